Background: an optimization exercise with open tools, aiming at small area. Do not read the settings as production practice.
Where RTL was checked, it was by simulation tests only, not by an equivalence proof against the original.
The runs stand in the order in which they began. Some may have run side by side, so a run need not build on the results above it, and the first need not be the original design.
The series may have gaps, and a smaller design here may also do less where the tests do not look.
For run 2, only the layout was checked, not whether the RTL still works.
Power figures rest on the tool's default switching activity, not on a simulated workload.

$ cat design/flow/design.v
module regfile_param_rdport #(
  parameter int DATA_W   = 64,
  parameter int ADDR_W   = 5,
  parameter int ZERO_REG = 31
) (
  input  logic              ready,
  input  logic [ADDR_W-1:0] raddr,
  input  logic [DATA_W-1:0] rword,
  output logic [DATA_W-1:0] rdata
);
  localparam logic [ADDR_W-1:0] ZR = ADDR_W'(ZERO_REG);
  always_comb begin
    rdata = '0;
    if (ready && (raddr != ZR)) rdata = rword;
  end
endmodule
module regfile_param #(
  parameter int DATA_W   = 64,
  parameter int ADDR_W   = 5,
  parameter int ZERO_REG = 31
) (
  input  logic              clk,
  input  logic              rst_n,
  input  logic              clr,
  input  logic [ADDR_W-1:0] Rn,
  input  logic [ADDR_W-1:0] Rm,
  input  logic [ADDR_W-1:0] Rd,
  input  logic              RegWr,
  input  logic [DATA_W-1:0] data,
  output logic [DATA_W-1:0] out1,
  output logic [DATA_W-1:0] out2,
  output logic              ready
);
  localparam int              DEPTH  = 2**ADDR_W;
  localparam int              NUM_RD = 2;
  localparam logic [ADDR_W-1:0] ZR   = ADDR_W'(ZERO_REG);
  typedef enum logic {CLEAR, RUN} state_e;
  state_e              state_q, state_d;
  logic [ADDR_W-1:0]   cnt_q, cnt_d;
  logic                ready_q, ready_d;
  logic [DATA_W-1:0]   mem_q [DEPTH];
  logic                mem_we;
  logic [ADDR_W-1:0]   mem_waddr;
  logic [DATA_W-1:0]   mem_wdata;
  logic                wr_fire;
  logic [NUM_RD-1:0][ADDR_W-1:0] raddr;
  logic [NUM_RD-1:0][DATA_W-1:0] rword;
  logic [NUM_RD-1:0][DATA_W-1:0] rdata;
  always_comb begin
    state_d = state_q;
    cnt_d   = cnt_q;
    case (state_q)
      CLEAR: begin
        cnt_d = cnt_q + 1'b1;
        if (cnt_q == '1) state_d = RUN;
      end
      RUN: begin
        if (clr) begin
          state_d = CLEAR;
          cnt_d   = '0;
        end
      end
      default: state_d = CLEAR;
    endcase
    ready_d = (state_d == RUN);
  end
  always_ff @(posedge clk or negedge rst_n) begin
    if (!rst_n) begin
      state_q <= CLEAR;
      cnt_q   <= '0;
      ready_q <= 1'b0;
    end else begin
      state_q <= state_d;
      cnt_q   <= cnt_d;
      ready_q <= ready_d;
    end
  end
  assign ready   = ready_q;
  assign wr_fire = ready_q && RegWr && !clr && (Rd != ZR);
  always_comb begin
    mem_we    = wr_fire;
    mem_waddr = Rd;
    mem_wdata = data;
    if (state_q == CLEAR) begin
      mem_we    = 1'b1;
      mem_waddr = cnt_q;
      mem_wdata = '0;
    end
  end
  always_ff @(posedge clk) begin
    if (mem_we) mem_q[mem_waddr] <= mem_wdata;
  end
  assign raddr = {Rm, Rn};
  for (genvar i = 0; i < NUM_RD; i++) begin : g_rd
    assign rword[i] = (wr_fire && (raddr[i] == Rd)) ? data : mem_q[raddr[i]];
    regfile_param_rdport #(
      .DATA_W  (DATA_W),
      .ADDR_W  (ADDR_W),
      .ZERO_REG(ZERO_REG)
    ) u_rd (
      .ready(ready_q),
      .raddr(raddr[i]),
      .rword(rword[i]),
      .rdata(rdata[i])
    );
  end
  assign out1 = rdata[0];
  assign out2 = rdata[1];
endmodule
$ cat design/flow/run.sh
#!/bin/bash
# synth_recipe.tcl (not shown) runs the flow's synth.tcl, then flattens the netlist and writes it again
# the make line also repeats each setting of config.mk as NAME=value (left out here)
make -C /OpenROAD-flow-scripts/flow DESIGN_CONFIG=/design/flow/config.mk WORK_HOME=/design/flow/orfs CLKGATE_MAP_FILE= SYNTH_SCRIPT=/design/flow/synth_recipe.tcl finish
$ cat design/flow/config.mk
export PLATFORM = sky130hd
export DESIGN_NAME = regfile_param
export DESIGN_NICKNAME = regfile_param
export VERILOG_FILES = /design/flow/design.v
export SDC_FILE = /design/flow/constraint.sdc
export NUM_CORES = 4
export LEC_CHECK = 0
export CAP_MARGIN = 20
export CORE_MARGIN = 2
export CORE_UTILIZATION = 40
export SETUP_SLACK_MARGIN = 0.1
export SLEW_MARGIN = 20
$ cat design/flow/constraint.sdc
create_clock -name core_clock -period 8.0 [get_ports {clk}]
set_input_delay 1.6000 -clock core_clock [delete_from_list [all_inputs] [get_ports {clk}]]
set_output_delay 1.6000 -clock core_clock [all_outputs]
set_load 0.01 [all_outputs]
==> results list, run 1 <==
* Run status: timing/DRC/antenna clean
- For this run, design rule violations remaining after detail routing come to 0.
* GPL Wtd Cong: 0.837
* Ys async rst share: 0.00292
- Number of global-route vias before repair: 61.0k
- In this run the horizontal extent of the chip is 497 um.
- Dividing the detail-routed via count by the number of cells gives 6.81.
- The count of endpoints failing hold in the final timing report came to 0.
- Amount of wire on met3 after detailed routing: 35100 um
- CTS root buffer: clkbuf_16
- The startpoint identified for the worst register-to-register timing path is state_q.
- Compared with the post-synthesis result, the final layout area differs by 13.8%.
- The detail route stage leaves a number of antenna-violating nets equal to 0.
- Hold path start: cnt_q[0]
- With fillers left out, the area of the finished cells amounts to 0.111 sq mm.
- Yosys reg bits: 2054
- The core region is 0.243 sq mm.
- Max Clk Rate: 139 MHz
* Number of top-level pins: 212
- At the worst endpoint, the required time is 6400 ps.
* Clock latency on the worst-skew pair: 860 ps
* Routed length per instance: 38.2 um
- The longest clock path from root to sink contains 3 buffers.
* Count of mapped cells out of synthesis: 5385
- Grt ovf: 0
* Top layer in use: met5
- Overall power consumption: 29.3 mW
- Slew Limit Fails: 0
- Clock net sink count: 2054
- Setup total negative slack on the finished layout was measured at 0 ps.
- Clock tree synthesis inserted a total of 209 buffers.
- Along the worst hold path, the cell count comes to 1.
* Largest area contributor in the synthesized netlist: edfxtp_1
* Arrival time of data at the critical path endpoint: 5610 ps
- Post-CTS timing repair inserted 0 buffers for setup.
- For this run, the leading register cell type out of synthesis is edfxtp_1.
* Share of synthesized area occupied by flip-flops and latches: 0.633
- The first detailed-routing pass took 6 iterations.
- Input and output buffers added on the ports amount to 211.
- Setup repair after global routing left no endpoint under its margin.
* End of the worst register-to-register path: mem_q[20][7]
- In the global route stage, overall resource usage came out at 0.272.
- After detailed placement, the total cell area comes to 0.104 sq mm.
- Detailed placement finished with a half-perimeter wire length of 187000 um.
- TritonCTS built the clock tree.
* Count of synthesis-stage warnings from yosys: 2
* Total nets after synthesis: 5470
- The first global-routing pass estimated 478000 um of wire.
- Met2 routed wirelength: 160000 um
- CP Class: primary input to primary output
- CP Capture Type: primary output
- Max-cap violations in this run came to 0.
* Static leakage: 36.5 nW
- Filler Cells Inserted: 20.5k
- The net count of the finished layout is 5684.
- Clock-pin slew was measured on the worst setup and hold paths at 60 ps.
- In the final layout, the share of cells above drive strength 1 is 0.251.
- Total standard cell area after synthesis: 0.0974 sq mm
* DRT met1 WL: 132000 um
* Maximum number of pins on one net before global-route repair: 94
- Peak supply drop: 186 uV
- Fin crit share: 0.901
- Worst Tran Pin Value: 1180 ps
- Of the post-synthesis cell area, the dominant cell type holds 0.631.
* Final Util: 0.457
- Number of failing setup endpoints in the final timing report: 0
* Dominant cells by area after synthesis: edfxtp_1, mux4_2, mux2i_1
- The first routing iteration left 8642 violations.
- Hold/Removal Path Class: register to register
* Count of cells along the worst register-to-register path: 6
- Across the routed clock network, the largest skew measured is 32.3 ps.
- The library cells used most frequently in the layout, excluding fill and tap cells, are edfxtp_1, mux4_2, mux2i_1.
- In this run the tightest slew margin relative to its limit is 0.212.
- Commonest non-fill, non-tap cell in the layout: edfxtp_1
* Tmin final: 7210 ps
- Dividing the synthesized area by the synthesized cell count gives 18.1 sq um.
- The H-tree generated during clock tree synthesis spans 4 levels.
* Largest fanout on the critical path: 29
* PostCTS Resize Cnt: 0
* Number of antenna violations at the first check in global routing: 12
- Post-synth EDFFs: 2048
* Cell Rows: 181
- Power spread over the standard cell area amounts to 265 mW/mm^2.
* Unique masters post-synth: 50
- From bottom edge to top edge, the die measures 497 um.
- FF-to-FF setup slack: 3020 ps
- Worst hold endpoint: cnt_q[0]
* Final wirelength: 343000 um
- Initial Utilization: 0.401
- STA classifies the critical path startpoint as a primary input.
* Total Die Area: 0.247 sq mm
* Hold buffers post-CTS: 0
* Vias: 61.1k
-- sequential cells by signal, indices dropped and copies added (netlist names) --
signal	flops
cnt_q	5
state_q	1
mem_q	2048
-- how the worst max path moves through the flow --
stage,from,end,slack [ps],cells after the start
floorplan,Rd[3],mem_q[11][0],2160,6
global placement,Rd[3],out1[51],1010,7
detailed placement,Rd[3],out1[51],1020,7
CTS,Rd[3],out1[51],1020,7
global route,Rd[3],out1[1],960,7
finish,Rd[3],out1[1],790,7
-- per-stage QoR --
stage	cells	worst slack (ps)	hold WS, ps
detailed placement	8586	1020	556
floorplan	5385	2160	511
CTS	8972	1020	570
finish	8978	794	568
global placement	8586	1010	541
global route	8976	964	607
-- cell type report --
type	count	area (sq um)	area share
diodes	2	5.00	0.0000452
clock buffers	259	5500	0.0496
clock inverters	127	1070	0.00970
inverters	42	169	0.00152
multi-input cells	2801	33500	0.302
flip-flops and latches	2054	61700	0.556
well taps	3202	4010	0.0361
repair buffers	491	4950	0.0447
-- critical path: stages --
cell	delay, ps
clkdlybuf4s50_1	580
xor2_1	260
nor3_4	230
buf_4	410
nand3_4	800
o32ai_1	890
clkdlybuf4s50_1	710
-- power by group --
group,internal [mW],switching [mW]
clock,5.38,4.23
combinational,1.83,3.74
sequential,13.6,0.515
-- layer usage --
layer  vias up  GRT usage
met5         -          0
met3       830     0.0535
met2      4063      0.429
li1      23700          -
met1     32600      0.368
met4         2      0.115
-- cell usage after synthesis (42+ instances only) --
library cell,count
a2111oi_0,46
buf_4,49
and2_1,109
a2bb2oi_1,131
a22o_1,63
edfxtp_1,2048
a211oi_1,117
mux2i_1,669
nor2_1,76
o31ai_1,93
clkbuf_1,242
a21oi_1,132
o221ai_1,146
mux2_2,118
a221oi_1,117
nand2_1,42
buf_6,48
buf_2,131
mux4_2,690
nand4_1,57
o22ai_1,57
-- cells by family (layout without fill, tap and decap cells) --
kind of cell / after synthesis / in the layout / share of synthesized area
xor gates and xnor gates: 12 / 12 / 0.00108
other: 0 / 2 / 0
adders and majority gates: 2 / 2 / 0.000257
muxes: 1477 / 1477 / 0.242
AOI/OAI and AO/OA: 964 / 964 / 0.0774
buffers and inverters: 530 / 919 / 0.0277
and+or+nand+nor: 346 / 346 / 0.0188
DFF: 2054 / 2054 / 0.633
==> run 2: changes to the inputs <==
==> design/flow/design.v (replaced) <==
module regfile_param_o22ai (
  input  logic a1, a2, b1, b2,
  output logic y
);
  assign y = ~((a1 | a2) & (b1 | b2));
endmodule
module regfile_param_or4 (
  input  logic a, b, c, d,
  output logic y
);
  assign y = a | b | c | d;
endmodule
module regfile_param_hold #(parameter int W = 64) (
  input  logic [W-1:0] s,
  input  logic         e,
  input  logic         e_n,
  input  logic [W-1:0] wl,
  output logic [W-1:0] d
);
  for (genvar b = 0; b < W; b++) begin : g_b
    regfile_param_o22ai u_g (.a1(s[b]), .a2(e), .b1(wl[b]), .b2(e_n), .y(d[b]));
  end
endmodule
module regfile_param_rd2 #(parameter int W = 64) (
  input  logic [W-1:0] s0,
  input  logic         n0,
  input  logic [W-1:0] s1,
  input  logic         n1,
  output logic [W-1:0] y
);
  for (genvar b = 0; b < W; b++) begin : g_b
    regfile_param_o22ai u_g (.a1(s0[b]), .a2(n0), .b1(s1[b]), .b2(n1), .y(y[b]));
  end
endmodule
module regfile_param_rd8 #(parameter int W = 64) (
  input  logic [W-1:0] y0,
  input  logic [W-1:0] y1,
  input  logic [W-1:0] y2,
  input  logic [W-1:0] y3,
  output logic [W-1:0] z
);
  for (genvar b = 0; b < W; b++) begin : g_b
    regfile_param_or4 u_g (.a(y0[b]), .b(y1[b]), .c(y2[b]), .d(y3[b]), .y(z[b]));
  end
endmodule
module regfile_param_rd32 #(parameter int W = 64) (
  input  logic [W-1:0] z0,
  input  logic [W-1:0] z1,
  input  logic [W-1:0] z2,
  input  logic [W-1:0] z3,
  input  logic         q,
  output logic [W-1:0] o
);
  assign o = ~(z0 | z1 | z2 | z3) ^ {W{q}};
endmodule
module regfile_param #(
  parameter int DATA_W   = 64,
  parameter int ADDR_W   = 5,
  parameter int ZERO_REG = 31
) (
  input  logic              clk,
  input  logic              rst_n,
  input  logic              clr,
  input  logic [ADDR_W-1:0] Rn,
  input  logic [ADDR_W-1:0] Rm,
  input  logic [ADDR_W-1:0] Rd,
  input  logic              RegWr,
  input  logic [DATA_W-1:0] data,
  output logic [DATA_W-1:0] out1,
  output logic [DATA_W-1:0] out2,
  output logic              ready
);
  localparam int              NENT = 2**ADDR_W - 1;    
  localparam logic [ADDR_W-1:0] ZR = ADDR_W'(ZERO_REG);
  logic              run_q;      
  logic [ADDR_W-1:0] cnt_q;      
  logic              ph_q;       
  always_ff @(posedge clk or negedge rst_n) begin
    if (!rst_n) begin
      run_q <= 1'b0;
      cnt_q <= '0;
      ph_q  <= 1'b0;
    end else begin
      ph_q <= ~ph_q;
      if (run_q) begin
        if (clr) run_q <= 1'b0;
      end else begin
        cnt_q <= cnt_q + 1'b1;
        if (cnt_q == '1) run_q <= 1'b1;
      end
    end
  end
  assign ready = run_q;
  logic wr_fire;
  assign wr_fire = run_q && RegWr && !clr && (Rd != ZR);
  logic              wen;
  logic [ADDR_W-1:0] waddr;
  assign wen   = wr_fire | ~run_q;
  assign waddr = run_q ? Rd : cnt_q;
  logic [NENT-1:0] we, we_n;
  always_comb begin
    for (int i = 0; i < NENT; i++) begin
      we[i]   = wen && (waddr == ADDR_W'(i));
      we_n[i] = !wen || (waddr != ADDR_W'(i));
    end
  end
  logic [DATA_W-1:0] wl;
  assign wl = (data & {DATA_W{run_q}}) ^ {DATA_W{ph_q}};
  logic [DATA_W-1:0] mem_q [NENT];
  logic [DATA_W-1:0] mem_d [NENT];
  for (genvar i = 0; i < NENT; i++) begin : g_ent
    regfile_param_hold #(.W(DATA_W)) u_hold (
      .s(mem_q[i]), .e(we[i]), .e_n(we_n[i]), .wl(wl), .d(mem_d[i])
    );
    always_ff @(posedge clk) mem_q[i] <= mem_d[i];
  end
  logic [1:0][ADDR_W-1:0] raddr;
  logic [1:0][DATA_W-1:0] rdata;
  assign raddr = {Rm, Rn};
  for (genvar p = 0; p < 2; p++) begin : g_rd
    logic                    byp;
    logic                    zero;
    logic [NENT:0]           rsel_n;
    logic [DATA_W-1:0]       y [16];
    logic [DATA_W-1:0]       z [4];
    assign byp  = wr_fire && (raddr[p] == Rd);
    assign zero = !run_q || (raddr[p] == ZR);
    always_comb begin
      for (int k = 0; k < NENT; k++)
        rsel_n[k] = !run_q || byp || (raddr[p] != ADDR_W'(k));
      rsel_n[NENT] = !byp;
    end
    for (genvar j = 0; j < 15; j++) begin : g_l1
      regfile_param_rd2 #(.W(DATA_W)) u_rd2 (
        .s0(mem_q[2*j]), .n0(rsel_n[2*j]), .s1(mem_q[2*j+1]), .n1(rsel_n[2*j+1]), .y(y[j])
      );
    end
    regfile_param_rd2 #(.W(DATA_W)) u_rd2_byp (
      .s0(mem_q[NENT-1]), .n0(rsel_n[NENT-1]), .s1(wl), .n1(rsel_n[NENT]), .y(y[15])
    );
    for (genvar j = 0; j < 4; j++) begin : g_l2
      regfile_param_rd8 #(.W(DATA_W)) u_rd8 (
        .y0(y[4*j]), .y1(y[4*j+1]), .y2(y[4*j+2]), .y3(y[4*j+3]), .z(z[j])
      );
    end
    regfile_param_rd32 #(.W(DATA_W)) u_rd32 (
      .z0(z[0]), .z1(z[1]), .z2(z[2]), .z3(z[3]), .q(ph_q | zero), .o(rdata[p])
    );
  end
  assign out1 = rdata[0];
  assign out2 = rdata[1];
endmodule
--- a/design/flow/config.mk
+++ b/design/flow/config.mk
@@ -7,6 +7,11 @@
 export LEC_CHECK = 0
 export CAP_MARGIN = 20
 export CORE_MARGIN = 2
-export CORE_UTILIZATION = 40
+export CORE_UTILIZATION = 65
+export CTS_BUF_LIST = sky130_fd_sc_hd__clkbuf_8
+export CTS_CLUSTER_DIAMETER = 60
+export CTS_CLUSTER_SIZE = 30
+export GPL_TIMING_DRIVEN = 0
 export SETUP_SLACK_MARGIN = 0.1
 export SLEW_MARGIN = 20
+export SYNTH_HIERARCHICAL = 1
==> run 2 against run 1 <==
Net effect:
- the run now fails in global routing
- synthesized cell count is 34% higher
- area after synthesis is 24% lower
==> results list, run 2 <==
* Mean instance size in the synthesized netlist: 10.2 sq um (-43%)
* Inserted Clock Buffers: 131 (-37%)
- The flow did not finish.
* Deepest clock path buffer count: 3 (unchanged)
- The share of Yosys cell area claimed by the top area cell type is 0.539 (-0.0925).
- The post-synth net total is 7295 (+33%).
- The via count of the first global-routing pass came to 99.0k.
- Share of synthesized area occupied by flip-flops and latches: 0.541 (-0.0917)
- For this run, the leading register cell type out of synthesis is dfxtp_1.
- Largest area contributor in the synthesized netlist: dfxtp_1
- The tool reported: "[ERROR GRT-0116] Global routing finished with congestion. Check the congestion regions in the DRC Viewer".
- Terminating stage of the flow: global routing
* Chip Width: 341 um (-32%)
- First-pass GRT wire length: 677000 um
- Unique masters post-synth: 49 (-2.0%)
- The async set or reset register ratio after synthesis was 0.00352 (+0.000595).
* GPL Wtd Cong: 0.909 (+8.6%)
- The vertical die dimension is 341 um (-32%).
* Worst slack, placed: -378 ps (-1400 ps)
* Grt ovf: 1050
* Commonest cells post-synth: o22ai_1, dfxtp_1, or4_1
- The number of buffer cells added on primary ports is 201 (-4.7%).
* Number of top-level pins: 212 (unchanged)
* Yosys reg bits: 1991 (-3.1%)
- Post-DP HPWL: 303000 um (+62%)
- Dominant cells by area after synthesis: dfxtp_1, o22ai_1, or4_1
- Maximum number of pins on one net before global-route repair: 35
* Total standard cell area after synthesis: 0.0737 sq mm (-24%)
- The number of cell rows was 123 (-32%).
- In the post-synthesis netlist, the cell with the most instances is o22ai_1.
- The total number of yosys warnings came to 14 (+12).
- For this run, the total global-route usage over all layers was measured as 0.778.
* Count of mapped cells out of synthesis: 7210 (+34%)
- Initial Utilization: 0.655 (+0.254)
* Level count of the clock H-tree: 4 (unchanged)
- The count of clock tree sinks came to 1991 (-3.1%).
- CTS root buffer: clkbuf_8
* Post-synth EDFFs: 0 (-100%)
==> run 2: through the flow <==
| stage | utilization | hold WS [ps] | cell area, sq um | std cells | setup TNS (ps) |
|---|---|---|---|---|---|
| CTS | 0.829 | 476 | 93200 | 10400 | 0 |
| detailed placement | 0.795 | 461 | 89400 | 10100 | -9970 |
| global placement | 0.690 | 453 | 77600 | 8911 | - |
| floorplan | - | 445 | 73700 | 7210 | 0 |
==> run 2: cells by family after synthesis <==
kind of cell,Yosys count,synth area share
muxes,2,0.000305
DFF,1991,0.541
xor gates and xnor gates,205,0.0244
AOI/OAI and AO/OA,4117,0.352
adders and majority gates,2,0.000339
buffers and inverters,68,0.00664
and+or+nand+nor,825,0.0754
==> run 2: timing repair <==
action	in CTS
resized for setup	14
setup buffers	70
endpoints found under the hold margin	0
setup endpoints to repair	92
hold buffers	0
pin swaps	46
==> run 2: worst max-delay path by stage <==
stage,end,slack [ps]
CTS,out1[26],120
detailed placement,out2[41],-380
global placement,out2[26],-6210
floorplan,out1[0],400
==> run 2: per-module statistics from Yosys (local to each module, per instance), excerpt <==
module,copies in the design,flops+latches,cells
regfile_param,1,1991,2396
regfile_param_or4,512,0,1
regfile_param_o22ai,4032,0,1
==> run 2: power by group through the flow <==
stage	Clock, mW	Sequential (mW)	Combinational, mW
after floorplan	0	18.5	5.56
after global placement	0	19.1	7.94
after detailed placement	0	19.6	9.50
after CTS	5.87	19.5	9.61
==> run 2: per-layer routing <==
layer	overflow	track usage
met1	94	0.814
met2	635	0.927
met3	45	0.619
met4	266	0.722
met5	10	0.335
==> run 3: changes to the inputs <==
--- a/design/flow/design.v
+++ b/design/flow/design.v
@@ -3,6 +3,12 @@
   output logic y
 );
   assign y = ~((a1 | a2) & (b1 | b2));
+endmodule
+module regfile_param_inv (
+  input  logic a,
+  output logic y
+);
+  assign y = ~a;
 endmodule
 module regfile_param_or4 (
   input  logic a, b, c, d,
@@ -97,15 +103,25 @@
   logic [ADDR_W-1:0] waddr;
   assign wen   = wr_fire | ~run_q;
   assign waddr = run_q ? Rd : cnt_q;
-  logic [NENT-1:0] we, we_n;
+  logic [NENT-1:0] wsel, we, we_n;
   always_comb begin
-    for (int i = 0; i < NENT; i++) begin
-      we[i]   = wen && (waddr == ADDR_W'(i));
-      we_n[i] = !wen || (waddr != ADDR_W'(i));
-    end
+    for (int i = 0; i < NENT; i++)
+      wsel[i] = wen && (waddr == ADDR_W'(i));
   end
-  logic [DATA_W-1:0] wl;
-  assign wl = (data & {DATA_W{run_q}}) ^ {DATA_W{ph_q}};
+  for (genvar i = 0; i < NENT; i++) begin : g_we
+    regfile_param_inv u_we_n (.a(wsel[i]), .y(we_n[i]));
+    regfile_param_inv u_we   (.a(we_n[i]), .y(we[i]));
+  end
+  logic              run_n, ph_n, run_b, ph_b;
+  logic [DATA_W-1:0] wl, wl_n;
+  assign run_n = ~run_q;
+  assign ph_n  = ~ph_q;
+  regfile_param_inv u_run_b (.a(run_n), .y(run_b));
+  regfile_param_inv u_ph_b  (.a(ph_n),  .y(ph_b));
+  assign wl_n = ~((data & {DATA_W{run_b}}) ^ {DATA_W{ph_b}});
+  for (genvar b = 0; b < DATA_W; b++) begin : g_wl
+    regfile_param_inv u_wl (.a(wl_n[b]), .y(wl[b]));
+  end
   logic [DATA_W-1:0] mem_q [NENT];
   logic [DATA_W-1:0] mem_d [NENT];
   for (genvar i = 0; i < NENT; i++) begin : g_ent
@@ -120,16 +136,22 @@
   for (genvar p = 0; p < 2; p++) begin : g_rd
     logic                    byp;
     logic                    zero;
-    logic [NENT:0]           rsel_n;
+    logic [NENT:0]           rsel, rsel_n;
+    logic                    q, q_n;
     logic [DATA_W-1:0]       y [16];
     logic [DATA_W-1:0]       z [4];
     assign byp  = wr_fire && (raddr[p] == Rd);
     assign zero = !run_q || (raddr[p] == ZR);
     always_comb begin
       for (int k = 0; k < NENT; k++)
-        rsel_n[k] = !run_q || byp || (raddr[p] != ADDR_W'(k));
-      rsel_n[NENT] = !byp;
+        rsel[k] = run_q && !byp && (raddr[p] == ADDR_W'(k));
+      rsel[NENT] = byp;
     end
+    for (genvar k = 0; k <= NENT; k++) begin : g_sel
+      regfile_param_inv u_sel_n (.a(rsel[k]), .y(rsel_n[k]));
+    end
+    assign q_n = ~(ph_q | zero);
+    regfile_param_inv u_q (.a(q_n), .y(q));
     for (genvar j = 0; j < 15; j++) begin : g_l1
       regfile_param_rd2 #(.W(DATA_W)) u_rd2 (
         .s0(mem_q[2*j]), .n0(rsel_n[2*j]), .s1(mem_q[2*j+1]), .n1(rsel_n[2*j+1]), .y(y[j])
@@ -144,7 +166,7 @@
       );
     end
     regfile_param_rd32 #(.W(DATA_W)) u_rd32 (
-      .z0(z[0]), .z1(z[1]), .z2(z[2]), .z3(z[3]), .q(ph_q | zero), .o(rdata[p])
+      .z0(z[0]), .z1(z[1]), .z2(z[2]), .z3(z[3]), .q(q), .o(rdata[p])
     );
   end
   assign out1 = rdata[0];
==> design/flow/flow/run.sh (new file) <==
#!/bin/bash
# Own flow: the standard layout, except that the global placement step (3_3)
# is replaced by a structured placement of the register array (place.tcl).
set -euo pipefail
WORK=$PWD
RES=$WORK/orfs/results/$FLOW_PLATFORM/regfile_param/base
PDIR=$FLOW_HOME/platforms/$FLOW_PLATFORM

bash standard.sh synth floorplan 3_2_place_iop > log_1_synth_to_iop.txt 2>&1

LIB_FILE=$PDIR/lib/sky130_fd_sc_hd__tt_025C_1v80.lib PLATFORM_DIR=$PDIR \
  ODB_IN=$RES/3_2_place_iop.odb SDC_IN=$RES/2_floorplan.sdc ODB_OUT=$RES/3_3_place_gp.odb \
  PORT_BUF=sky130_fd_sc_hd__buf_1 IO_PLACER_H=met3 IO_PLACER_V=met2 TILE_W=32 BAND_H=8 ROW0=4 X0=12 SPINE=48 EARLY_SETUP_MARGIN=1.0 MISC_DENSITY=0.7 \
  openroad -no_init -exit flow/place.tcl > log_2_place.txt 2>&1

bash standard.sh finish > log_3_finish.txt 2>&1
==> design/flow/flow/place.tcl (new file) <==
# Structured placement of the register array, in place of ORFS's global
# placement (step 3_3). Reads 3_2_place_iop.odb, writes 3_3_place_gp.odb.
#
# Layout: bits along x, entries along y. The core is cut into 32 tiles across
# (two bits each, TILE_W sites wide, with a free spine of SPINE sites in the
# middle for the decoders and line drivers) and 16 bands up (two entries each,
# BAND_H rows). In its tile and band, each stored bit gets its flip-flop and
# hold gate side by side in one of the band's even rows, and the first-level
# read gate of one port in the odd row above; the second-level read gates sit
# in odd rows too, and the last read level of each output bit in the bottom
# rows, over the bit's pins. Every other cell (decoders, line drivers, port
# buffers) starts at the mean position of what it connects to and is then
# spread by the global placer with the array held in place; detailed
# placement legalises the result.

read_liberty $::env(LIB_FILE)
read_db $::env(ODB_IN)
read_sdc $::env(SDC_IN)
source $::env(PLATFORM_DIR)/setRC.tcl

set db    [ord::get_db]
set block [ord::get_db_block]

# ---- synthesis buffers out; strong drivers on the long lines ----
remove_buffers
set n 0
foreach net [$block getNets] {
  set drv ""
  set fo 0
  foreach it [$net getITerms] {
    if {[$it isOutputSignal]} { set drv $it } elseif {[$it isInputSignal]} { incr fo }
  }
  if {$drv eq "" || $fo < 24} continue
  set inst [$drv getInst]
  set m [[$inst getMaster] getName]
  if {![regexp {^(sky130_fd_sc_hd__inv)_([0-9]+)$} $m -> base sz]} continue
  if {$sz >= 4} continue
  set nm [$db findMaster ${base}_4]
  if {$nm eq "NULL" || $nm eq ""} continue
  $inst swapMaster $nm
  incr n
}
puts "upsized $n drivers"

# ---- port buffers, as the standard flow's global placement step makes them ----
buffer_ports -buffer_cell $::env(PORT_BUF)

# ---- rows ----
set rows {}
foreach r [$block getRows] { lappend rows [list [lindex [$r getOrigin] 1] $r] }
set rows [lsort -integer -index 0 $rows]
set nrows [llength $rows]
set r0 [lindex $rows 0 1]
set SX [lindex [$r0 getOrigin] 0]
set SW [[$r0 getSite] getWidth]
set RH [[$r0 getSite] getHeight]
set nsites [$r0 getSiteCount]

set TILE_W $::env(TILE_W)
set HOLD_X [expr {$TILE_W > 28 ? 17 : 16}]
set L1_X   [expr {$TILE_W > 28 ? 23 : 21}]
set BAND_H $::env(BAND_H)
set ROW0   $::env(ROW0)
set X0     $::env(X0)

set SPINE $::env(SPINE)
# site of tile t's left edge: tiles 0-15, then a free spine for the decoders
# and line drivers, then tiles 16-31
proc tx {t} {
  global X0 TILE_W SPINE
  return [expr {$X0 + $TILE_W * $t + ($t >= 16 ? $SPINE : 0)}]
}

proc put {inst row site} {
  global rows SX SW
  set r [lindex $rows $row 1]
  $inst setOrient [$r getOrient]
  $inst setLocation [expr {$SX + $site * $SW}] [lindex $rows $row 0]
  $inst setPlacementStatus PLACED
}

# classify by instance name (flops) or output net name (read/hold gates)
set BR {\\?\[}
set KT {\\?\]}
set placed [dict create]
set l2info [dict create]
set misc {}
foreach inst [$block getInsts] {
  set master [$inst getMaster]
  if {[$master getType] ne "CORE"} continue
  if {[$inst isFixed]} continue
  set iname [$inst getName]
  set onet ""
  foreach it [$inst getITerms] {
    if {[$it isOutputSignal] && [$it getNet] ne "NULL"} { set onet [[$it getNet] getName] }
  }
  if {[regexp "^mem_q${BR}(\\d+)${KT}${BR}(\\d+)${KT}" $iname -> k b]} {
    set j [expr {$k / 2}]; set e [expr {$k % 2}]; set q [expr {$b % 2}]; set t [expr {$b / 2}]
    put $inst [expr {$ROW0 + $BAND_H * $j + 2 * (2 * $e + $q)}] [tx $t]
  } elseif {[regexp "^g_ent${BR}(\\d+)${KT}\\.u_hold\\.g_b${BR}(\\d+)${KT}\\.u_g\\.y$" $onet -> k b]} {
    set j [expr {$k / 2}]; set e [expr {$k % 2}]; set q [expr {$b % 2}]; set t [expr {$b / 2}]
    put $inst [expr {$ROW0 + $BAND_H * $j + 2 * (2 * $e + $q)}] [expr {[tx $t] + $HOLD_X}]
  } elseif {[regexp "^g_rd${BR}(\\d)${KT}\\.g_l1${BR}(\\d+)${KT}\\.u_rd2\\.g_b${BR}(\\d+)${KT}\\.u_g\\.y$" $onet -> p j b]} {
    set q [expr {$b % 2}]; set t [expr {$b / 2}]
    put $inst [expr {$ROW0 + $BAND_H * $j + 2 * (2 * $p + $q) + 1}] [expr {[tx $t] + $L1_X}]
  } elseif {[regexp "^g_rd${BR}(\\d)${KT}\\.g_l2${BR}(\\d+)${KT}\\.u_rd8\\.g_b${BR}(\\d+)${KT}\\.u_g\\.y$" $onet -> p g b]} {
    set q [expr {$b % 2}]; set t [expr {$b / 2}]
    put $inst [expr {$ROW0 + $BAND_H * (4 * $g + 1) + 1 + 2 * $p}] [expr {[tx $t] + 7 * $q}]
    dict set l2info $inst [list $p $b]
  } else {
    lappend misc $inst
    continue
  }
  dict set placed $inst 1
}
# the last first-level gate (entry 30 and the bypass) has no name of its own:
# find it as the gate that feeds a second-level gate and is not placed yet
set rest {}
foreach inst $misc {
  set hit ""
  if {[string match "*o22ai*" [[$inst getMaster] getName]]} {
    foreach it [$inst getITerms] {
      if {![$it isOutputSignal] || [$it getNet] eq "NULL"} continue
      foreach o [[$it getNet] getITerms] {
        if {[dict exists $l2info [$o getInst]]} { set hit [dict get $l2info [$o getInst]] }
      }
    }
  }
  if {$hit eq ""} { lappend rest $inst; continue }
  lassign $hit p b
  set q [expr {$b % 2}]; set t [expr {$b / 2}]
  put $inst [expr {$ROW0 + $BAND_H * 15 + 2 * (2 * $p + $q) + 1}] [expr {[tx $t] + $L1_X}]
  dict set placed $inst 1
}
set misc $rest

# last read level (nor4 and phase xor of each output bit): bottom rows, under
# the bit's tile; found as the loads of the second-level gates
set l3 [dict create]
dict for {inst pb} $l2info {
  foreach it [$inst getITerms] {
    if {![$it isOutputSignal] || [$it getNet] eq "NULL"} continue
    foreach o [[$it getNet] getITerms] {
      if {[$o isInputSignal]} { dict set l3 [$o getInst] $pb }
    }
  }
}
set l4 [dict create]
dict for {inst pb} $l3 {
  foreach it [$inst getITerms] {
    if {![$it isOutputSignal] || [$it getNet] eq "NULL"} continue
    foreach o [[$it getNet] getITerms] {
      if {[$o isInputSignal]} { dict set l4 [$o getInst] $pb }
    }
  }
}
set rest {}
foreach inst $misc {
  if {[dict exists $l3 $inst]} {
    lassign [dict get $l3 $inst] p b
    set q [expr {$b % 2}]; set t [expr {$b / 2}]
    put $inst [expr {2 * $p + $q}] [tx $t]
    dict set placed $inst 1
  } elseif {[dict exists $l4 $inst]} {
    lassign [dict get $l4 $inst] p b
    set q [expr {$b % 2}]; set t [expr {$b / 2}]
    put $inst [expr {2 * $p + $q}] [expr {[tx $t] + 6}]
    dict set placed $inst 1
  } else {
    lappend rest $inst
  }
}
set misc $rest
puts "array cells placed: [dict size $placed], other cells: [llength $misc]"

# ---- other cells: mean position of their connections ----
proc inst_xy {inst} {
  set bb [$inst getBBox]
  return [list [expr {([$bb xMin] + [$bb xMax]) / 2.0}] [expr {([$bb yMin] + [$bb yMax]) / 2.0}]]
}
proc bterm_xy {bt} {
  set bb [$bt getBBox]
  return [list [expr {([$bb xMin] + [$bb xMax]) / 2.0}] [expr {([$bb yMin] + [$bb yMax]) / 2.0}]]
}
set core [$block getCoreArea]
set cx [expr {([$core xMin] + [$core xMax]) / 2}]
set cy [expr {([$core yMin] + [$core yMax]) / 2}]
foreach inst $misc {
  $inst setLocation $cx $cy
  $inst setPlacementStatus PLACED
}

set XLO [$core xMin]
set XHI [$core xMax]
set YLO [$core yMin]
set YHI [$core yMax]

proc spread_misc {iters} {
  global misc XLO XHI YLO YHI
  for {set it 0} {$it < $iters} {incr it} {
    foreach inst $misc {
      set sx 0.0; set sy 0.0; set nn 0
      foreach iterm [$inst getITerms] {
        set net [$iterm getNet]
        if {$net eq "NULL"} continue
        set st [$net getSigType]
        if {$st eq "POWER" || $st eq "GROUND" || $st eq "CLOCK"} continue
        set px 0.0; set py 0.0; set np 0
        foreach o [$net getITerms] {
          set oi [$o getInst]
          if {$oi eq $inst} continue
          lassign [inst_xy $oi] x y
          set px [expr {$px + $x}]; set py [expr {$py + $y}]; incr np
        }
        foreach bt [$net getBTerms] {
          lassign [bterm_xy $bt] x y
          set px [expr {$px + $x}]; set py [expr {$py + $y}]; incr np
        }
        if {$np == 0} continue
        set sx [expr {$sx + $px / $np}]; set sy [expr {$sy + $py / $np}]; incr nn
      }
      if {$nn == 0} continue
      set w [[$inst getMaster] getWidth]
      set h [[$inst getMaster] getHeight]
      set x [expr {int($sx / $nn - $w / 2)}]
      set y [expr {int($sy / $nn - $h / 2)}]
      set x [expr {max($XLO, min($x, $XHI - $w))}]
      set y [expr {max($YLO, min($y, $YHI - $h))}]
      $inst setLocation $x $y
    }
  }
}

# ---- pins: each bit's data and read outputs on the bottom edge under its
# tile, the address and control pins on the bottom edge under the spine ----
set die [$block getDieArea]
set dbu [$block getDbUnitsPerMicron]
proc um {v} { global dbu; return [expr {double($v) / $dbu}] }
for {set b 0} {$b < 64} {incr b} {
  set q [expr {$b % 2}]; set t [expr {$b / 2}]
  set x0 [expr {$SX + ([tx $t] + 8 * $q) * $SW + $SW / 2}]
  place_pin -pin_name "out1\[$b\]" -layer $::env(IO_PLACER_V) -location [list [um [expr {$x0 + 2 * $SW}]] 0] -pin_size {0.14 0.485} -force_to_die_boundary
  place_pin -pin_name "out2\[$b\]" -layer $::env(IO_PLACER_V) -location [list [um [expr {$x0 + 4 * $SW}]] 0] -pin_size {0.14 0.485} -force_to_die_boundary
  place_pin -pin_name "data\[$b\]" -layer $::env(IO_PLACER_V) -location [list [um [expr {$x0 + 6 * $SW}]] 0] -pin_size {0.14 0.485} -force_to_die_boundary
}
set ctl {clk rst_n clr RegWr}
foreach n {Rn Rm Rd} { for {set i 0} {$i < 5} {incr i} { lappend ctl "${n}\[$i\]" } }
set i 0
foreach n $ctl {
  set x [expr {$SX + ([tx 16] - $SPINE + 4 + 2 * $i) * $SW + $SW / 2}]
  place_pin -pin_name $n -layer $::env(IO_PLACER_V) -location [list [um $x] 0] -pin_size {0.14 0.485} -force_to_die_boundary
  incr i
}

spread_misc 40

# spread the other cells with the global placer, the array held in place
foreach inst [dict keys $placed] { $inst setPlacementStatus FIRM }
global_placement -skip_initial_place -density $::env(MISC_DENSITY) -pad_left 0 -pad_right 0
foreach inst [dict keys $placed] { $inst setPlacementStatus PLACED }

detailed_placement

# ---- early timing repair with a wide margin (routing adds delay later) ----
estimate_parasitics -placement
repair_design
repair_timing -setup -setup_margin $::env(EARLY_SETUP_MARGIN) -repair_tns 100
report_worst_slack
detailed_placement
check_placement -verbose
write_db $::env(ODB_OUT)
==> design/flow/standard.sh (new file) <==
#!/bin/bash
# synth_recipe.tcl (not shown) runs the flow's synth.tcl, then flattens the netlist and writes it again
# the make line also repeats each setting of config.mk as NAME=value (left out here)
make -C /OpenROAD-flow-scripts/flow DESIGN_CONFIG=/design/flow/config.mk WORK_HOME=/design/flow/orfs CLKGATE_MAP_FILE= SYNTH_SCRIPT=/design/flow/synth_recipe.tcl "${@:-finish}"
==> design/flow/config.mk (replaced) <==
export PLATFORM = sky130hd
export DESIGN_NAME = regfile_param
export DESIGN_NICKNAME = regfile_param
export VERILOG_FILES = /design/flow/design.v
export SDC_FILE = /design/flow/constraint.sdc
export NUM_CORES = 4
export LEC_CHECK = 0
export CAP_MARGIN = 20
export CORE_AREA = 4.6 5.44 508.76 369.92
export CTS_BUF_LIST = sky130_fd_sc_hd__clkbuf_16
export CTS_CLUSTER_DIAMETER = 70
export CTS_CLUSTER_SIZE = 30
export DIE_AREA = 0 0 513.36 375.36
export GPL_TIMING_DRIVEN = 0
export SETUP_SLACK_MARGIN = 0.1
export SLEW_MARGIN = 20
export SYNTH_HIERARCHICAL = 1
removed: design/flow/run.sh
==> run 3 against run 2 <==
Net effect:
- now clean on timing, DRC and antenna
- area after synthesis is 0.63% higher
- synthesized cell count is 2.1% higher
==> results list, run 3 <==
- The flow ran to the end and the layout has no timing, DRC or antenna violations.
* Post-synth EDFFs: 0 (unchanged)
- Routed length per instance: 35.1 um
- Cell Int Power: 21.5 mW
- Arrival time of data at the critical path endpoint: 5820 ps
- STA puts the critical path data required time at 6400 ps.
* DRC marker count from the first detailed-route iteration: 6429
- PostCTS Resize Cnt: 0 (-14)
* Hold/Removal Path Class: register to register
* Relative max-transition margin: 0.247
- The register bit total from synthesis is 1991 (unchanged).
- Setup violations remaining at the end of the flow were counted as 0.
- The pre-antenna-repair detailed-routing pass consisted of 6 iterations.
- CTS tree: done
- The vertical die dimension was 375 um (+10%).
- First-pass GRT wire length: 509000 um
- Largest fanout on the critical path: 64
- Critical Path Max Stage Delay: 1060 ps
- Of the total power, the share spent switching nets is 0.361.
* Share of final-layout standard cells stronger than drive strength 1: 0.0557
- Initial Utilization: 0.404 (-0.252)
- Count of mapped cells out of synthesis: 7358 (+2.1%)
- The area fraction in compound gates after synthesis came to 0.348 (-0.00375).
- The count of clock tree sinks is 1991 (unchanged).
* Post-DP HPWL: 277000 um (-8.3%)
- Power Density: 408 mW/mm^2
- The count of nets left with antenna violations once routing finished came out at 0.
* Hold buffers post-CTS: 0 (unchanged)
* Clock slew at the register clock pins of the worst setup and hold paths: 110 ps
- The number of buffers created by CTS is 106 (-19%).
- The library cell used most frequently in the layout, excluding fill and tap cells, is o22ai_1.
- Critical path depth in cells: 11
* Cell Rows: 134 (+8.9%)
* Final #Nets: 7732
- Largest registers: mem_q (1984), cnt_q (5)
- In the synthesized netlist the dominant register cell turns out to be dfxtp_1.
- The share of total power dissipated in sequential elements is 0.578.
- Worst slack, placed: 923 ps (+1300 ps)
* Count of buffering cells on the critical path with inverters included: 4
* Postcts setup bufs: 0 (-100%)
* Global-route usage over all layers: 0.354
- The share of total power dissipated in combinational logic is 0.222.
- Setup repair after global routing left no endpoint under its margin.
* Mean instance size in the synthesized netlist: 10.1 sq um (-1.4%)
* CP Class: register to primary output
* Total net switching power: 12.1 mW
* Unique masters post-synth: 46 (-6.1%)
- The worst-case IR drop observed on VDD is 186 uV.
- Summed over all failing endpoints, the final setup total negative slack is 0 ps.
- Wires add up to 358000 um.
- CP Capture Type: primary output
- After synthesis, the cell types taking the most area are dfxtp_1, o22ai_1, or4_1.
- Max Clk Rate: 135 MHz
* Total core area: 0.184 sq mm
- The share of Yosys cell area claimed by the top area cell type came to 0.535 (-0.00337).
* Share of synthesized area occupied by flip-flops and latches: 0.538 (-0.00339)
- In the routed design, unresolved DRC markers number 0.
* WHS: 466 ps
* Count of final hold-check violations: 0
- Total standard cell area after synthesis: 0.0742 sq mm (+0.63%)
* Share of total power in the clock network: 0.200
- Average vias per placed instance: 7.15
- The level count of the clock H-tree was 3 (-1).
* Ys async rst share: 0.00352 (unchanged)
* Number of antenna violations at the first check in global routing: 4
- The synthesized design spends more area on one cell type than any other, namely dfxtp_1.
- Across the routed clock network, the largest skew measured is 33.3 ps.
- Tmin final: 7420 ps
- For this run the aggregate overflow at the end of global routing stands at 0.
- The worst path meets setup with 581 ps of slack.
- In the finished design, the share of the clock period the worst path needs comes to 0.927.
- Max FFs per register: 1984
- The die covers 0.193 sq mm.
- Clock latency on the worst-skew pair: 790 ps
- Entering global routing, the biggest net connects 66 pins.
- Fraction of synthesized cell area in xor and xnor cells: 0.0242 (-0.000152)
- The total placed instance area was 0.0785 sq mm (-12%).
- Finished layout cell area: 0.0825 sq mm
- Share of cell area taken by muxes after synthesis: 0.000590 (+0.000285)
- Ranked by flip-flop count, first place goes to mem_q.
- Max-cap violations in this run came to 0.
* Library cell with the highest instance count after synthesis: o22ai_1
- Sort of element at the start of the critical path: register
- The x dimension of the die came to 513 um (+51%).
- Vias: 72.8k
- Post-synthesis simple-gate area fraction: 0.0730 (-0.00243)
- Total nets after synthesis: 7443 (+2.0%)
- The number of cells on the worst reg-to-reg path is 6.
- Slew Limit Fails: 0
- Worst Tran Pin Value: 1130 ps
- Sorting the synthesized cells by how often they occur yields o22ai_1, dfxtp_1, or4_1.
- Static leakage: 29.3 nW
- Synthesis-to-layout area growth: 11.2%
* Deepest clock path buffer count: 3 (unchanged)
- The total number of yosys warnings is 14 (unchanged).
- CTS root buffer: clkbuf_16
- Fraction of the mapped netlist area in adder cells: 0.000337 (-0.00000212)
* Dominant combinational cell family by area after synthesis: compound AO/OA/AOI/OAI gates
- The count of boundary I/O pins came to 212 (unchanged).
* Cell family with the largest share of critical-path delay: simple AND/OR/NAND/NOR gates
* Sequence of cells on the critical path: nand3b_1 > a211oi_4 > buf_12 > buf_4 > a211oi_1 > clkinv_4 > o22ai_1 > or4_1 > nor4_1 > xor2_1 > buf_1
- Along the worst hold path, the cell count comes to 1.
* Number of global-route vias before repair: 72.5k
- Crit path max-delay cell type: dfrtp_1
- Commonest cells after routing, fill and taps aside: o22ai_1, dfxtp_1, or4_1
-- run 3: cell types whose count changed after synthesis, sizes merged, moves of 4 or more --
cell    before  now
nand3       34    6
a211oi       0   64
nor2         7   22
nor3        34    2
nor3b       10    3
o211ai      64    0
inv          4  198
nand3b       0    8
xor2       128  202
xnor2       77    3
nor2b        5    1
nor4       128  145
buf         56   51
-- run 3: through the flow --
stage	total power, mW	cells	util
2_1_floorplan	23.9	7358	-
3_5_place_dp	26.8	9986	0.427
4_1_cts	33.4	10200	0.449
5_1_grt	35.5	10200	0.449
6_report	33.6	10200	0.449
-- run 3: area by class of cell --
cell class                      instances  area (sq um)
Clock buffer                          107          2680
Tap cell                             2448          3060
Antenna cell                            7          17.5
Fill cell                           18000        101000
Timing Repair Buffer                  237          1030
Sequential cell                      1991         39900
Clock inverter                         86          1240
Multi-Input combinational cell       5113         33200
Inverter                              198          1360
-- run 3: kinds of logic after synthesis --
family	Yosys count
AOI/OAI and AO/OA	4108
xor gates and xnor gates	205
adders and majority gates	2
buffers and inverters	257
DFF	1991
muxes	4
and+or+nand+nor	791
-- run 3: layer usage --
metal | routed length [um] | up-vias | GRT usage | share of wire
met5 | 24 | - | 0 | 0.000067
met4 | 58900 | 4 | 0.466 | 0.16
met3 | 11500 | 1093 | 0.0325 | 0.032
met2 | 167000 | 2603 | 0.596 | 0.47
met1 | 120000 | 36300 | 0.343 | 0.33
li1 | - | 32800 | - | -
-- run 3: path summary, 6_finish.rpt --
path	start	endpoint	slack (ps)
max	run_q	out2[8]	580
min	ph_q	ph_q	470
max reg2reg	run_q	mem_q[30][12]	3560
min reg2reg	ph_q	ph_q	470
max in group asynchronous	rst_n	cnt_q[1]	6960
min in group asynchronous	rst_n	cnt_q[3]	720
-- run 3: power by group through the flow --
stage	logic (mW)	registers [mW]	clock network (mW)
after global routing	8.12	20.1	7.25
final	7.46	19.4	6.71
after CTS	7.29	19.3	6.84
after floorplan	5.45	18.4	0
after detailed placement	7.30	19.5	0
-- run 3: modules after synthesis, one instance, submodules excluded, a selection --
module | copies in the design | cells
regfile_param | 1 | 2350
regfile_param_or4 | 512 | 1
regfile_param_o22ai | 4032 | 1
regfile_param_inv | 194 | 1
==> run 4: changes to the inputs <==
--- a/design/flow/config.mk
+++ b/design/flow/config.mk
@@ -8,7 +8,7 @@
 export CAP_MARGIN = 20
 export CORE_AREA = 4.6 5.44 508.76 369.92
 export CTS_BUF_LIST = sky130_fd_sc_hd__clkbuf_16
-export CTS_CLUSTER_DIAMETER = 70
+export CTS_CLUSTER_DIAMETER = 60
 export CTS_CLUSTER_SIZE = 30
 export DIE_AREA = 0 0 513.36 375.36
 export GPL_TIMING_DRIVEN = 0
==> run 4 against run 3 <==
Net effect:
- register-to-register slack worse by 30 ps
- cell count increased by 0.65%
- non-clock buffer count unchanged
- power up 2.8%
- first-iteration DRC count is 5.6% lower
- maximum frequency increased by 0.27%
- routed wire length rose by 0.25%
- sequential cell count stayed put
- area after synthesis unchanged
- via count grew 0.37%
- clock power up 14%
- largest power group unchanged
- highest routed layer unchanged
==> results list, run 4 <==
- Run status: timing/DRC/antenna clean
* Hold buffers post-CTS: 0 (unchanged)
- Final wirelength: 358000 um (+0.25%)
* Final #Nets: 7765 (+0.43%)
- Leading register cell type out of synthesis: dfxtp_1
- Max FFs per register: 1984 (unchanged)
- Grt ovf: 0 (unchanged)
- The endpoint required time on the critical path was 6400 ps (about the same).
* CTS root buffer: clkbuf_16
- PostCTS Resize Cnt: 0 (unchanged)
- The sequential power share came to 0.563 (-0.015).
* Total Die Area: 0.193 sq mm (unchanged)
- The remaining max-slew budget at the tightest pin is 0.247 (about the same).
- Filler Cells Inserted: 17.9k (-0.41%)
- Inserted Clock Buffers: 139 (+31%)
* Largest fanout on the critical path: 64 (unchanged)
- The data arrival at the endpoint of the critical path came to 5800 ps (-20 ps).
- Largest registers: mem_q (1984), cnt_q (5)
* Post-synth EDFFs: 0 (unchanged)
- Sequence of cells on the critical path: nand3b_1 > a211oi_4 > buf_12 > buf_4 > a211oi_1 > clkinv_4 > o22ai_1 > or4_1 > nor4_1 > xor2_1 > buf_1
* Start point of the critical path: run_q
- The maximum vdd drop came to 238 uV (+28%).
- Slew Limit Fails: 0 (unchanged)
- The final-report setup violation count is 0 (unchanged).
* CP Class: register to primary output
* Share of final-layout standard cells stronger than drive strength 1: 0.0613 (+0.00556)
- Count of mapped cells out of synthesis: 7358 (unchanged)
- The worst register-to-register path begins at run_q.
- Worst hold endpoint: ph_q
* Unique masters post-synth: 46 (unchanged)
- The total number of yosys warnings is 14 (unchanged).
* Cell Rows: 134 (unchanged)
- CP Capture Type: primary output
- Largest Register: mem_q
* Setup TNS: 0 ps (unchanged)
- Fin crit share: 0.925 (-0.00248)
- The setup slack on the worst flop-to-flop path was 3530 ps (-30 ps).
- Total net switching power: 12.1 mW (-0.39%)
* Worst slack, placed: 923 ps (unchanged)
- Total core area: 0.184 sq mm (unchanged)
* Fraction of synthesized cell area in xor and xnor cells: 0.0242 (unchanged)
* Area fraction in compound gates after synthesis: 0.348 (unchanged)
- Tmin final: 7400 ps (-19.8 ps)
* Commonest cells post-synth: o22ai_1, dfxtp_1, or4_1
* Routed length per instance: 35.0 um (-0.40%)
- Share of synthesized area occupied by flip-flops and latches: 0.538 (unchanged)
- Commonest non-fill, non-tap cell in the layout: o22ai_1
- Share of cell area taken by muxes after synthesis: 0.000590 (unchanged)
- The total power per unit cell area was 415 mW/mm^2 (+1.8%).
* Finished layout cell area: 0.0833 sq mm (+1.0%)
- Dominant combinational cell family by area after synthesis: compound AO/OA/AOI/OAI gates
* Reported max-cap violation count: 0 (unchanged)
- Average vias per placed instance: 7.13 (-0.27%)
* Level count of the clock H-tree: 4 (+1)
- Slack of the critical path: 601 ps (+19.8 ps)
- Worst clock skew: 23.9 ps (-9.43 ps)
- Post-DP HPWL: 277000 um (unchanged)
* CTS tree: done
* Clock latency on the worst-skew pair: 780 ps (about the same)
* Library cell with the highest instance count after synthesis: o22ai_1
* Synthesis-to-layout area growth: 12.3%
- The worst reg2reg path depth is 6 (unchanged).
- The total placed instance area came to 0.0785 sq mm (unchanged).
* Sort of element at the start of the critical path: register
- The number of detailed-routing iterations run before antenna repair is 5 (-1).
- The count of clock tree sinks came to 1991 (unchanged).
- Mean instance size in the synthesized netlist: 10.1 sq um (unchanged)
* Static leakage: 29.8 nW (+1.5%)
- Hold Path Depth: 1 (unchanged)
- Deepest clock path buffer count: 3 (unchanged)
* Fraction of the mapped netlist area in adder cells: 0.000337 (unchanged)
* Chip Width: 513 um (unchanged)
- Postcts setup bufs: 0 (unchanged)
- The area fraction in and, or, nand and nor cells after synthesis was 0.0730 (unchanged).
* Post-route ant nets: 0 (unchanged)
- Clock slew at the register clock pins of the worst setup and hold paths: 80 ps (-30 ps)
- Worst Tran Pin Value: 1130 ps (-0.0579 ps)
* Count of final hold-check violations: 0 (unchanged)
- Total standard cell area after synthesis: 0.0742 sq mm (unchanged)
- The post-synth net total was 7443 (unchanged).
- The largest stage delay on the critical path is 1060 ps (about the same).
- Switching Share: 0.349 (-0.0113)
* Global-route usage over all layers: 0.355 (+0.00111)
* Dominant cells by area after synthesis: dfxtp_1, o22ai_1, or4_1
- Die height: 375 um (unchanged)
- The count of boundary I/O pins came to 212 (unchanged).
- End of the worst register-to-register path: mem_q[30][54]
- The logic gate share of total power was 0.216 (-0.006).
- Ys async rst share: 0.00352 (unchanged)
- Cell Int Power: 22.5 mW (+4.6%)
* Max Clk Rate: 135 MHz (+0.27%)
- Setup repair after global routing left no endpoint under its margin.
* Number of antenna violations at the first check in global routing: 2 (-2)
- Among all stages on the critical path, the largest delay is contributed by dfrtp_1.
* Commonest cells after routing, fill and taps aside: o22ai_1, dfxtp_1, or4_1
- Vias: 73.1k (+0.37%)
- dfxtp_1 takes more of the synthesized area than any other cell.
* Maximum number of pins on one net before global-route repair: 66 (unchanged)
* Initial Utilization: 0.404 (unchanged)
- The startpoint identified for the worst hold timing path is ph_q.
- The share of Yosys cell area claimed by the top area cell type was 0.535 (unchanged).
* DRC errors left: 0 (unchanged)
- Hold/Removal Path Class: register to register
- The initial detailed-routing violation count came to 6066 (-5.6%).
* First-pass GRT wire length: 510000 um (+0.27%)
* Yosys reg bits: 1991 (unchanged)
- The clock network fraction of total power is 0.221 (+0.021).
* Number of global-route vias before repair: 73.0k (+0.73%)
run 4: cell counts after synthesis:
Identical to the previous run, type by type.
run 4: layout make-up:
| class | count | area, sq um | area share |
|---|---|---|---|
| sequential | 1991 | 39900 | 0.479 |
| clock inverter | 110 | 1060 | 0.0128 |
| inverter | 198 | 1360 | 0.0163 |
| multi-input combinational | 5113 | 33200 | 0.398 |
| tap | 2448 | 3060 | 0.0368 |
| clock buffer | 148 | 3700 | 0.0445 |
| antenna | 8 | 20.0 | 0.000240 |
| timing repair buffer | 237 | 1030 | 0.0123 |
run 4: cells by family (layout without fill, tap and decap cells):
family / after synthesis / count (layout)
buffers and inverters: 257 / 693
multiplexers: 4 / 4
AND/OR/NAND/NOR: 791 / 791
flip-flops: 1991 / 1991
other: 0 / 8
adder cells (fa/ha/maj): 2 / 2
XOR/XNOR: 205 / 205
AO/OA/AOI/OAI: 4108 / 4111
run 4: power by group through the flow:
| stage | combinational [mW] | sequential [mW] | clock, mW |
|---|---|---|---|
| after floorplan | 5.45 | 18.4 | 0 |
| after detailed placement | 7.30 | 19.5 | 0 |
| after CTS | 7.29 | 19.3 | 7.79 |
| after global routing | 8.11 | 20.1 | 8.19 |
| final | 7.46 | 19.5 | 7.64 |
run 4: per-module statistics from Yosys, one instance, submodules excluded, a selection:
| module | cells inside | flip-flops and latches |
|---|---|---|
| regfile_param_inv | 1 | 0 |
| regfile_param | 2350 | 1991 |
| regfile_param_o22ai | 1 | 0 |
| regfile_param_or4 | 1 | 0 |
run 4: worst max-delay path by stage:
stage,slack [ps],cells past startpoint,end
final,600,11,out1[12]
after global routing,390,10,out1[12]
after CTS,760,10,out2[4]
after detailed placement,920,13,out2[4]
after floorplan,1580,10,out1[0]
run 4: routing by layer:
metal  track usage  part of all wire  vias to the layer above
met5             0          0.000036                        -
met2         0.601              0.47                     2608
met1         0.343              0.34                    36500
li1              -                 -                    32900
met3        0.0350             0.032                     1091
met4         0.458              0.16                        2
run 4: through the flow:
stage | hold WS (ps) | instances | power [mW] | util
after floorplan | 394 | 7358 | 23.9 | -
after detailed placement | 443 | 9986 | 26.8 | 0.427
after CTS | 455 | 10200 | 34.4 | 0.453
after global routing | 482 | 10200 | 36.4 | 0.453
final | 457 | 10300 | 34.6 | 0.453
run 4: worst max-delay path: cells and delay by family, from the launching register on:
kind	cells	cell delay [ps]
xor gates and xnor gates	1	200
and+or+nand+nor	3	2030
buffers and inverters	4	910
AOI/OAI and AO/OA	3	730
DFF	1	1060
==> run 5: changes to the inputs <==
--- a/design/flow/config.mk
+++ b/design/flow/config.mk
@@ -8,8 +8,8 @@
 export CAP_MARGIN = 20
 export CORE_AREA = 4.6 5.44 508.76 369.92
 export CTS_BUF_LIST = sky130_fd_sc_hd__clkbuf_16
-export CTS_CLUSTER_DIAMETER = 60
-export CTS_CLUSTER_SIZE = 30
+export CTS_CLUSTER_DIAMETER = 80
+export CTS_CLUSTER_SIZE = 25
 export DIE_AREA = 0 0 513.36 375.36
 export GPL_TIMING_DRIVEN = 0
 export SETUP_SLACK_MARGIN = 0.1
==> run 5 against run 4 <==
Net effect:
- cell area is 2.6% lower
- sequential share of layout area up 1.3 points
- global-route usage fell by 0.24 points
- utilization decreased by 1.2 points
- clock power is 28% lower
- synthesized cell count stayed put
- die area unchanged
- critical path type is now primary input to primary output
- area after synthesis unchanged
- via count fell by 0.76%
- still clean
==> results list, run 5 <==
- Run status: timing/DRC/antenna clean
- Max FFs per register: 1984 (unchanged)
- The post-layout net count was 7717 (-0.62%).
- Share of final-layout standard cells stronger than drive strength 1: 0.0453 (-0.0160)
- The total of cells resized after clock tree synthesis came to 0 (unchanged).
- Compared with the post-synthesis result, the final layout area differs by 9.39%.
* Post-synth EDFFs: 0 (unchanged)
- Commonest non-fill, non-tap cell in the layout: o22ai_1
* Total nets after synthesis: 7443 (unchanged)
* Inserted Clock Buffers: 91 (-35%)
* Grt ovf: 0 (unchanged)
* Critical path depth in cells: 9 (-2)
* Post-DP HPWL: 277000 um (unchanged)
* Tmin final: 7530 ps (+130 ps)
- The maximum clock frequency was 133 MHz (-1.7%).
- The critical path goes through buf_1 > nand3_1 > a211oi_1 > clkinv_4 > o22ai_1 > or4_1 > nor4_1 > xor2_1 > buf_1.
- The largest stage delay on the critical path was 810 ps (-250 ps).
- Largest fanout on the critical path: 64 (unchanged)
- The critical path is of the primary input to primary output type.
- The total detailed-routing wirelength came to 356000 um (-0.59%).
- The number of antenna violations at the first check in global routing is 2 (unchanged).
- The register bit total from synthesis came to 1991 (unchanged).
- Average vias per placed instance: 7.17 (+0.63%)
- The vertical die dimension came to 375 um (unchanged).
* Number of top-level pins: 212 (unchanged)
* CTS root buffer: clkbuf_16
- Share of synthesized area occupied by flip-flops and latches: 0.538 (unchanged)
- The wire length of the first global-routing pass came to 507000 um (-0.67%).
* Static leakage: 28.7 nW (-3.5%)
- The largest net degree at the start of global routing was 66 (unchanged).
- For hold timing, the worst endpoint is ph_q.
- Hold path start: ph_q
* Hold/Removal Path Class: register to register
* Cell family with the largest share of critical-path delay: simple AND/OR/NAND/NOR gates
* Largest Register: mem_q
- The initial detailed-routing violation count was 6303 (+3.9%).
- Critical Path RT: 6400 ps (about the same)
- Cell Rows: 134 (unchanged)
- Arrival time of data at the critical path endpoint: 5930 ps (+130 ps)
- DRC errors left: 0 (unchanged)
* Hold Path Depth: 1 (unchanged)
- The placed cell count came to 9986 (unchanged).
- The async set or reset register ratio after synthesis is 0.00352 (unchanged).
- Reported max-cap violation count: 0 (unchanged)
- Global-route usage over all layers: 0.352 (-0.00235)
* Deepest clock path buffer count: 3 (unchanged)
- The clock edge transition at the registers on the reported setup and hold paths was 100 ps (+20 ps).
- The combined area of all synthesized cells was 0.0742 sq mm (unchanged).
- Post-route ant nets: 0 (unchanged)
- Sorting the synthesized cells by how often they occur yields o22ai_1, dfxtp_1, or4_1.
* FF-to-FF setup slack: 3620 ps (+90 ps)
* Mean instance size in the synthesized netlist: 10.1 sq um (unchanged)
- The total number of yosys warnings was 14 (unchanged).
- Chip Width: 513 um (unchanged)
- The level count of the clock H-tree is 3 (-1).
- The total of hold buffers inserted after clock tree synthesis was 0 (unchanged).
* Power Density: 399 mW/mm^2 (-3.9%)
* Commonest cells after routing, fill and taps aside: o22ai_1, dfxtp_1, or4_1
- Sort of element at the start of the critical path: primary input
- The remaining max-slew budget at the tightest pin came to 0.257 (+0.00936).
- Fraction of post-synthesis cell area in the top cell type by area: 0.535 (unchanged)
- The slowest stage of the critical path is the nand3_1 cell.
- o22ai_1 is the most common cell in the netlist.
* Leading register cell type out of synthesis: dfxtp_1
- Unique masters post-synth: 46 (unchanged)
* Vias: 72.5k (-0.76%)
- Largest registers: mem_q (1984), cnt_q (5)
- Slew Limit Fails: 0 (unchanged)
- CP Capture Type: primary output
- The worst register-to-register path begins at run_q.
- The insertion delay of the later-clocked pin in the worst-skew pair was 760 ps (-20 ps).
- Sorting the synthesized cells by area gives the leading types as dfxtp_1, o22ai_1, or4_1.
* Fin crit share: 0.941 (+0.0162)
* Worst clock skew: 20.5 ps (-3.37 ps)
- The number of detailed-routing iterations run before antenna repair was 6 (+1).
* Number of failing setup endpoints in the final timing report: 0 (unchanged)
- The number of instances in the synthesized netlist is 7358 (unchanged).
- TritonCTS built the clock tree.
- The worst-case setup margin in the final layout is 471 ps (-130 ps).
- The worst reg2reg path depth is 6 (unchanged).
- Worst Tran Pin Value: 1120 ps (-14.0 ps)
* Number of global-route vias before repair: 72.3k (-0.97%)
- The count of buffer and inverter cells on the critical path came to 3 (-1).
* Total core area: 0.184 sq mm (unchanged)
- Counting stages on the worst path, the most repeated cell is buf_1.
- Clock net sink count: 1991 (unchanged)
- The maximum vdd drop was 190 uV (-20%).
- The count of endpoints failing hold in the final timing report was 0 (unchanged).
- The count of non-filler cells in the finished layout came to 10.1k (-1.4%).
- Worst slack, placed: 923 ps (unchanged)
* End of the worst register-to-register path: mem_q[30][9]
- The post-layout total power is 32.4 mW (-6.4%).
- The initial standard-cell utilization of the core came to 0.404 (unchanged).
- dfxtp_1 takes more of the synthesized area than any other cell.
* Postcts setup bufs: 0 (unchanged)
* Total Die Area: 0.193 sq mm (unchanged)
- Setup TNS: 0 ps (unchanged)
- The average wire per cell in the routed design is 35.2 um (+0.79%).
- Setup repair after global routing left no endpoint under its margin.
## run 5: power breakdown
group / switching (mW) / total (mW) / internal [mW] / leakage (nW)
combinational: 4.09 / 7.45 / 3.36 / 10.7
sequential: 4.15 / 19.4 / 15.3 / 16.7
clock: 3.19 / 5.47 / 2.28 / 1.29
## run 5: cell families (layout without fill, tap and decap cells)
logic type / after synthesis / in the layout / synth area share
fa+ha+maj: 2 / 2 / 0.000337
compound gates: 4108 / 4111 / 0.348
simple gates: 791 / 791 / 0.0730
xor+xnor: 205 / 205 / 0.0242
other cells: 0 / 11 / 0
buf+inv: 257 / 549 / 0.0161
flops: 1991 / 1991 / 0.538
mux: 4 / 4 / 0.000590
## run 5: final cells by class
cell class	count	area (sq um)
well taps	2448	3060
diodes	11	27.5
flip-flops and latches	1991	39900
clock buffers	97	2430
clock inverters	17	170
multi-input cells	5113	33200
fillers	18100	103000
inverters	198	1360
repair buffers	237	1030
## run 5: metal layers
metal | vias to the layer above | global-route usage | routed length (um) | part of all wire
met1 | 36200 | 0.341 | 119000 | 0.34
met5 | - | 0 | 24 | 0.000067
met4 | 4 | 0.459 | 58200 | 0.16
met3 | 1043 | 0.0313 | 11000 | 0.031
li1 | 32700 | - | - | -
met2 | 2585 | 0.598 | 168000 | 0.47
## run 5: how the worst max path moves through the flow
stage           from       end
2_1_floorplan  Rd[4]   out1[0]
3_5_place_dp   Rd[4]   out2[4]
4_1_cts        run_q   out2[4]
5_1_grt        run_q  out2[27]
6_report       Rm[0]  out2[27]
## run 5: per-stage QoR
step | utilization | hold slack, ps | instance area, sq um
after floorplan | - | 394 | 74200
after detailed placement | 0.427 | 443 | 78500
final | 0.442 | 462 | 81100
after CTS | 0.441 | 458 | 81100
after global routing | 0.441 | 485 | 81100
## run 5: Yosys stat by module (local to each module, per instance), a selection
module               flops+latches  cells inside  cell area, sq um  times used
regfile_param_or4                0             1              7.51         512
regfile_param                 1991          2350             42300           1
regfile_param_inv                0             1              3.75         194
regfile_param_o22ai              0             1              6.26        4032
==> run 6: changes to the inputs <==
--- a/design/flow/config.mk
+++ b/design/flow/config.mk
@@ -9,7 +9,7 @@
 export CORE_AREA = 4.6 5.44 508.76 369.92
 export CTS_BUF_LIST = sky130_fd_sc_hd__clkbuf_16
 export CTS_CLUSTER_DIAMETER = 80
-export CTS_CLUSTER_SIZE = 25
+export CTS_CLUSTER_SIZE = 20
 export DIE_AREA = 0 0 513.36 375.36
 export GPL_TIMING_DRIVEN = 0
 export SETUP_SLACK_MARGIN = 0.1
==> run 6 against run 5 <==
Net effect:
- still clean
- clock skew increased by 9.9 ps
- worst setup slack improved by 87 ps
- non-clock buffer count unchanged
- area after synthesis is the same
- combinational power is essentially flat
- synthesized cell count stayed put
- maximum frequency increased by 1.2%
- count of clock-buffer cells in the layout is 16 higher
- sequential share of layout area decreased by 0.21 points
- power is 1.2% higher
- worst hold slack got worse by 1.3 ps
- critical path type is now register to primary output
- critical endpoint is now out2[31]
- largest cell class unchanged
==> results list, run 6 <==
- The number of instances in the synthesized netlist was 7358 (unchanged).
- The count of clock tree sinks is 1991 (unchanged).
* Yosys reg bits: 1991 (unchanged)
- The number of cell rows is 134 (unchanged).
- The slowest stage of the critical path belongs to the cell dfrtp_1.
- Total nets after synthesis: 7443 (unchanged)
* Largest registers: mem_q (1984), cnt_q (5)
- The most used flip-flop cell after synthesis is dfxtp_1.
- The worst slack at placement is 923 ps (unchanged).
* Slew Limit Fails: 0 (unchanged)
- The met1 wire length was 120000 um (+0.53%).
* Mean instance size in the synthesized netlist: 10.1 sq um (unchanged)
* Hold buffers post-CTS: 0 (unchanged)
- Inserted Clock Buffers: 110 (+21%)
- By instance count, the leading cell after synthesis is o22ai_1.
- The highest metal layer carrying signal wires in the routed design is met5.
* Final wirelength: 357000 um (+0.32%)
* Clock slew at the register clock pins of the worst setup and hold paths: 90 ps (about the same)
- Post-Place Cells: 9986 (unchanged)
- Max Clk Rate: 134 MHz (+1.2%)
- Final Util: 0.444 (+0.00193)
- The half-perimeter wire length of the detailed placement result came to 277000 um (unchanged).
* Share of final-layout standard cells stronger than drive strength 1: 0.0475 (+0.00215)
- Slack of the critical path: 558 ps (+86.6 ps)
- Average vias per placed instance: 7.17 (about the same)
- The wire length of the first global-routing pass came to 508000 um (+0.34%).
- Maximum number of pins on one net before global-route repair: 66 (unchanged)
* Share of synthesized area occupied by flip-flops and latches: 0.538 (unchanged)
* Count of cells along the worst register-to-register path: 6 (unchanged)
- Comb pwr share: 0.227 (-0.003)
* First-pass detailed-route iteration total: 5 (-1)
* Count of final hold-check violations: 0 (unchanged)
* Hold Path Depth: 1 (unchanged)
* Grt ovf: 0 (unchanged)
- The sequential power share came to 0.594 (-0.007).
* Commonest non-fill, non-tap cell in the layout: o22ai_1
- Setup TNS: 0 ps (unchanged)
- Vias: 72.5k (+0.022%)
* Commonest cells post-synth: o22ai_1, dfxtp_1, or4_1
- Largest area contributor in the synthesized netlist: dfxtp_1
* Critical Path RT: 6400 ps (about the same)
- The slew at the pin closest to its max-slew limit came to 1110 ps (-8.45 ps).
* CTS root buffer: clkbuf_16
- The setup slack on the worst flop-to-flop path was 3530 ps (-90 ps).
- The x dimension of the die was 513 um (unchanged).
- Clock latency on the worst-skew pair: 780 ps (+20 ps)
* Largest Register: mem_q
* Arrival time of data at the critical path endpoint: 5840 ps (-90 ps)
- The share of Yosys cell area claimed by the top area cell type is 0.535 (unchanged).
* CP Capture Type: primary output
* Hold/Removal Path Class: register to register
* Number of top-level pins: 212 (unchanged)
* DRC marker count from the first detailed-route iteration: 6394 (+1.4%)
- The clock network fraction of total power is 0.179 (+0.010).
* Largest fanout on the critical path: 64 (unchanged)
- Die height: 375 um (unchanged)
- Total Die Area: 0.193 sq mm (unchanged)
* Initial Utilization: 0.404 (unchanged)
* Relative max-transition margin: 0.262 (+0.00564)
* Ys async rst share: 0.00352 (unchanged)
- Switching Share: 0.352 (-0.00166)
- TritonCTS built the clock tree.
- The worst setup skew after layout came to 30.4 ps (+9.91 ps).
- The combined area of all synthesized cells was 0.0742 sq mm (unchanged).
* Peak supply drop: 190 uV (-0.11%)
- Max FFs per register: 1984 (unchanged)
* Post-route ant nets: 0 (unchanged)
* Global-route usage over all layers: 0.353 (+0.000968)
- Critical Path Max Stage Delay: 1080 ps (+270 ps)
- The met3 wire length is 11500 um (+4.4%).
- Final instance count without filler cells: 10.1k (+0.089%)
- The level count of the clock H-tree came to 3 (unchanged).
- Cell Int Power: 21.2 mW (+1.5%)
- Number of antenna violations at the first check in global routing: 4 (+2)
* Total core area: 0.184 sq mm (unchanged)
* Total net switching power: 11.5 mW (+0.73%)
- The worst setup path is launched from a register.
- The clock period minus final worst setup slack was 7440 ps (-86.6 ps).
- The final-report setup violation count is 0 (unchanged).
* CP Class: register to primary output
- The total of cells resized after clock tree synthesis is 0 (unchanged).
- Walking the worst path, the cells encountered are nand3b_1 > a211oi_4 > buf_12 > a211oi_1 > inv_4 > o22ai_1 > or4_1 > nor4_1 > xor2_1 > buf_1.
* Deepest clock path buffer count: 3 (unchanged)
- Post-synth EDFFs: 0 (unchanged)
- Fin crit share: 0.930 (-0.0108)
* Unrepaired setup endpoints after global routing: no
* Power Density: 402 mW/mm^2 (+0.77%)
* Overall power consumption: 32.8 mW (+1.2%)
* Dominant cells by area after synthesis: dfxtp_1, o22ai_1, or4_1
- Routed length per instance: 35.3 um (+0.23%)
- Reported max-cap violation count: 0 (unchanged)
* Final #Nets: 7736 (+0.25%)
* Static leakage: 28.9 nW (+0.61%)
- The flow ran to the end and the layout has no timing, DRC or antenna violations.
- Synthesis-to-layout area growth: 9.87%
- The number of design rule violations left after detail routing is 0 (unchanged).
* Unique masters post-synth: 46 (unchanged)
* Postcts setup bufs: 0 (unchanged)
- The total number of yosys warnings came to 14 (unchanged).
- In the layout the commonest cells are o22ai_1, dfxtp_1, or4_1.
- Met2 routed wirelength: 167000 um (-0.42%)
* Number of global-route vias before repair: 72.5k (+0.22%)
## run 6: power by group through the flow
| stage | Clock [mW] | Combinational [mW] | Sequential [mW] |
|---|---|---|---|
| 2_1_floorplan | 0 | 5.45 | 18.4 |
| 3_5_place_dp | 0 | 7.30 | 19.5 |
| 4_1_cts | 5.96 | 7.28 | 19.3 |
| 5_1_grt | 6.35 | 8.11 | 20.1 |
| 6_report | 5.85 | 7.45 | 19.5 |
## run 6: modules after synthesis, one instance, submodules excluded, excerpt
module               area (sq um)  cells  flops+latches  copies in the design
regfile_param_inv            3.75      1              0                   194
regfile_param_o22ai          6.26      1              0                  4032
regfile_param               42300   2350           1991                     1
regfile_param_or4            7.51      1              0                   512
## run 6: metal layers
metal | vias up | global-route usage
met3 | 1059 | 0.0315
li1 | 32800 | -
met2 | 2555 | 0.597
met5 | - | 0
met4 | 2 | 0.463
met1 | 36200 | 0.343
## run 6: final timing paths
kind | from | endpoint
max | run_q | out2[31]
min | ph_q | ph_q
max reg2reg | run_q | mem_q[30][59]
min reg2reg | ph_q | ph_q
max in group asynchronous | rst_n | cnt_q[0]
min in group asynchronous | rst_n | ph_q
## run 6: stage by stage
step           hold slack (ps)  area [sq um]
2_1_floorplan              394         74200
3_5_place_dp               443         78500
4_1_cts                    456         81500
5_1_grt                    483         81500
6_report                   460         81500
## run 6: logic make-up after synthesis
group | Yosys count | share of synthesized area
flip-flops | 1991 | 0.538
AO/OA/AOI/OAI | 4108 | 0.348
buffers and inverters | 257 | 0.0161
AND/OR/NAND/NOR | 791 | 0.0730
XOR/XNOR | 205 | 0.0242
multiplexers | 4 | 0.000590
adder cells (fa/ha/maj) | 2 | 0.000337
## run 6: final cells by class
cell class | count | area, sq um
Inverter | 198 | 1360
Multi-Input combinational cell | 5113 | 33200
Clock buffer | 113 | 2830
Timing Repair Buffer | 237 | 1030
Fill cell | 18000 | 102000
Tap cell | 2448 | 3060
Antenna cell | 8 | 20.0
Clock inverter | 13 | 133
Sequential cell | 1991 | 39900
## run 6: worst max-delay path, delay by kind of cell, from the launching register on
kind                      cells  cell delay, ps
DFF                           1            1080
buffers and inverters         3             950
AOI/OAI and AO/OA             3             790
xor gates and xnor gates      1             170
and+or+nand+nor               3            2030
==> run 7: changes to the inputs <==
--- a/design/flow/config.mk
+++ b/design/flow/config.mk
@@ -8,8 +8,8 @@
 export CAP_MARGIN = 20
 export CORE_AREA = 4.6 5.44 508.76 369.92
 export CTS_BUF_LIST = sky130_fd_sc_hd__clkbuf_16
-export CTS_CLUSTER_DIAMETER = 80
-export CTS_CLUSTER_SIZE = 20
+export CTS_CLUSTER_DIAMETER = 100
+export CTS_CLUSTER_SIZE = 25
 export DIE_AREA = 0 0 513.36 375.36
 export GPL_TIMING_DRIVEN = 0
 export SETUP_SLACK_MARGIN = 0.1
==> run 7 against run 6 <==
Net effect:
- still clean
- synthesized cell count unchanged
- sequential share of layout area up 0.39 points
- routed wire length about the same
- cell count down 0.30%
- power is 2.0% lower
- register-to-register slack worse by 30 ps
- largest cell class unchanged
==> results list, run 7 <==
- The endpoint required time on the critical path was 6400 ps (about the same).
- Grt ovf: 0 (unchanged)
- Power Density: 397 mW/mm^2 (-1.2%)
- The data arrival at the endpoint of the critical path was 5940 ps (+100 ps).
* Inserted Clock Buffers: 89 (-19%)
* Met3 usage: 0.0309 (-0.000564)
* Post-route ant nets: 0 (unchanged)
- The flow ran to the end and the layout has no timing, DRC or antenna violations.
- The largest registers in the layout are mem_q (1984), cnt_q (5).
- The final-report setup violation count came to 0 (unchanged).
- Combined area of the multi-input logic cells: 0.0332 sq mm (unchanged)
- The vertical die dimension was 375 um (unchanged).
- The post-synthesis area per instance came to 10.1 sq um (unchanged).
* Ys async rst share: 0.00352 (unchanged)
* Largest fanout on the critical path: 64 (unchanged)
* Met2 usage in global routing: 0.594 (-0.00216)
- Fraction of post-synthesis cell area in the top cell type by area: 0.535 (unchanged)
- Share of final-layout standard cells stronger than drive strength 1: 0.0443 (-0.00324)
- Hold/Removal Path Class: register to register
- Total core area: 0.184 sq mm (unchanged)
- The worst-case setup margin in the final layout is 465 ps (-92.8 ps).
- Fin crit share: 0.942 (+0.0116)
- The total of cells resized after clock tree synthesis is 0 (unchanged).
* Routed length per instance: 35.4 um (+0.27%)
- Combined flip-flop and latch cell area: 0.0399 sq mm (unchanged)
* Sort of element at the start of the critical path: register
- The average vias per placed instance came to 7.19 (+0.27%).
* Commonest cells after routing, fill and taps aside: o22ai_1, dfxtp_1, or4_1
- Leading register cell type out of synthesis: dfxtp_1
- Busiest layer in global routing: met2
- The count of boundary I/O pins was 212 (unchanged).
* Total Die Area: 0.193 sq mm (unchanged)
- Counting flops per register, the top entry is mem_q.
- The area of all placed cells without fillers came to 0.0809 sq mm (-0.79%).
* Synthesis-to-layout area growth: 9.00%
* Relative max-transition margin: 0.247 (-0.0154)
* Met1 track utilization from global routing: 0.343 (about the same)
- The initial standard-cell utilization of the core is 0.404 (unchanged).
- Final Util: 0.440 (-0.00351)
- The post-CTS setup buffer count was 0 (unchanged).
* Commonest cells post-synth: o22ai_1, dfxtp_1, or4_1
- Total nets after synthesis: 7443 (unchanged)
- The leakage power is 28.6 nW (-1.1%).
- The count of endpoints failing hold in the final timing report was 0 (unchanged).
* Sequence of cells on the critical path: nand3b_1 > a211oi_4 > buf_12 > a211oi_1 > inv_4 > o22ai_1 > or4_1 > nor4_1 > xor2_1 > buf_1
- Share of synthesized area occupied by flip-flops and latches: 0.538 (unchanged)
* First-pass detailed-route iteration total: 6 (+1)
* Total standard cell area after synthesis: 0.0742 sq mm (unchanged)
- The largest stage delay on the critical path came to 1070 ps (about the same).
- Sorting the synthesized cells by area gives the leading types as dfxtp_1, o22ai_1, or4_1.
- Count of synthesis-stage warnings from yosys: 14 (unchanged)
- Worst slack, placed: 923 ps (unchanged)
- The maximum vdd drop came to 181 uV (-4.8%).
- The number of flops mapped to enable cells by yosys is 0 (unchanged).
- Post-DP HPWL: 277000 um (unchanged)
* Number of global-route vias before repair: 72.4k (-0.19%)
- The slew at the pin closest to its max-slew limit was 1130 ps (+23.1 ps).
- TritonCTS built the clock tree.
- The post-layout net count was 7715 (-0.27%).
- Max Clk Rate: 133 MHz (-1.2%)
* DRC marker count from the first detailed-route iteration: 6275 (-1.9%)
- Crit path max-delay cell type: dfrtp_1
- The number of instances in the synthesized netlist came to 7358 (unchanged).
- Final wirelength: 357000 um (about the same)
- Level count of the clock H-tree: 3 (unchanged)
- The max-cap check violation count is 0 (unchanged).
* Worst clock skew: 24.8 ps (-5.58 ps)
- The total of hold buffers inserted after clock tree synthesis is 0 (unchanged).
* First-pass GRT wire length: 508000 um (-0.17%)
- The number of cell rows is 134 (unchanged).
* Placed Instance Area: 0.0785 sq mm (unchanged)
* Maximum number of pins on one net before global-route repair: 66 (unchanged)
- Clock slew at the register clock pins of the worst setup and hold paths: 110 ps (+20 ps)
- The x dimension of the die came to 513 um (unchanged).
- STA classifies the critical path endpoint as a primary output.
- Largest area contributor in the synthesized netlist: dfxtp_1
- The number of flip-flops under the largest register name came to 1984 (unchanged).
- Unique masters post-synth: 46 (unchanged)
- Clock latency on the worst-skew pair: 750 ps (-30 ps)
- The register bit total from synthesis is 1991 (unchanged).
* Unrepaired setup endpoints after global routing: no
- Global-route usage over all layers: 0.353 (-0.000398)
* Tmin final: 7540 ps (+92.8 ps)
- The number of buffers on the longest clock path was 3 (unchanged).
- Commonest non-fill, non-tap cell in the layout: o22ai_1
- Clock net sink count: 1991 (unchanged)
* Number of antenna violations at the first check in global routing: 6 (+2)
* WHS: 460 ps (+0.0100 ps)
* Slew Limit Fails: 0 (unchanged)
* Setup TNS: 0 ps (unchanged)
- Library cell with the highest instance count after synthesis: o22ai_1
* DRC errors left: 0 (unchanged)
- CTS root buffer: clkbuf_16
- Vias: 72.5k (-0.023%)
- By startpoint and endpoint, the worst setup path is classified as register to primary output.
* Filler Cells Inserted: 18.1k (+0.33%)
[run 7: worst max-delay path, delay by kind of cell (launching register included)]
kind	cells	cell delay, ps
xor+xnor	1	170
simple gates	3	2090
flops	1	1070
buf+inv	3	950
compound gates	3	820
[run 7: cell type report]
| class | instances | share of cell area |
|---|---|---|
| sequential | 1991 | 0.493 |
| clock inverter | 10 | 0.00118 |
| timing repair buffer | 237 | 0.0127 |
| inverter | 198 | 0.0168 |
| tap | 2448 | 0.0379 |
| antenna | 5 | 0.000155 |
| multi-input combinational | 5113 | 0.410 |
| clock buffer | 89 | 0.0275 |
[run 7: layer usage]
layer	vias up	routed length (um)
met5	-	27
li1	32700	-
met4	4	58300
met2	2590	168000
met3	1052	11300
met1	36200	120000
[run 7: path summary, 6_finish.rpt]
kind	from	endpoint	slack, ps	cells after the start
setup reg to reg	run_q	mem_q[30][9]	3500	6
setup / recovery	run_q	out2[11]	460	10
max in group asynchronous	rst_n	cnt_q[0]	6910	1
hold / removal	ph_q	ph_q	460	1
min in group asynchronous	rst_n	cnt_q[2]	760	1
hold reg to reg	ph_q	ph_q	460	1
[run 7: modules after synthesis, one instance, submodules excluded, excerpt]
module	copies in the design	area (sq um)	flops+latches
regfile_param	1	42300	1991
regfile_param_or4	512	7.51	0
regfile_param_o22ai	4032	6.26	0
regfile_param_inv	194	3.75	0
[run 7: report_power, final]
group          switching, mW  total [mW]  leakage [nW]  internal [mW]
clock network           3.19        5.21          1.15           2.02
logic                   4.09        7.46          10.7           3.36
registers               4.16        19.4          16.7           15.3
[run 7: logic make-up after synthesis]
group                    Yosys count  share of synthesized area
adder cells (fa/ha/maj)            2                   0.000337
flip-flops                      1991                      0.538
buffers and inverters            257                     0.0161
AO/OA/AOI/OAI                   4108                      0.348
XOR/XNOR                         205                     0.0242
multiplexers                       4                   0.000590
AND/OR/NAND/NOR                  791                     0.0730
[run 7: through the flow]
| stage | instances | total power [mW] |
|---|---|---|
| detailed placement | 9986 | 26.8 |
| global route | 10100 | 33.9 |
| floorplan | 7358 | 23.9 |
| CTS | 10100 | 31.9 |
| finish | 10100 | 32.1 |
==> run 8: changes to the inputs <==
--- a/design/flow/flow/run.sh
+++ b/design/flow/flow/run.sh
@@ -10,7 +10,7 @@
 
 LIB_FILE=$PDIR/lib/sky130_fd_sc_hd__tt_025C_1v80.lib PLATFORM_DIR=$PDIR \
   ODB_IN=$RES/3_2_place_iop.odb SDC_IN=$RES/2_floorplan.sdc ODB_OUT=$RES/3_3_place_gp.odb \
-  PORT_BUF=sky130_fd_sc_hd__buf_1 IO_PLACER_H=met3 IO_PLACER_V=met2 TILE_W=32 BAND_H=8 ROW0=4 X0=12 SPINE=48 EARLY_SETUP_MARGIN=1.0 MISC_DENSITY=0.7 \
+  PORT_BUF=sky130_fd_sc_hd__buf_1 IO_PLACER_H=met3 IO_PLACER_V=met2 TILE_W=32 BAND_H=8 ROW0=4 X0=12 SPINE=48 EARLY_SETUP_MARGIN=1.0 MISC_DENSITY=0.7 DRIVER_SIZE=2 \
   openroad -no_init -exit flow/place.tcl > log_2_place.txt 2>&1
 
 bash standard.sh finish > log_3_finish.txt 2>&1
--- a/design/flow/flow/place.tcl
+++ b/design/flow/flow/place.tcl
@@ -21,7 +21,7 @@
 set db    [ord::get_db]
 set block [ord::get_db_block]
 
-# ---- synthesis buffers out; strong drivers on the long lines ----
+# ---- synthesis buffers out; stronger inverters on the long lines ----
 remove_buffers
 set n 0
 foreach net [$block getNets] {
@@ -34,8 +34,8 @@
   set inst [$drv getInst]
   set m [[$inst getMaster] getName]
   if {![regexp {^(sky130_fd_sc_hd__inv)_([0-9]+)$} $m -> base sz]} continue
-  if {$sz >= 4} continue
-  set nm [$db findMaster ${base}_4]
+  if {$sz >= $::env(DRIVER_SIZE)} continue
+  set nm [$db findMaster ${base}_$::env(DRIVER_SIZE)]
   if {$nm eq "NULL" || $nm eq ""} continue
   $inst swapMaster $nm
   incr n
==> run 8 against run 7 <==
Net effect:
- still clean on timing, DRC and antenna
- sequential share of layout area decreased by 0.17 points
- routed wire length decreased by 0.21%
- area after synthesis unchanged
- cell count increased by 0.29%
- power increased by 0.14%
- highest routed layer is now met4
==> results list, run 8 <==
- The total power per unit cell area is 396 mW/mm^2 (-0.20%).
- Sort of element at the start of the critical path: register
- The adder and majority cell fraction of the synthesized area came to 0.000337 (unchanged).
* Routed length per instance: 35.2 um (-0.49%)
- The number of buffers created by CTS is 89 (unchanged).
- The largest registers in the layout are mem_q (1984), cnt_q (5).
- The final max-slew violation count is 0 (unchanged).
- The proportion of total power due to net switching came to 0.353 (-0.00304).
- The sequential cell area came to 0.0399 sq mm (unchanged).
* Relative max-transition margin: 0.276 (+0.0288)
* Fraction of post-synthesis cell area in the top cell type by area: 0.535 (unchanged)
* Post-synthesis simple-gate area fraction: 0.0730 (unchanged)
- Clock slew at the register clock pins of the worst setup and hold paths: 100 ps (about the same)
- The total number of yosys warnings is 14 (unchanged).
- The cell-internal power came to 20.8 mW (+0.62%).
* Share of synthesized area occupied by flip-flops and latches: 0.538 (unchanged)
- Worst Tran Pin Value: 1090 ps (-43.1 ps)
* Average vias per placed instance: 7.14 (-0.71%)
* Critical Path Max Stage Delay: 1060 ps (about the same)
- Grt ovf: 0 (unchanged)
- Unique masters post-synth: 46 (unchanged)
* Largest Register: mem_q
* Clock latency on the worst-skew pair: 750 ps (about the same)
- Yosys instantiated no cell more often than o22ai_1.
- The number of flip-flops under the largest register name came to 1984 (unchanged).
- The area fraction in compound gates after synthesis is 0.348 (unchanged).
- Total Die Area: 0.193 sq mm (unchanged)
- Total standard cell area after synthesis: 0.0742 sq mm (unchanged)
* Combined area of the multi-input logic cells: 0.0332 sq mm (about the same)
- The initial detailed-routing violation count was 5973 (-4.8%).
* CP Capture Type: primary output
- The endpoint required time on the critical path was 6400 ps (about the same).
* Count of mapped cells out of synthesis: 7358 (unchanged)
- The via count of the first global-routing pass was 71.9k (-0.69%).
* CTS tree: done
* Hold/Removal Path Class: register to register
- The max-cap check violation count was 0 (unchanged).
- The number of fill cells in the layout was 18.2k (+0.37%).
* Share of final-layout standard cells stronger than drive strength 1: 0.0464 (+0.00212)
* Post-route ant nets: 0 (unchanged)
- The slowest stage of the critical path belongs to the cell dfrtp_1.
- The logic gate share of total power was 0.233 (about the same).
* Peak supply drop: 221 uV (+22%)
* DRC errors left: 0 (unchanged)
- Of all cell types, the one taking the most synthesized area is dfxtp_1.
- The x dimension of the die is 513 um (unchanged).
* First-pass detailed-route iteration total: 5 (-1)
* Final wirelength: 357000 um (-0.21%)
- Leading register cell type out of synthesis: dfxtp_1
- The post-synth net total is 7443 (unchanged).
* Worst clock skew: 24.4 ps (-0.414 ps)
- Hold path start: ph_q
- CTS root buffer: clkbuf_16
- Fin crit share: 0.933 (-0.00845)
- The share of the core filled with cells in the final layout was 0.442 (+0.00152).
* Largest fanout on the critical path: 64 (unchanged)
- Level count of the clock H-tree: 3 (unchanged)
- The post-synthesis area per instance came to 10.1 sq um (unchanged).
- The placeable core area came to 0.184 sq mm (unchanged).
- The total of hold buffers inserted after clock tree synthesis is 0 (unchanged).
- The number of buffers on the longest clock path is 3 (unchanged).
- Sorting the synthesized cells by area gives the leading types as dfxtp_1, o22ai_1, or4_1.
- The sequential power share is 0.604 (about the same).
- The async set or reset register ratio after synthesis is 0.00352 (unchanged).
* Share of cell area taken by muxes after synthesis: 0.000590 (unchanged)
- CP Class: register to primary output
- The count of clock tree sinks is 1991 (unchanged).
- The clock network fraction of total power was 0.163 (about the same).
- The total routing usage reported by global routing came to 0.352 (-0.00125).
- First-pass GRT wire length: 505000 um (-0.45%)
- The flow ran to the end and the layout has no timing, DRC or antenna violations.
* Max Clk Rate: 134 MHz (+0.91%)
- Unrepaired setup endpoints after global routing: no
- The net switching component of the power was 11.4 mW (-0.71%).
* Post-DP HPWL: 278000 um (about the same)
- Cell Rows: 134 (unchanged)
* Count of final hold-check violations: 0 (unchanged)
* Initial Utilization: 0.404 (unchanged)
* Commonest cells post-synth: o22ai_1, dfxtp_1, or4_1
* Number of failing setup endpoints in the final timing report: 0 (unchanged)
- The count of boundary I/O pins was 212 (unchanged).
- The cell that appears most often on the critical path is xor2_1.
- Leaving out fill and tap cells, the most frequent cell in the layout is o22ai_1.
- Sequence of cells on the critical path: inv_1 > inv_4 > nand2_1 > xor2_1 > inv_2 > o22ai_1 > or4_1 > nor4_1 > xor2_1 > buf_1
* Synthesis-to-layout area growth: 9.38%
- The register bit total from synthesis was 1991 (unchanged).
- Post-synth EDFFs: 0 (unchanged)
- Maximum number of pins on one net before global-route repair: 66 (unchanged)
- Die height: 375 um (unchanged)
- In the layout the commonest cells are o22ai_1, dfxtp_1, or4_1.
- Crit Reg-Reg Startpoint: run_q
- Setup TNS: 0 ps (unchanged)
* Final #Nets: 7734 (+0.25%)
- By area, the combinational part of the netlist is dominated by compound AO/OA/AOI/OAI gates.
* Arrival time of data at the critical path endpoint: 5870 ps (-70 ps)
* Vias: 72.2k (-0.42%)
- Static leakage: 28.7 nW (+0.52%)
- Start point of the critical path: run_q
* Fraction of synthesized cell area in xor and xnor cells: 0.0242 (unchanged)
* Number of antenna violations at the first check in global routing: 5 (-1)
* Tmin final: 7470 ps (-67.6 ps)
==> run 8: power groups by stage <==
stage | combinational [mW] | sequential, mW | clock [mW]
after floorplan | 5.45 | 18.4 | 0
after CTS | 7.33 | 19.3 | 5.35
after detailed placement | 7.35 | 19.5 | 0
final | 7.49 | 19.4 | 5.23
after global routing | 8.13 | 20.1 | 5.72
==> run 8: Yosys stat by module (local to each module, per instance), excerpt <==
module,times used,flops+latches,cells
regfile_param,1,1991,2350
regfile_param_o22ai,4032,0,1
regfile_param_inv,194,0,1
regfile_param_or4,512,0,1
==> run 8: logic make-up (layout without fill, tap and decap cells) <==
family	Yosys count	in the layout
buf+inv	257	552
mux	4	4
simple gates	791	791
fa+ha+maj	2	2
other cells	0	16
compound gates	4108	4111
flops	1991	1991
xor+xnor	205	205
==> run 8: layout make-up <==
class	count	area share
timing repair inverter	1	0.0000617
sequential	1991	0.492
tap	2448	0.0377
antenna	16	0.000493
inverter	198	0.0136
timing repair buffer	255	0.0184
clock buffer	93	0.0287
clock inverter	5	0.000447
multi-input combinational	5113	0.409
==> run 8: worst paths after layout <==
kind | endpoint | slack [ps] | depth (start not counted)
worst max-delay path | out1[15] | 530 | 10
worst min-delay path | ph_q | 440 | 1
worst max register to register | mem_q[26][58] | 3500 | 7
worst min register to register | ph_q | 440 | 1
max in group asynchronous | cnt_q[3] | 6890 | 1
min in group asynchronous | ph_q | 770 | 1
==> run 8: worst max-delay path, delay by kind of cell, from the launching register on <==
kind	cells	cell delay, ps
buffers and inverters	4	1880
and+or+nand+nor	3	1480
DFF	1	1060
xor gates and xnor gates	2	370
AOI/OAI and AO/OA	1	220
==> run 8: repair_timing <==
item | 4_1_cts | 5_1_grt
endpoints found under the setup margin | 0 | 1
endpoints found under the hold margin | 0 | 0
gates resized for setup | 0 | 1
setup buffers | 0 | 0
==> run 8: metrics by stage <==
stage | hold WS [ps] | power (mW) | area (sq um) | cells | setup slack, ps
floorplan | 394 | 23.9 | 74200 | 7358 | 1580
detailed placement | 422 | 26.9 | 78700 | 10000 | 1060
CTS | 435 | 32.0 | 81000 | 10100 | 403
global route | 466 | 33.9 | 81100 | 10100 | 238
finish | 438 | 32.2 | 81100 | 10100 | 532
==> run 8: layer usage <==
metal / up-vias / GRT usage / part of all wire
li1: 32700 / - / -
met1: 35700 / 0.342 / 0.34
met2: 2671 / 0.591 / 0.47
met3: 1069 / 0.0301 / 0.032
met4: 0 / 0.467 / 0.16
met5: - / 0.000249 / 0

[static timing again, ports no longer ideal]
How much do the figures lean on ideal ports? The routed layouts below were timed once more, with nothing changed but the port constraints.
Step 1, drivers: a clkbuf_16 drives clk and a buf_2 each remaining input, both assumed.
Step 2 moves the port delays by t, midway between the first and last clock arrival at a register: inputs arrive t later, outputs are due t later. That takes back most of the time a late clock gives input paths.
Three values: no drivers, after step 1, after step 2; two values: the first two.
run	t, ns	slack for setup (ns)	worst setup path at the end
run 1	0.942	0.794 / 0.721 / 0.721	input to output
run 3	0.837	0.581 / 0.525 / 0.621	input to output
run 4	0.839	0.601 / 0.542 / 0.623	input to output
run 5	0.814	0.471 / 0.402 / 0.402	input to output
run 6	0.831	0.558 / 0.492 / 0.635	input to output
run 7	0.805	0.465 / 0.409 / 0.504	input to output
run 8	0.806	0.532 / 0.471 / 0.705	input to output
After both steps setup and hold are still met in every run listed. The setup slack of run 1, which loses most, moves by -0.073 ns with the drivers and by -0.073 ns with both steps.
